What follows belongs to an exercise in optimizing a design on an open flow for small area; a production flow would make more cautious choices.
Function was checked by simulation only, so behaviour that the tests miss may differ from the original.
The runs stand in the order in which they began. Some may have run side by side, so a run need not build on the results above it, and the first need not be the original design.
The series may have gaps, and a smaller design here may also do less where the tests do not look.
Power and IR drop assume default switching activity. No driver is modelled on the clock port, so clocking that relies on it looks cheaper here than on a real chip.

==> design.v <==
package tetris_pkg;
    typedef enum logic [4-1:0] {
        EMPTY = 4'd0,
        WALL  = 4'd1,
        I     = 4'd2,
        O     = 4'd3,
        S     = 4'd4,
        Z     = 4'd5,
        J     = 4'd6,
        L     = 4'd7,
        T     = 4'd8
    } cell_t;
    typedef logic [1:0]                 angle_t;         
    typedef logic [3:0]                 pos_x_t;
    typedef logic [4:0]                 pos_y_t;
    typedef logic [9-1:0]  field_addr_t;    
    typedef logic signed [2:0]          offset_t;
    function automatic logic [23:0] piece_offsets(input logic [2:0] kind_idx,
                                                  input angle_t   angle);
        logic [23:0] r;
        r = '0;
        case ({kind_idx, angle})
            5'b000_00: r = {3'h2, 3'h0, 3'h1, 3'h0, 3'h7, 3'h0, 3'h0, 3'h0};    
            5'b000_01: r = {3'h1, 3'h2, 3'h1, 3'h1, 3'h1, 3'h0, 3'h1, 3'h7};
            5'b000_10: r = {3'h2, 3'h1, 3'h1, 3'h1, 3'h7, 3'h1, 3'h0, 3'h1};
            5'b000_11: r = {3'h0, 3'h2, 3'h0, 3'h1, 3'h0, 3'h0, 3'h0, 3'h7};
            5'b001_00: r = {3'h7, 3'h7, 3'h7, 3'h0, 3'h0, 3'h7, 3'h0, 3'h0};    
            5'b001_01: r = {3'h7, 3'h7, 3'h7, 3'h0, 3'h0, 3'h7, 3'h0, 3'h0};
            5'b001_10: r = {3'h7, 3'h7, 3'h7, 3'h0, 3'h0, 3'h7, 3'h0, 3'h0};
            5'b001_11: r = {3'h7, 3'h7, 3'h7, 3'h0, 3'h0, 3'h7, 3'h0, 3'h0};
            5'b010_00: r = {3'h1, 3'h7, 3'h0, 3'h7, 3'h7, 3'h0, 3'h0, 3'h0};    
            5'b010_01: r = {3'h1, 3'h1, 3'h1, 3'h0, 3'h0, 3'h7, 3'h0, 3'h0};
            5'b010_10: r = {3'h7, 3'h1, 3'h0, 3'h1, 3'h1, 3'h0, 3'h0, 3'h0};
            5'b010_11: r = {3'h0, 3'h1, 3'h7, 3'h7, 3'h7, 3'h0, 3'h0, 3'h0};
            5'b011_00: r = {3'h1, 3'h0, 3'h7, 3'h7, 3'h0, 3'h7, 3'h0, 3'h0};    
            5'b011_01: r = {3'h0, 3'h1, 3'h1, 3'h7, 3'h1, 3'h0, 3'h0, 3'h0};
            5'b011_10: r = {3'h1, 3'h1, 3'h0, 3'h1, 3'h7, 3'h0, 3'h0, 3'h0};
            5'b011_11: r = {3'h7, 3'h1, 3'h7, 3'h0, 3'h0, 3'h7, 3'h0, 3'h0};
            5'b100_00: r = {3'h1, 3'h0, 3'h7, 3'h7, 3'h7, 3'h0, 3'h0, 3'h0};    
            5'b100_01: r = {3'h0, 3'h1, 3'h1, 3'h7, 3'h0, 3'h7, 3'h0, 3'h0};
            5'b100_10: r = {3'h1, 3'h1, 3'h1, 3'h0, 3'h7, 3'h0, 3'h0, 3'h0};
            5'b100_11: r = {3'h7, 3'h1, 3'h0, 3'h1, 3'h0, 3'h7, 3'h0, 3'h0};
            5'b101_00: r = {3'h1, 3'h0, 3'h1, 3'h7, 3'h7, 3'h0, 3'h0, 3'h0};    
            5'b101_01: r = {3'h1, 3'h1, 3'h0, 3'h1, 3'h0, 3'h7, 3'h0, 3'h0};
            5'b101_10: r = {3'h1, 3'h0, 3'h7, 3'h1, 3'h7, 3'h0, 3'h0, 3'h0};
            5'b101_11: r = {3'h0, 3'h1, 3'h7, 3'h7, 3'h0, 3'h7, 3'h0, 3'h0};
            5'b110_00: r = {3'h0, 3'h7, 3'h1, 3'h0, 3'h7, 3'h0, 3'h0, 3'h0};    
            5'b110_01: r = {3'h0, 3'h1, 3'h1, 3'h0, 3'h0, 3'h7, 3'h0, 3'h0};
            5'b110_10: r = {3'h0, 3'h1, 3'h1, 3'h0, 3'h7, 3'h0, 3'h0, 3'h0};
            5'b110_11: r = {3'h0, 3'h1, 3'h0, 3'h7, 3'h7, 3'h0, 3'h0, 3'h0};
            default: r = '0;
        endcase
        piece_offsets = r;
    endfunction
endpackage
`timescale 1ns/100ps
module piece_control (
    input   logic                   i_clk,
    input   logic                   i_res_n,
    input   logic   [14:0]          i_snes_state,
    input   logic                   i_fix_busy,      
    input   logic                   i_fix_done,      
    output  tetris_pkg::cell_t      o_kind,
    output  tetris_pkg::angle_t     o_angle,
    output  tetris_pkg::pos_x_t     o_pos_x,
    output  tetris_pkg::pos_y_t     o_pos_y,
    output  logic                   o_fix_req,
    output  logic                   o_clear_req
);
    logic   [14:0]  r_btn_old;
    logic   [14:0]  w_press;
    tetris_pkg::cell_t          r_next_kind;
    assign w_press = i_snes_state & ~r_btn_old;      
    always_ff @(posedge i_clk or negedge i_res_n) begin
        if (!i_res_n) begin
            r_btn_old   <= '0;
            o_fix_req   <= 1'b0;
            o_clear_req <= 1'b0;
        end else begin
            r_btn_old   <= i_snes_state;
            o_fix_req   <= w_press[13];
            o_clear_req <= w_press[12];
        end
    end
    always_ff @(posedge i_clk or negedge i_res_n) begin
        if (!i_res_n) begin
            o_kind      <= tetris_pkg::I;
            r_next_kind <= tetris_pkg::O;
            o_angle     <= tetris_pkg::angle_t'(0);
            o_pos_x     <= tetris_pkg::pos_x_t'(6);
            o_pos_y     <= tetris_pkg::pos_y_t'(1);
        end else if (i_fix_done) begin
            o_kind      <= r_next_kind;
            r_next_kind <= (r_next_kind == tetris_pkg::T) ? tetris_pkg::I : tetris_pkg::cell_t'(r_next_kind + 4'd1);
            o_angle     <= tetris_pkg::angle_t'(0);
            o_pos_x     <= tetris_pkg::pos_x_t'(6);
            o_pos_y     <= tetris_pkg::pos_y_t'(1);
        end else if (!i_fix_busy) begin
            if (w_press[6]) begin
                o_angle <= o_angle + 2'd1;
            end else if (w_press[14]) begin
                o_angle <= o_angle - 2'd1;
            end else if (w_press[9]) begin
                o_pos_y <= o_pos_y + 5'd1;
            end else if (w_press[8]) begin
                o_pos_x <= o_pos_x - 4'd1;       
            end else if (w_press[7]) begin
                o_pos_x <= o_pos_x + 4'd1;
            end
        end
    end
endmodule
`timescale 1ns/100ps
module piece_shape (
    input   tetris_pkg::pos_x_t     i_pos_x,         
    input   tetris_pkg::pos_y_t     i_pos_y,         
    input   tetris_pkg::cell_t      i_kind,
    input   tetris_pkg::angle_t     i_angle,
    input   tetris_pkg::pos_x_t     i_piece_x,
    input   tetris_pkg::pos_y_t     i_piece_y,
    output  logic                   o_covered
);
    logic           w_kind_ok;
    logic   [2:0]   w_kind_idx;
    assign w_kind_ok  = (i_kind >= tetris_pkg::I) && (i_kind <= tetris_pkg::T);
    assign w_kind_idx = w_kind_ok ? 3'(i_kind - tetris_pkg::I) : 3'd0;      
    logic   [23:0]  w_offsets;
    logic   [2:0]   w_dx;
    logic   [2:0]   w_dy;
    assign w_offsets = tetris_pkg::piece_offsets(w_kind_idx, i_angle);
    always_comb begin
        o_covered = 1'b0;
        for (int n = 0; n < 4; n++) begin
            w_dx = w_offsets[6*n+3 +: 3];
            w_dy = w_offsets[6*n   +: 3];
            if (i_pos_x == i_piece_x + {w_dx[2], w_dx} &&
                i_pos_y == i_piece_y + {{2{w_dy[2]}}, w_dy}) begin
                o_covered = w_kind_ok;
            end
        end
    end
endmodule
`timescale 1ns/100ps
module field_writer (
    input   logic                       i_clk,
    input   logic                       i_res_n,
    input   logic                       i_fix_req,
    input   logic                       i_clear_req,
    input   tetris_pkg::field_addr_t    i_vram_addr,
    input   logic                       i_covered,
    input   tetris_pkg::cell_t          i_kind,
    output  logic                       o_wr_en,
    output  tetris_pkg::field_addr_t    o_wr_addr,
    output  tetris_pkg::cell_t          o_wr_data,
    output  logic                       o_fix_busy,
    output  logic                       o_fix_done
);
    logic           r_clr_pend;
    logic           r_fix_pend;
    logic           r_clr_busy;
    logic           r_fix_busy;
    tetris_pkg::pos_x_t         r_clr_x;
    tetris_pkg::pos_y_t         r_clr_y;
    logic           r_fix_wen;
    tetris_pkg::field_addr_t    r_fix_addr;
    tetris_pkg::cell_t          r_fix_data;
    tetris_pkg::field_addr_t    w_clr_addr;
    tetris_pkg::cell_t          w_clr_data;
    logic           w_frame_start;
    logic           w_clr_start;
    logic           w_fix_start;
    assign w_frame_start = (i_vram_addr == '0) && !r_clr_busy && !r_fix_busy;
    assign w_clr_start   = w_frame_start && r_clr_pend;
    assign w_fix_start   = w_frame_start && r_fix_pend && !r_clr_pend;   
    always_ff @(posedge i_clk or negedge i_res_n) begin
        if (!i_res_n) begin
            r_clr_pend <= 1'b0;
            r_fix_pend <= 1'b0;
        end else begin
            if (w_clr_start) begin
                r_clr_pend <= 1'b0;
            end else if (i_clear_req) begin
                r_clr_pend <= 1'b1;
            end
            if (w_fix_start) begin
                r_fix_pend <= 1'b0;
            end else if (i_fix_req) begin
                r_fix_pend <= 1'b1;
            end
        end
    end
    assign w_clr_addr = tetris_pkg::field_addr_t'(r_clr_y) * tetris_pkg::field_addr_t'(12) +
                        tetris_pkg::field_addr_t'(r_clr_x);
    assign w_clr_data = (r_clr_y == tetris_pkg::pos_y_t'(22 - 1) || r_clr_x == 4'd0 ||
                         r_clr_x == tetris_pkg::pos_x_t'(12 - 1) ||
                         (r_clr_y == 5'd0 && (r_clr_x == 4'd1 || r_clr_x == 4'd2 ||
                             r_clr_x == tetris_pkg::pos_x_t'(12 - 3) ||
                             r_clr_x == tetris_pkg::pos_x_t'(12 - 2))))
                        ? tetris_pkg::WALL : tetris_pkg::EMPTY;
    always_ff @(posedge i_clk or negedge i_res_n) begin
        if (!i_res_n) begin
            r_clr_busy <= 1'b0;
            r_clr_x    <= '0;
            r_clr_y    <= '0;
        end else if (w_clr_start) begin
            r_clr_busy <= 1'b1;
            r_clr_x    <= '0;
            r_clr_y    <= '0;
        end else if (r_clr_busy) begin
            if (w_clr_addr == tetris_pkg::field_addr_t'(264 - 1)) begin
                r_clr_busy <= 1'b0;      
            end
            if (r_clr_x == tetris_pkg::pos_x_t'(12 - 1)) begin
                r_clr_x <= '0;
                r_clr_y <= r_clr_y + 5'd1;
            end else begin
                r_clr_x <= r_clr_x + 4'd1;
            end
        end
    end
    always_ff @(posedge i_clk or negedge i_res_n) begin
        if (!i_res_n) begin
            r_fix_busy <= 1'b0;
            r_fix_wen  <= 1'b0;
            o_fix_done <= 1'b0;
        end else begin
            o_fix_done <= 1'b0;
            r_fix_wen  <= 1'b0;
            if (w_fix_start) begin
                r_fix_busy <= 1'b1;
            end else if (r_fix_busy && i_vram_addr == tetris_pkg::field_addr_t'(264)) begin
                r_fix_busy <= 1'b0;
                o_fix_done <= 1'b1;
            end
            if (w_fix_start || r_fix_busy) begin
                r_fix_wen <= i_covered && (i_vram_addr < tetris_pkg::field_addr_t'(264));
            end
        end
    end
    always_ff @(posedge i_clk) begin
        r_fix_addr <= i_vram_addr;
        r_fix_data <= i_kind;
    end
    assign o_wr_en    = r_clr_busy || r_fix_wen;
    assign o_wr_addr  = r_clr_busy ? w_clr_addr : r_fix_addr;
    assign o_wr_data  = r_clr_busy ? w_clr_data : r_fix_data;
    assign o_fix_busy = r_fix_busy;
endmodule
`timescale 1ns/100ps
module field_ram (
    input   logic                       i_clk,
    input   logic                       i_wr_en,
    input   tetris_pkg::field_addr_t    i_wr_addr,
    input   tetris_pkg::cell_t          i_wr_data,
    input   tetris_pkg::field_addr_t    i_rd_addr,
    output  tetris_pkg::cell_t          o_rd_data
);
    tetris_pkg::cell_t  r_mem [264];
    always_ff @(posedge i_clk) begin
        if (i_wr_en) begin
            r_mem[i_wr_addr] <= i_wr_data;
        end
        if (i_rd_addr < tetris_pkg::field_addr_t'(264)) begin
            o_rd_data <= r_mem[i_rd_addr];
        end else begin
            o_rd_data <= tetris_pkg::EMPTY;
        end
    end
endmodule
`timescale 1ns/100ps
module scan_overlay (
    input   logic                   i_clk,
    input   logic                   i_res_n,
    input   logic                   i_covered,
    input   tetris_pkg::cell_t      i_kind,
    input   tetris_pkg::cell_t      i_field_data,    
    output  tetris_pkg::cell_t      o_block_data
);
    logic   r_covered;
    tetris_pkg::cell_t  r_kind;
    always_ff @(posedge i_clk or negedge i_res_n) begin
        if (!i_res_n) begin
            r_covered <= 1'b0;
        end else begin
            r_covered <= i_covered;
        end
    end
    always_ff @(posedge i_clk) begin
        r_kind <= i_kind;
    end
    assign o_block_data = r_covered ? r_kind : i_field_data;
endmodule
`timescale 1ns/100ps
module tetris_top (
    input   logic                       i_clk,
    input   logic                       i_res_n,
    input   tetris_pkg::field_addr_t    i_vram_addr,
    input   tetris_pkg::pos_x_t         i_pos_x,
    input   tetris_pkg::pos_y_t         i_pos_y,
    output  tetris_pkg::cell_t          o_block_data,
    input   logic   [14:0]              i_snes_state,
    output  logic                       o_game_reset_pls,
    output  logic                       o_bgm_fixed_pls
);
    tetris_pkg::cell_t          w_kind;
    tetris_pkg::angle_t         w_angle;
    tetris_pkg::pos_x_t         w_piece_x;
    tetris_pkg::pos_y_t         w_piece_y;
    logic           w_fix_req;
    logic           w_clear_req;
    logic           w_fix_busy;
    logic           w_fix_done;
    logic           w_covered;
    logic           w_wr_en;
    tetris_pkg::field_addr_t    w_wr_addr;
    tetris_pkg::cell_t          w_wr_data;
    tetris_pkg::cell_t          w_field_data;
    piece_control u_piece_control (
        .i_clk          (i_clk),
        .i_res_n        (i_res_n),
        .i_snes_state   (i_snes_state),
        .i_fix_busy     (w_fix_busy),
        .i_fix_done     (w_fix_done),
        .o_kind         (w_kind),
        .o_angle        (w_angle),
        .o_pos_x        (w_piece_x),
        .o_pos_y        (w_piece_y),
        .o_fix_req      (w_fix_req),
        .o_clear_req    (w_clear_req)
    );
    piece_shape u_piece_shape (
        .i_pos_x        (i_pos_x),
        .i_pos_y        (i_pos_y),
        .i_kind         (w_kind),
        .i_angle        (w_angle),
        .i_piece_x      (w_piece_x),
        .i_piece_y      (w_piece_y),
        .o_covered      (w_covered)
    );
    field_writer u_field_writer (
        .i_clk          (i_clk),
        .i_res_n        (i_res_n),
        .i_fix_req      (w_fix_req),
        .i_clear_req    (w_clear_req),
        .i_vram_addr    (i_vram_addr),
        .i_covered      (w_covered),
        .i_kind         (w_kind),
        .o_wr_en        (w_wr_en),
        .o_wr_addr      (w_wr_addr),
        .o_wr_data      (w_wr_data),
        .o_fix_busy     (w_fix_busy),
        .o_fix_done     (w_fix_done)
    );
    field_ram u_field_ram (
        .i_clk          (i_clk),
        .i_wr_en        (w_wr_en),
        .i_wr_addr      (w_wr_addr),
        .i_wr_data      (w_wr_data),
        .i_rd_addr      (i_vram_addr),
        .o_rd_data      (w_field_data)
    );
    scan_overlay u_scan_overlay (
        .i_clk          (i_clk),
        .i_res_n        (i_res_n),
        .i_covered      (w_covered),
        .i_kind         (w_kind),
        .i_field_data   (w_field_data),
        .o_block_data   (o_block_data)
    );
    assign o_game_reset_pls = w_clear_req;      
    assign o_bgm_fixed_pls  = w_fix_req;        
endmodule
==> run.sh <==
#!/bin/bash
# synth_recipe.tcl (not shown) runs the flow's synth.tcl, then flattens the netlist and writes it again
# the make line also repeats each setting of config.mk as NAME=value (left out here)
make -C /OpenROAD-flow-scripts/flow DESIGN_CONFIG=/design/flow/config.mk WORK_HOME=/design/flow/orfs CLKGATE_MAP_FILE= SYNTH_SCRIPT=/design/flow/synth_recipe.tcl finish
==> config.mk <==
export PLATFORM = sky130hd
export DESIGN_NAME = tetris_top
export DESIGN_NICKNAME = tetris_top
export VERILOG_FILES = /design/flow/design.v
export SDC_FILE = /design/flow/constraint.sdc
export NUM_CORES = 4
export LEC_CHECK = 0
export CAP_MARGIN = 20
export CORE_MARGIN = 2
export CORE_UTILIZATION = 40
export SLEW_MARGIN = 20
==> constraint.sdc <==
create_clock -name core_clock -period 8.0 [get_ports {i_clk}]
set_input_delay 1.6000 -clock core_clock [delete_from_list [all_inputs] [get_ports {i_clk}]]
set_output_delay 1.6000 -clock core_clock [all_outputs]
set_load 0.01 [all_outputs]
==> reports/metrics.cfg, run 1 <==
[min_path]
hold_path_end=u_piece_control.o_fix_req
holdPathStages=1
holdCritPathClass=register to register
worstHoldStart=u_piece_control.r_btn_old[13]

[die]
die_w_um=346
start_util_pct=40.4
die_area_mm2=0.120
num_rows=125
ios=41
die_y_um=346
core_mm2=0.116

[cells_and_area]
multi_input_area_mm2=0.0129
fill_cells=9819
area_growth_pct=12.5
final_util_pct=45.4
finalNonFillerCells=4352
nets=2828
drive_above_1_share_pct=19.4
layout_commonest_cell=edfxtp_1
regArea_mm2=0.0332
layout_common_cells=edfxtp_1 (1056), nor2_1 (347), mux4_2 (269), nand2_1 (150), clkbuf_16 (121)

[global_route]
grtUsageMet2_pct=31.6
grt-ovfl-total=0
grt_max_degree=265
grt_use_met1_pct=27.1
grt_pass1_vias=25649
grt_use_total_pct=19.7
busiest_layer=met2
antenna_found_initial=3
grt_util_met3_pct=3.83
grt_pass1_wl_um=174000

[critical_path]
worstRegToRegCells=14
reg2reg_from=u_piece_control.o_kind[1]
cpPeakStageDelay_ns=0.75
startpoint_type=register
regToRegSetupSlack_ns=3.39
cp_slowest_cell=dfstp_2
worstPathRequired_ns=8.59
r2r-end=u_field_writer.r_fix_wen
setup.worst_path.end_class=register
crit_buf_inv=3
cp_max_fo=18
crit_top_cell=inv_1
cp.arrival_ns=5.20
path_delay_family=adder cells
crit_chain=inv_1 -> ha_1 -> inv_1 -> nor2_1 -> mux2_2 -> o21ai_0 -> ha_1 -> inv_1 -> fa_1 -> xnor2_1 -> nor4_1 -> nand4_1 -> o32a_1 -> a211oi_1
crit_type=register to register

[timing]
setup_viol=0
tightestPinTransition_ns=1.18
fin_worst_skew_ns=0.0185
fmax_mhz=217
period_minus_slack_ns=4.61
slew_headroom_pct=21.3
report.final.slew_viol_count=0
finalHoldViolations=0
rsz0062_at_grt=false
period_share_pct=57.7

[synth]
synth-seq-cells=1117
yosys_warnings=5
synth_seq_area_share_pct=70.7
synth_edf_count=1056
syn_avg_cell_area_um2=17.5
syn_nets=2776
syn_area_mm2=0.0469
netlist_instances=2675
async_reset_ff_share_pct=3.94
ys_types=82
ys.flop_type=edfxtp_1

[clocking]
htreeDepth=3
post-cts-setup-buffers=0
cts_hold_buf=0
path_clk_slew_ns=0.06
cts_buffers=113
clock_path_buffers=3
cts_resized=0
cts_root_buffer=clkbuf_16
cts_sinks=1117
cts_tree=done
insertion_delay_ns=0.68

[power_and_ir_drop]
p_leak_uw=0.0163
ir_drop_mv=0.490
powerDensity_mw_per_mm2=312

[route]
drt_iter0_drc=3223
wl_per_cell_um=27.4
dr_total_vias=25156
drc_errors=0
antenna_left=0
routed_wl_um=119000
drt_first_pass_iters=6
vias_per_cell=5.78

[run_status]
status=timing/DRC/antenna clean

[placement]
place_inst=4134
port_buffers=32
finalWeightedCongestion=0.877
dpl.hpwl_um=75500

[run]
drv_cap=0

cell usage after synthesis (11+ instances only):
cell type,number,area [µm²]
a21o_1,20,150
a21oi_1,57,285
a22oi_1,42,315
a31oi_1,17,106
buf_1,12,45.0
buf_2,50,250
buf_4,17,128
buf_6,12,135
clkbuf_1,48,180
dfrtp_1,38,951
dfxtp_1,17,340
edfxtp_1,1056,31700
ha_1,56,701
inv_1,43,161
mux2_2,20,225
mux2i_1,49,490
mux4_2,269,6060
nand2_1,150,563
nand2b_1,13,81.3
nand3_1,29,145
nor2_1,352,1320
nor2b_1,17,106
nor3_1,15,75.1
o21ai_0,39,195
o22ai_1,11,68.8
xnor2_1,50,438
xor2_1,25,219
worst max path at each step:
stage,startpoint,end,cells after the start
after detailed placement,i_vram_addr[0],u_field_ram.o_rd_data[2],8
final,u_piece_control.o_kind[1],u_field_writer.r_fix_wen,14
after CTS,u_piece_control.o_kind[1],u_field_writer.r_fix_wen,14
after floorplan,u_field_writer.r_clr_busy,u_field_ram.r_mem[0][1],3
after global placement,i_vram_addr[0],u_field_ram.o_rd_data[2],8
after global routing,u_piece_control.o_kind[1],u_field_writer.r_fix_wen,14
area by class of cell:
type,instances,area share [%]
clock buffers,144,6.01
inverters,47,0.334
multi-input cells,1372,24.4
flip-flops and latches,1117,62.8
well taps,1524,3.61
clock inverters,70,1.32
repair buffers,76,1.43
diodes,2,0.00948
layer usage:
metal | share of wire (%) | vias up
met5 | 0.022 | -
met4 | 3.0 | 4
met3 | 7.8 | 221
met2 | 48 | 1071
met1 | 41 | 13169
li1 | - | 10691
flip-flops by register name, indices dropped and copies added (netlist names), 5 cells and up:
| name | count |
|---|---|
| u_field_ram.r_mem | 1056 |
| u_piece_control.r_btn_old | 7 |
| u_field_writer.r_clr_y | 5 |
| u_field_writer.r_fix_addr | 9 |
| u_piece_control.o_pos_y | 5 |
worst register-to-register path: stages (launching register included):
cell and delay, ns:
dfstp_2 0.75, inv_1 0.11, ha_1 0.52, inv_1 0.13, nor2_1 0.23, mux2_2 0.36
o21ai_0 0.31, ha_1 0.25, inv_1 0.07, fa_1 0.49, xnor2_1 0.15, nor4_1 0.35
nand4_1 0.12, o32a_1 0.45, a211oi_1 0.23
report_power, final:
group / internal, µW / leakage, µW / switching [µW] / total, µW
sequential: 7000 / 0.00987 / 170 / 7170
combinational: 1030 / 0.00457 / 2840 / 3870
clock: 3240 / 0.00190 / 2200 / 5440
total: 11300 / 0.0163 / 5210 / 16500
cell families after synthesis:
family / count (synthesis) / synth area share [%]
flops: 1117 / 70.7
simple gates: 619 / 5.54
mux: 339 / 14.5
compound gates: 273 / 4.05
buf+inv: 186 / 1.95
xor+xnor: 75 / 1.40
fa+ha+maj: 66 / 1.92
metrics by stage:
| stage | setup TNS (ns) | setup WS [ns] | power (µW) | hold WS (ns) | instance area, µm² |
|---|---|---|---|---|---|
| global route | 0 | 3.11 | 17100 | 0.417 | 52800 |
| CTS | 0 | 3.37 | 16500 | 0.414 | 52700 |
| finish | 0 | 3.39 | 16500 | 0.410 | 52800 |
| detailed placement | 0 | 2.84 | 11100 | 0.401 | 48800 |
| floorplan | -624.16 | -0.788 | 9750 | 0.378 | 46900 |
| global placement | 0 | 2.82 | 11000 | 0.391 | 48800 |
==> run 2: changes to the inputs <==
==> design.v (replaced) <==
`timescale 1ns/100ps
module tetris_top (
    input   logic           i_clk,
    input   logic           i_res_n,
    input   logic   [8:0]   i_vram_addr,
    input   logic   [3:0]   i_pos_x,
    input   logic   [4:0]   i_pos_y,
    output  logic   [3:0]   o_block_data,
    input   logic   [14:0]  i_snes_state,
    output  logic           o_game_reset_pls,
    output  logic           o_bgm_fixed_pls
);
    function automatic logic [15:0] shape_map(input logic [3:0] kind, input logic [1:0] angle);
        logic [15:0] m;
        case ({kind, angle})
            6'h08: m = 16'h00f0;  6'h09: m = 16'h4444;  6'h0a: m = 16'h0f00;  6'h0b: m = 16'h2222;    
            6'h0c: m = 16'h0033;  6'h0d: m = 16'h0033;  6'h0e: m = 16'h0033;  6'h0f: m = 16'h0033;    
            6'h10: m = 16'h0036;  6'h11: m = 16'h0462;  6'h12: m = 16'h0360;  6'h13: m = 16'h0231;    
            6'h14: m = 16'h0063;  6'h15: m = 16'h0264;  6'h16: m = 16'h0630;  6'h17: m = 16'h0132;    
            6'h18: m = 16'h0071;  6'h19: m = 16'h0226;  6'h1a: m = 16'h0470;  6'h1b: m = 16'h0322;    
            6'h1c: m = 16'h0074;  6'h1d: m = 16'h0622;  6'h1e: m = 16'h0170;  6'h1f: m = 16'h0223;    
            6'h20: m = 16'h0072;  6'h21: m = 16'h0262;  6'h22: m = 16'h0270;  6'h23: m = 16'h0232;    
            default: m = 16'h0000;
        endcase
        shape_map = m;
    endfunction
    logic   w_idle;
    logic   w_addr0;
    logic   w_last;
    assign w_idle  = i_vram_addr[8] & i_vram_addr[3];
    assign w_addr0 = (i_vram_addr == 9'd0);
    assign w_last  = i_vram_addr[8] & (i_vram_addr[2:0] == 3'd7);     
    logic   [6:0]   r_btn_old;       
    logic   [6:0]   w_btn;
    logic   [6:0]   w_press;
    logic           r_fix_req;
    logic           r_clr_req;
    assign w_btn   = {i_snes_state[14:12], i_snes_state[9:6]};
    assign w_press = w_btn & ~r_btn_old;
    always_ff @(posedge i_clk or negedge i_res_n) begin
        if (!i_res_n) begin
            r_btn_old <= '0;
            r_fix_req <= 1'b0;
            r_clr_req <= 1'b0;
        end else begin
            r_btn_old <= w_btn;
            r_fix_req <= w_press[5];
            r_clr_req <= w_press[4];
        end
    end
    assign o_game_reset_pls = r_clr_req;
    assign o_bgm_fixed_pls  = r_fix_req;
    logic   r_clr_pend;
    logic   r_fix_pend;
    logic   r_clr_busy;
    logic   r_fix_busy;
    logic   r_fix_done;
    logic   w_frame_start;
    logic   w_clr_start;
    logic   w_fix_start;
    assign w_frame_start = w_addr0 && !r_clr_busy && !r_fix_busy;
    assign w_clr_start   = w_frame_start && r_clr_pend;
    assign w_fix_start   = w_frame_start && r_fix_pend && !r_clr_pend;
    always_ff @(posedge i_clk or negedge i_res_n) begin
        if (!i_res_n) begin
            r_clr_pend <= 1'b0;
            r_fix_pend <= 1'b0;
            r_clr_busy <= 1'b0;
            r_fix_busy <= 1'b0;
            r_fix_done <= 1'b0;
        end else begin
            if (w_clr_start)    r_clr_pend <= 1'b0;
            else if (r_clr_req) r_clr_pend <= 1'b1;
            if (w_fix_start)    r_fix_pend <= 1'b0;
            else if (r_fix_req) r_fix_pend <= 1'b1;
            if (w_clr_start)    r_clr_busy <= 1'b1;
            else if (w_idle)    r_clr_busy <= 1'b0;
            r_fix_done <= 1'b0;
            if (w_fix_start) begin
                r_fix_busy <= 1'b1;
            end else if (r_fix_busy && w_idle) begin
                r_fix_busy <= 1'b0;
                r_fix_done <= 1'b1;
            end
        end
    end
    logic   [3:0]   r_kind;
    logic   [1:0]   r_angle;
    logic   [3:0]   r_px;
    logic   [4:0]   r_py;
    always_ff @(posedge i_clk or negedge i_res_n) begin
        if (!i_res_n) begin
            r_kind  <= 4'd2;
            r_angle <= 2'd0;
            r_px    <= 4'd5;
            r_py    <= 5'd0;
        end else if (r_fix_done) begin
            r_kind  <= (r_kind == 4'd8) ? 4'd2 : r_kind + 4'd1;
            r_angle <= 2'd0;
            r_px    <= 4'd5;
            r_py    <= 5'd0;
        end else if (!r_fix_busy) begin
            if (w_press[0])      r_angle <= r_angle + 2'd1;
            else if (w_press[6]) r_angle <= r_angle - 2'd1;
            else if (w_press[3]) r_py    <= r_py + 5'd1;
            else if (w_press[2]) r_px    <= r_px - 4'd1;
            else if (w_press[1]) r_px    <= r_px + 4'd1;
        end
    end
    logic   [3:0]   w_rx;
    logic   [4:0]   w_ry;
    logic   [15:0]  w_map;
    logic           w_covered;
    assign w_rx      = i_pos_x - r_px;
    assign w_ry      = i_pos_y - r_py;
    assign w_map     = shape_map(r_kind, r_angle);
    assign w_covered = (w_rx[3:2] == 2'd0) && (w_ry[4:2] == 3'd0) && w_map[{w_ry[1:0], w_rx[1:0]}];
    localparam int CELLS = 264;
    localparam int LOOP  = 8;
    logic   [3*CELLS-1:0]   r_chain;
    logic   [3*LOOP-1:3]    r_delay;     
    logic   [2:0]           r_phi;       
    logic   [3*LOOP-1:0]    w_past;
    logic   [2:0]           w_ahead;
    logic   [2:0]           w_old;       
    logic   [3:0]           w_old_code;
    logic                   w_wall;
    logic   [2:0]           w_new;
    logic   [3:0]           r_block;
    assign w_past  = {r_delay, r_chain[2:0]};
    assign w_ahead = r_chain[3*(LOOP-r_phi) +: 3];
    assign w_old   = (i_vram_addr[2:0] < r_phi) ? w_ahead : w_past[3*r_phi +: 3];
    assign w_wall = (i_pos_y == 5'd21) || (i_pos_x == 4'd0) || (i_pos_x == 4'd11) ||
                    (i_pos_y == 5'd0 && (i_pos_x == 4'd1 || i_pos_x == 4'd2 ||
                                         i_pos_x == 4'd9 || i_pos_x == 4'd10));
    assign w_old_code = (w_old == {2'b00, !w_wall}) ? 4'd8 : {1'b0, w_old};
    always_comb begin
        if (w_clr_start || r_clr_busy)                      w_new = {2'b00, w_wall};
        else if ((w_fix_start || r_fix_busy) && w_covered)  w_new = r_kind[2:0] | {2'b00, r_kind[3] & !w_wall};
        else                                                w_new = w_old;
    end
    always_ff @(posedge i_clk) begin
        r_delay <= w_past[3*LOOP-4:0];
        if (w_idle)
            r_phi <= r_phi + 3'd1;
        else if (w_last)
            r_phi <= 3'd0;
        r_block <= w_covered ? r_kind : w_old_code;
    end
    logic   [3*CELLS-1:0]   w_chain;
    always_comb begin
        for (int s = 0; s < CELLS; s++) begin
            if (s % LOOP != LOOP - 1)
                w_chain[3*s +: 3] = r_chain[3*(s+1) +: 3];
            else if (w_idle)
                w_chain[3*s +: 3] = r_chain[3*(s-LOOP+1) +: 3];
            else if (s == CELLS - 1)
                w_chain[3*s +: 3] = w_new;
            else
                w_chain[3*s +: 3] = r_chain[3*(s+1) +: 3];
        end
    end
    always_ff @(posedge i_clk) begin
        r_chain <= w_chain;
    end
    assign o_block_data = r_block;
endmodule
==> reports/metrics.cfg, run 2 <==
[power_and_ir_drop]
power_frac_clock_pct=42.6  ; was 33.0%
switchingPower_uw=1900  ; was 5210 µW
sequentialPowerShare_pct=51.2  ; was 43.5%
ir_drop_mv=0.153  ; was 0.490 mV
powerDensity_mw_per_mm2=338  ; was 312 mW/mm²
comb_power_share_pct=6.3  ; was 23.5%
internal_power_uw=6890  ; was 11300 µW
switching_share_pct=21.6  ; was 31.6%
p_leak_uw=0.0108  ; was 0.0163 µW

[placement]
port_buffers=32  ; unchanged
dpl.hpwl_um=19100  ; was 75500 µm
finalWeightedCongestion=0.835  ; was 0.877
place_inst=2370  ; was 4134

[cells_and_area]
layout_commonest_cell=dfxtp_1  ; was edfxtp_1
insertedDiodeCount=0  ; was 2
area_growth_pct=16.6  ; was 12.5%
largest_reg_flops=792  ; was 1056
drive_above_1_share_pct=10.5  ; was 19.4%
top_register=r_chain  ; was u_field_ram.r_mem
nets=1770  ; was 2828
layout_common_cells=dfxtp_1 (817), nand2_1 (341), clkbuf_16 (81), nor2_1 (34), clkdlybuf4s50_1 (32)  ; was edfxtp_1 (1056), nor2_1 (347), mux4_2 (269), nand2_1 (150), clkbuf_16 (121)
finalNonFillerCells=2514  ; was 4352
reg.largest.list=r_chain: 792 flops, r_delay: 21 flops, r_btn_old: 7 flops  ; was u_field_ram.r_mem: 1056 flops, u_field_writer.r_fix_addr: 9 flops, u_piece_control.r_btn_old: 7 flops

[synth]
synth_seq_area_share_pct=76.9  ; was 70.7%
ys_top_cells_by_area=dfxtp_1 (73%), nand2_1 (5.7%), mux4_2 (3.0%)  ; was edfxtp_1 (68%), mux4_2 (13%), nor2_1 (2.8%)
synth-seq-cells=849  ; was 1117
synth_edf_count=3  ; was 1056
ys_top_cells_by_count=dfxtp_1 (817), nand2_1 (342), clkbuf_1 (34), nor2_1 (34), mux4_2 (30)  ; was edfxtp_1 (1056), nor2_1 (352), mux4_2 (269), nand2_1 (150), a21oi_1 (57)
ys.flop_type=dfxtp_1  ; was edfxtp_1
syn_avg_cell_area_um2=13.6  ; was 17.5 µm²
syn_nets=1709  ; was 2776
yosysTopAreaCellShare_pct=73.2  ; was 67.6%
syn_area_mm2=0.0223  ; was 0.0469 mm²
netlist_instances=1641  ; was 2675
ys_types=78  ; was 82
yosys_warnings=1  ; was 5
yosysTopAreaCell=dfxtp_1  ; was edfxtp_1
async_reset_ff_share_pct=3.42  ; was 3.94%
synth.most_common_cell=dfxtp_1  ; was edfxtp_1

[clocking]
post-cts-setup-buffers=0  ; unchanged
cts_hold_buf=0  ; unchanged
cts_root_buffer=clkbuf_16  ; unchanged
cts_buffers=78  ; was 113
cts_resized=0  ; unchanged
clock_path_buffers=3  ; unchanged
htreeDepth=3  ; unchanged
insertion_delay_ns=0.60  ; was 0.68 ns
cts_tree=done  ; unchanged
cts_sinks=849  ; was 1117
path_clk_slew_ns=0.06  ; about the same

[critical_path]
regToRegSetupSlack_ns=2.13  ; was 3.39 ns
worstRegToRegCells=13  ; was 14
worstPathRequired_ns=8.50  ; was 8.59 ns
cpPeakStageDelay_ns=1.03  ; was 0.75 ns
startpoint_type=register  ; unchanged
reg2reg_from=r_phi[0]  ; was u_piece_control.o_kind[1]
setup.worst_path.end_class=register  ; unchanged
crit_chain=buf_4 -> inv_1 -> ha_4 -> ha_1 -> and2_1 -> fa_1 -> mux4_2 -> and3_1 -> a31oi_1 -> and4_1 -> o21ai_0 -> or2_2 -> o41ai_2  ; was inv_1 -> ha_1 -> inv_1 -> nor2_1 -> mux2_2 -> o21ai_0 -> ha_1 -> inv_1 -> fa_1 -> xnor2_1 -> nor4_1 -> nand4_1 -> o32a_1 -> a211oi_1
crit_type=register to register  ; unchanged
cp.arrival_ns=6.38  ; was 5.20 ns
r2r-end=r_block[3]  ; was u_field_writer.r_fix_wen
cp_max_fo=69  ; was 18
cp_slowest_cell=ha_4  ; was dfstp_2

[die]
die_w_um=240  ; was 346 µm
start_util_pct=40.5  ; was 40.4%
num_rows=86  ; was 125
die_area_mm2=0.0578  ; was 0.120 mm²
ios=41  ; unchanged
die_y_um=240  ; was 346 µm
core_mm2=0.0552  ; was 0.116 mm²

[min_path]
worstHoldStart=r_chain[751]  ; was u_piece_control.r_btn_old[13]
holdPathStages=0  ; was 1
hold_path_end=r_chain[748]  ; was u_piece_control.o_fix_req
holdCritPathClass=register to register  ; unchanged

[global_route]
grt_use_total_pct=12.2  ; was 19.7%
grt-ovfl-total=0  ; unchanged
grt_pass1_vias=11255  ; was 25649
antenna_found_initial=0  ; was 3
grt_pass1_wl_um=57300  ; was 174000 µm
grt_max_degree=73  ; was 265

[timing]
tightestPinTransition_ns=0.993  ; was 1.18 ns
rsz0062_at_grt=false  ; unchanged
slew_headroom_pct=33.8  ; was 21.3%
report.final.slew_viol_count=0  ; unchanged
tns_ns=0  ; unchanged
period_share_pct=73.4  ; was 57.7%
finalHoldViolations=0  ; unchanged
setup_viol=0  ; unchanged
period_minus_slack_ns=5.87  ; was 4.61 ns
fmax_mhz=170  ; was 217 MHz
fin_worst_skew_ns=0.0124  ; was 0.0185 ns

[route]
drc_errors=0  ; unchanged
antenna_left=0  ; unchanged
vias_per_cell=4.43  ; was 5.78
routed_wl_um=33400  ; was 119000 µm
wl_per_cell_um=13.3  ; was 27.4 µm
dr_total_vias=11137  ; was 25156
drt_first_pass_iters=5  ; was 6
drt_iter0_drc=665  ; was 3223

[run]
drv_cap=0  ; unchanged

[run_status]
status=timing/DRC/antenna clean  ; unchanged

[run 2: per-layer routing]
metal | share of wire (%) | track usage [%] | up-vias
met5 | 0 | 0 | -
met4 | 2.4 | 4.57 | 0
met3 | 4.7 | 3.03 | 67
met2 | 41 | 17.6 | 185
met1 | 52 | 17.5 | 5335
li1 | - | - | 5550
[run 2: worst max path at each step]
stage | to | from | cells after the start | slack, ns
floorplan | r_block[3] | r_phi[0] | 15 | 3.87
detailed placement | r_block[3] | r_phi[0] | 13 | 2.08
finish | r_block[3] | r_phi[0] | 13 | 2.13
CTS | r_block[3] | r_phi[0] | 13 | 2.07
global route | r_block[3] | r_phi[0] | 13 | 1.66
global placement | r_block[3] | r_phi[0] | 13 | 2.11
[run 2: cells by family after synthesis]
| family | Yosys count | share of synthesized area (%) |
|---|---|---|
| AND/OR/NAND/NOR | 471 | 9.02 |
| adder cells (fa/ha/maj) | 33 | 1.98 |
| buffers and inverters | 82 | 1.79 |
| XOR/XNOR | 21 | 0.823 |
| multiplexers | 72 | 5.66 |
| flip-flops | 849 | 76.9 |
| AO/OA/AOI/OAI | 113 | 3.84 |
[run 2: power groups by stage]
stage	registers [µW]	clock network (µW)	logic (µW)
floorplan	4560	0	423
global placement	4590	0	533
detailed placement	4590	0	549
CTS	4500	3850	552
global route	4520	4030	615
finish	4500	3740	550
[run 2: worst max-delay path, delay by kind of cell, from the launching register on]
| kind | cells | cell delay, ns |
|---|---|---|
| AO/OA/AOI/OAI | 3 | 0.66 |
| adder cells (fa/ha/maj) | 3 | 2.42 |
| buffers and inverters | 2 | 0.82 |
| AND/OR/NAND/NOR | 4 | 0.91 |
| flip-flops | 1 | 0.32 |
| multiplexers | 1 | 0.60 |
[run 2: final cells by class]
cell class | count | area (µm²)
clock buffer | 114 | 2320
clock inverter | 30 | 380
fill | 4803 | 29100
inverter | 25 | 93.8
multi-input combinational | 710 | 4780
sequential | 849 | 17200
tap | 748 | 936
timing repair buffer | 38 | 365
[run 2: stage by stage]
step	instance area [µm²]	power [µW]	hold slack, ns	utilization [%]	setup WS, ns
floorplan	22300	4990	0.310	-	3.87
global placement	23400	5120	0.311	42.3	2.11
detailed placement	23400	5140	0.312	42.3	2.08
CTS	26100	8910	0.315	47.2	2.07
global route	26100	9170	0.313	47.2	1.66
finish	26100	8800	0.318	47.2	2.13
==> run 3: changes to the inputs <==
--- a/design.v
+++ b/design.v
@@ -120,16 +120,26 @@
     logic   [3*CELLS-1:0]   r_chain;
     logic   [3*LOOP-1:3]    r_delay;     
     logic   [2:0]           r_phi;       
-    logic   [3*LOOP-1:0]    w_past;
     logic   [2:0]           w_ahead;
+    logic   [2:0]           w_back;
     logic   [2:0]           w_old;       
     logic   [3:0]           w_old_code;
     logic                   w_wall;
     logic   [2:0]           w_new;
     logic   [3:0]           r_block;
-    assign w_past  = {r_delay, r_chain[2:0]};
-    assign w_ahead = r_chain[3*(LOOP-r_phi) +: 3];
-    assign w_old   = (i_vram_addr[2:0] < r_phi) ? w_ahead : w_past[3*r_phi +: 3];
+    always_comb begin
+        case (r_phi)
+            3'd0: begin w_ahead = r_chain[2:0];   w_back = r_chain[2:0];   end
+            3'd1: begin w_ahead = r_chain[23:21]; w_back = r_delay[5:3];   end
+            3'd2: begin w_ahead = r_chain[20:18]; w_back = r_delay[8:6];   end
+            3'd3: begin w_ahead = r_chain[17:15]; w_back = r_delay[11:9];  end
+            3'd4: begin w_ahead = r_chain[14:12]; w_back = r_delay[14:12]; end
+            3'd5: begin w_ahead = r_chain[11:9];  w_back = r_delay[17:15]; end
+            3'd6: begin w_ahead = r_chain[8:6];   w_back = r_delay[20:18]; end
+            default: begin w_ahead = r_chain[5:3]; w_back = r_delay[23:21]; end
+        endcase
+    end
+    assign w_old = (i_vram_addr[2:0] < r_phi) ? w_ahead : w_back;
     assign w_wall = (i_pos_y == 5'd21) || (i_pos_x == 4'd0) || (i_pos_x == 4'd11) ||
                     (i_pos_y == 5'd0 && (i_pos_x == 4'd1 || i_pos_x == 4'd2 ||
                                          i_pos_x == 4'd9 || i_pos_x == 4'd10));
@@ -140,7 +150,7 @@
         else                                                w_new = w_old;
     end
     always_ff @(posedge i_clk) begin
-        r_delay <= w_past[3*LOOP-4:0];
+        r_delay <= {r_delay[3*LOOP-4:3], r_chain[2:0]};
         if (w_idle)
             r_phi <= r_phi + 3'd1;
         else if (w_last)
--- a/config.mk
+++ b/config.mk
@@ -7,5 +7,7 @@
 export LEC_CHECK = 0
 export CAP_MARGIN = 20
 export CORE_MARGIN = 2
-export CORE_UTILIZATION = 40
+export CORE_UTILIZATION = 65
+export CTS_BUF_LIST = sky130_fd_sc_hd__clkbuf_8
+export PLACE_DENSITY = 0.75
 export SLEW_MARGIN = 20
==> reports/metrics.cfg, run 3 <==
[critical_path]
cpPeakStageDelay_ns=0.72  ; was 1.03 ns
cp_slowest_cell=a311oi_2  ; was ha_4
worstRegToRegCells=9  ; was 13
startpoint_type=input port  ; was register
crit_type=input port to register  ; was register to register
cp_max_fo=12  ; was 69
crit_chain=clkdlybuf4s50_1 -> inv_1 -> ha_1 -> inv_1 -> fa_1 -> nor2_1 -> nor4b_1 -> nor2_1 -> a311oi_2 -> a21oi_1 -> a311o_1  ; was buf_4 -> inv_1 -> ha_4 -> ha_1 -> and2_1 -> fa_1 -> mux4_2 -> and3_1 -> a31oi_1 -> and4_1 -> o21ai_0 -> or2_2 -> o41ai_2
worstPathRequired_ns=8.52  ; was 8.50 ns
cp.arrival_ns=4.80  ; was 6.38 ns
setup.worst_path.end_class=register  ; unchanged

[cells_and_area]
area_growth_pct=15.4  ; was 16.6%
largest_reg_flops=792  ; unchanged
reg.largest.list=r_chain: 792 flops, r_delay: 21 flops, r_btn_old: 7 flops  ; unchanged
final_util_pct=75.7  ; was 47.2%
top_register=r_chain  ; unchanged
insertedDiodeCount=0  ; unchanged
layout_commonest_cell=dfxtp_1  ; unchanged
nets=1463  ; was 1770
fill_cells=1792  ; was 4803
layout_common_cells=dfxtp_1 (817), clkbuf_8 (145), mux2_2 (101), inv_1 (53), clkdlybuf4s50_1 (32)  ; was dfxtp_1 (817), nand2_1 (341), clkbuf_16 (81), nor2_1 (34), clkdlybuf4s50_1 (32)
drive_above_1_share_pct=19.5  ; was 10.5%

[synth]
ys.flop_type=dfxtp_1  ; unchanged
syn_area_mm2=0.0205  ; was 0.0223 mm²
synth_xor_area_share_pct=0.768  ; was 0.823%
synth_edf_count=3  ; unchanged
synth_simple_gate_area_share_pct=2.97  ; was 9.02%
synth-seq-cells=849  ; unchanged
synthAdderAreaFrac_pct=1.94  ; was 1.98%
syn_nets=1343  ; was 1709
yosysTopAreaCellShare_pct=79.6  ; was 73.2%
async_reset_ff_share_pct=3.42  ; unchanged
ys_top_cells_by_area=dfxtp_1 (80%), mux2_2 (5.5%), dfrtp_1 (3.2%)  ; was dfxtp_1 (73%), nand2_1 (5.7%), mux4_2 (3.0%)
synth-compound-area-share_pct=3.34  ; was 3.84%
yosys_warnings=1  ; unchanged
ys_top_cells_by_count=dfxtp_1 (817), mux2_2 (101), nor2_1 (29), ha_1 (27), inv_1 (27)  ; was dfxtp_1 (817), nand2_1 (342), clkbuf_1 (34), nor2_1 (34), mux4_2 (30)
synthMuxAreaShare_pct=6.27  ; was 5.66%
yosysTopAreaCell=dfxtp_1  ; unchanged
netlist_instances=1278  ; was 1641
synth.most_common_cell=dfxtp_1  ; unchanged
ys_types=67  ; was 78
synth_comb_area_leader=multiplexers  ; was simple AND/OR/NAND/NOR gates
synth_seq_area_share_pct=83.6  ; was 76.9%
syn_avg_cell_area_um2=16.1  ; was 13.6 µm²

[global_route]
grt_pass1_wl_um=47700  ; was 57300 µm
grt_max_degree=70  ; was 73
antenna_found_initial=0  ; unchanged
grt_use_total_pct=17.9  ; was 12.2%
grt-ovfl-total=0  ; unchanged
grt_pass1_vias=9517  ; was 11255

[route]
wl_per_cell_um=15.1  ; was 13.3 µm
routed_wl_um=28500  ; was 33400 µm
drt_iter0_drc=432  ; was 665
drt_first_pass_iters=4  ; was 5
drc_errors=0  ; unchanged
antenna_left=0  ; unchanged
vias_per_cell=4.80  ; was 4.43
dr_total_vias=9053  ; was 11137

[timing]
setup_slack_ns=3.72  ; was 2.13 ns
finalHoldViolations=0  ; unchanged
report.final.slew_viol_count=0  ; unchanged
fin_worst_skew_ns=0.0219  ; was 0.0124 ns
period_share_pct=53.5  ; was 73.4%
slew_headroom_pct=36.6  ; was 33.8%
rsz0062_at_grt=false  ; unchanged
period_minus_slack_ns=4.28  ; was 5.87 ns
setup_viol=0  ; unchanged
tns_ns=0  ; unchanged
fmax_mhz=233  ; was 170 MHz
tightestPinTransition_ns=0.951  ; was 0.993 ns

[clocking]
cts_resized=0  ; unchanged
cts_tree=done  ; unchanged
clock_path_buffers=3  ; unchanged
insertion_delay_ns=0.65  ; was 0.60 ns
post-cts-setup-buffers=0  ; unchanged
path_clk_slew_ns=0.06  ; about the same
htreeDepth=3  ; unchanged
cts_sinks=849  ; unchanged
cts_hold_buf=0  ; unchanged
cts_root_buffer=clkbuf_8  ; was clkbuf_16
cts_buffers=113  ; was 78

[power_and_ir_drop]
p_leak_uw=0.00994  ; was 0.0108 µW
ir_drop_mv=0.187  ; was 0.153 mV
powerDensity_mw_per_mm2=344  ; was 338 mW/mm²

[die]
die_w_um=182  ; was 240 µm
num_rows=65  ; was 86
die_y_um=182  ; was 240 µm
die_area_mm2=0.0330  ; was 0.0578 mm²
start_util_pct=65.6  ; was 40.5%
ios=41  ; unchanged
core_mm2=0.0313  ; was 0.0552 mm²

[min_path]
holdCritPathClass=register to register  ; unchanged
holdPathStages=0  ; unchanged

[placement]
pre_cts_slack_ns=3.06  ; was 2.08 ns
dpl.hpwl_um=14800  ; was 19100 µm
finalWeightedCongestion=0.841  ; was 0.835
port_buffers=32  ; unchanged

[run_status]
status=timing/DRC/antenna clean  ; unchanged

[run]
drv_cap=0  ; unchanged

run 3: cell count changes after synthesis, moves of 5 or more:
| cell | before | now |
|---|---|---|
| nand2_1 | 342 | 17 |
| mux4_2 | 30 | 0 |
| clkbuf_1 | 34 | 20 |
| mux2i_1 | 28 | 15 |
| nor2_1 | 34 | 29 |
| o211ai_1 | 8 | 1 |
| mux2_2 | 4 | 101 |
| nand3_1 | 11 | 5 |
| mux4_1 | 10 | 0 |
run 3: routing by layer:
metal	vias up	GRT usage (%)	wire [µm]	share of wire, %
met3	48	4.19	1000	3.5
met1	4353	24.9	14000	49
li1	4504	-	-	-
met4	0	7.80	567	2.0
met5	-	0	0	0
met2	148	27.3	12900	45
run 3: worst paths after layout:
check                               endpoint    startpoint  slack [ns]
worst max-delay path            r_chain[791]    i_pos_x[0]        3.72
worst min-delay path            r_chain[444]  r_chain[447]        0.31
worst max register to register  r_chain[791]    r_angle[0]        4.54
worst min register to register  r_chain[444]  r_chain[447]        0.31
max in group asynchronous          r_kind[1]       i_res_n        6.31
min in group asynchronous       r_btn_old[2]       i_res_n        1.34
run 3: where the power goes:
group          total [µW]  switching (µW)  internal, µW  leakage [µW]
Sequential           4440            73.3          4370       0.00698
Clock                3310            1500          1810       0.00137
Combinational         414             224           189       0.00159
run 3: per-stage QoR:
step | hold WS (ns) | cells | instance area [µm²] | total power (µW)
after floorplan | 0.310 | 1278 | 20500 | 4810
after global placement | 0.310 | 1685 | 21300 | 4930
after CTS | 0.305 | 1888 | 23700 | 8250
after detailed placement | 0.312 | 1685 | 21300 | 4940
final | 0.309 | 1888 | 23700 | 8160
after global routing | 0.304 | 1888 | 23700 | 8500
run 3: layout make-up:
cell class,instances,area [µm²],area share (%)
clock buffers,145,2000,8.42
clock inverters,58,445,1.88
inverters,27,101,0.428
multi-input cells,373,3150,13.3
flip-flops and latches,849,17200,72.5
well taps,402,503,2.12
repair buffers,34,335,1.41
run 3: logic make-up (layout without fill, tap and decap cells):
family                     count (synthesis)  count (layout)
AOI/OAI and AO/OA                         95              95
DFF                                      849             849
and+or+nand+nor                          114             114
xor gates and xnor gates                  18              18
adders and majority gates                 30              30
muxes                                    116             116
buffers and inverters                     56             264
run 3: worst max-delay path: cells and delay by family:
kind	cells	cell delay, ns
compound gates	3	1.23
buf+inv	3	0.63
simple gates	3	0.60
fa+ha+maj	2	0.75
==> run 4: changes to the inputs <==
--- a/design.v
+++ b/design.v
@@ -10,17 +10,17 @@
     output  logic           o_game_reset_pls,
     output  logic           o_bgm_fixed_pls
 );
-    function automatic logic [15:0] shape_map(input logic [3:0] kind, input logic [1:0] angle);
+    function automatic logic [15:0] shape_map(input logic [2:0] kind);
         logic [15:0] m;
-        case ({kind, angle})
-            6'h08: m = 16'h00f0;  6'h09: m = 16'h4444;  6'h0a: m = 16'h0f00;  6'h0b: m = 16'h2222;    
-            6'h0c: m = 16'h0033;  6'h0d: m = 16'h0033;  6'h0e: m = 16'h0033;  6'h0f: m = 16'h0033;    
-            6'h10: m = 16'h0036;  6'h11: m = 16'h0462;  6'h12: m = 16'h0360;  6'h13: m = 16'h0231;    
-            6'h14: m = 16'h0063;  6'h15: m = 16'h0264;  6'h16: m = 16'h0630;  6'h17: m = 16'h0132;    
-            6'h18: m = 16'h0071;  6'h19: m = 16'h0226;  6'h1a: m = 16'h0470;  6'h1b: m = 16'h0322;    
-            6'h1c: m = 16'h0074;  6'h1d: m = 16'h0622;  6'h1e: m = 16'h0170;  6'h1f: m = 16'h0223;    
-            6'h20: m = 16'h0072;  6'h21: m = 16'h0262;  6'h22: m = 16'h0270;  6'h23: m = 16'h0232;    
-            default: m = 16'h0000;
+        case (kind)
+            3'd2: m = 16'h00f0;    
+            3'd3: m = 16'h0033;    
+            3'd4: m = 16'h0036;    
+            3'd5: m = 16'h0063;    
+            3'd6: m = 16'h0071;    
+            3'd7: m = 16'h0074;    
+            3'd0: m = 16'h0072;    
+            default: m = 16'h0071;    
         endcase
         shape_map = m;
     endfunction
@@ -84,18 +84,20 @@
             end
         end
     end
-    logic   [3:0]   r_kind;
+    logic   [2:0]   r_kind;      
+    logic   [3:0]   w_kind;
     logic   [1:0]   r_angle;
     logic   [3:0]   r_px;
     logic   [4:0]   r_py;
+    assign w_kind = {r_kind == 3'd0, r_kind};
     always_ff @(posedge i_clk or negedge i_res_n) begin
         if (!i_res_n) begin
-            r_kind  <= 4'd2;
+            r_kind  <= 3'd2;
             r_angle <= 2'd0;
             r_px    <= 4'd5;
             r_py    <= 5'd0;
         end else if (r_fix_done) begin
-            r_kind  <= (r_kind == 4'd8) ? 4'd2 : r_kind + 4'd1;
+            r_kind  <= (r_kind == 3'd0) ? 3'd2 : r_kind + 3'd1;     
             r_angle <= 2'd0;
             r_px    <= 4'd5;
             r_py    <= 5'd0;
@@ -109,12 +111,24 @@
     end
     logic   [3:0]   w_rx;
     logic   [4:0]   w_ry;
+    logic   [1:0]   w_box;       
+    logic   [1:0]   w_bx;
+    logic   [1:0]   w_by;
     logic   [15:0]  w_map;
     logic           w_covered;
-    assign w_rx      = i_pos_x - r_px;
-    assign w_ry      = i_pos_y - r_py;
-    assign w_map     = shape_map(r_kind, r_angle);
-    assign w_covered = (w_rx[3:2] == 2'd0) && (w_ry[4:2] == 3'd0) && w_map[{w_ry[1:0], w_rx[1:0]}];
+    assign w_rx  = i_pos_x - r_px;
+    assign w_ry  = i_pos_y - r_py;
+    assign w_box = (r_kind == 3'd2) ? 2'd3 : (r_kind == 3'd3) ? 2'd1 : 2'd2;
+    always_comb begin
+        case (r_angle)
+            2'd0:    begin w_bx = w_rx[1:0];         w_by = w_ry[1:0];         end
+            2'd1:    begin w_bx = w_ry[1:0];         w_by = w_box - w_rx[1:0]; end
+            2'd2:    begin w_bx = w_box - w_rx[1:0]; w_by = w_box - w_ry[1:0]; end
+            default: begin w_bx = w_box - w_ry[1:0]; w_by = w_rx[1:0];         end
+        endcase
+    end
+    assign w_map     = shape_map(r_kind);
+    assign w_covered = (w_rx[3:2] == 2'd0) && (w_ry[4:2] == 3'd0) && w_map[{w_by, w_bx}];
     localparam int CELLS = 264;
     localparam int LOOP  = 8;
     logic   [3*CELLS-1:0]   r_chain;
@@ -146,7 +160,7 @@
     assign w_old_code = (w_old == {2'b00, !w_wall}) ? 4'd8 : {1'b0, w_old};
     always_comb begin
         if (w_clr_start || r_clr_busy)                      w_new = {2'b00, w_wall};
-        else if ((w_fix_start || r_fix_busy) && w_covered)  w_new = r_kind[2:0] | {2'b00, r_kind[3] & !w_wall};
+        else if ((w_fix_start || r_fix_busy) && w_covered)  w_new = r_kind | {2'b00, r_kind == 3'd0 && !w_wall};
         else                                                w_new = w_old;
     end
     always_ff @(posedge i_clk) begin
@@ -155,7 +169,7 @@
             r_phi <= r_phi + 3'd1;
         else if (w_last)
             r_phi <= 3'd0;
-        r_block <= w_covered ? r_kind : w_old_code;
+        r_block <= w_covered ? w_kind : w_old_code;
     end
     logic   [3*CELLS-1:0]   w_chain;
     always_comb begin
==> flow/run.sh (new file) <==
#!/bin/bash
# The standard layout, with two changes appended to its config.mk:
# CTS clusters up to 24 flip-flops per clkbuf_16 leaf buffer (within 80 um) and
# inserts no dummy loads; ports are buffered with buf_1.
set -euo pipefail
cat >> config.mk <<'EOC'
export CTS_ARGS = -sink_clustering_enable -repair_clock_nets -dont_use_dummy_load -buf_list sky130_fd_sc_hd__clkbuf_16 -sink_clustering_size 24 -sink_clustering_max_diameter 80
export BUFFER_PORTS_ARGS = -buffer_cell sky130_fd_sc_hd__buf_1
EOC
bash standard.sh > standard.log 2>&1
==> standard.sh (new file) <==
#!/bin/bash
# synth_recipe.tcl (not shown) runs the flow's synth.tcl, then flattens the netlist and writes it again
# the make line also repeats each setting of config.mk as NAME=value (left out here)
make -C /OpenROAD-flow-scripts/flow DESIGN_CONFIG=/design/flow/config.mk WORK_HOME=/design/flow/orfs CLKGATE_MAP_FILE= SYNTH_SCRIPT=/design/flow/synth_recipe.tcl "${@:-finish}"
--- a/config.mk
+++ b/config.mk
@@ -8,6 +8,7 @@
 export CAP_MARGIN = 20
 export CORE_MARGIN = 2
 export CORE_UTILIZATION = 65
-export CTS_BUF_LIST = sky130_fd_sc_hd__clkbuf_8
 export PLACE_DENSITY = 0.75
 export SLEW_MARGIN = 20
+export CTS_ARGS = -sink_clustering_enable -repair_clock_nets -dont_use_dummy_load -buf_list sky130_fd_sc_hd__clkbuf_16 -sink_clustering_size 24 -sink_clustering_max_diameter 80
+export BUFFER_PORTS_ARGS = -buffer_cell sky130_fd_sc_hd__buf_1
removed: run.sh
==> reports/metrics.cfg, run 4 <==
[power_and_ir_drop]
p_leak_uw=0.00921  ; was 0.00994 µW
powerDensity_mw_per_mm2=318  ; was 344 mW/mm²
switchingPower_uw=1470  ; was 1800 µW
power_frac_clock_pct=29.6  ; was 40.5%
ir_drop_mv=0.250  ; was 0.187 mV
sequentialPowerShare_pct=63.7  ; was 54.4%
switching_share_pct=21.1  ; was 22.0%
power_uw=6960  ; was 8160 µW
comb_power_share_pct=6.7  ; was 5.1%
internal_power_uw=5490  ; was 6360 µW

[clocking]
cts_resized=0  ; unchanged
cts_buffers=41  ; was 113
cts_sinks=848  ; was 849
cts_tree=done  ; unchanged
clock_path_buffers=3  ; unchanged
cts_root_buffer=clkbuf_16  ; was clkbuf_8
cts_hold_buf=0  ; unchanged
post-cts-setup-buffers=0  ; unchanged
path_clk_slew_ns=0.09  ; was 0.06 ns
insertion_delay_ns=0.54  ; was 0.65 ns
htreeDepth=2  ; was 3

[min_path]
holdCritPathClass=register to register  ; unchanged

[die]
ios=41  ; unchanged
num_rows=64  ; was 65
die_area_mm2=0.0327  ; was 0.0330 mm²
die_y_um=181  ; was 182 µm
die_w_um=181  ; was 182 µm
start_util_pct=66.2  ; was 65.6%
core_mm2=0.0307  ; was 0.0313 mm²

[route]
wl_per_cell_um=14.1  ; was 15.1 µm
drc_errors=0  ; unchanged
dr_total_vias=9111  ; was 9053
wl_met2_um=11900  ; was 12900 µm
routed_wl_um=26500  ; was 28500 µm
vias_per_cell=4.85  ; was 4.80
wl_met1_um=13300  ; was 14000 µm
antenna_left=0  ; unchanged
met3_length_um=910  ; was 1000 µm
drt_first_pass_iters=5  ; was 4
drt_iter0_drc=471  ; was 432
dr.max_layer_used=met4  ; unchanged

[cells_and_area]
finalInstanceArea_mm2=0.0219  ; was 0.0237 mm²
largest_reg_flops=792  ; unchanged
insertedDiodeCount=0  ; unchanged
drive_above_1_share_pct=4.25  ; was 19.5%
top_register=r_chain  ; unchanged
layout_commonest_cell=dfxtp_1  ; unchanged
area_growth_pct=7.51  ; was 15.4%
layout_common_cells=dfxtp_1 (817), nand2_1 (305), clkbuf_16 (41), buf_1 (32), ha_1 (28)  ; was dfxtp_1 (817), clkbuf_8 (145), mux2_2 (101), inv_1 (53), clkdlybuf4s50_1 (32)
final_util_pct=71.2  ; was 75.7%
nets=1551  ; was 1463
reg.largest.list=r_chain: 792 flops, r_delay: 21 flops, r_btn_old: 7 flops  ; unchanged

[critical_path]
worstRegToRegCells=10  ; was 9
cp_slowest_cell=fa_1  ; was a311oi_2
endpoint=r_chain[791]  ; unchanged
crit_type=input port to register  ; unchanged
crit_chain=buf_1 -> inv_1 -> ha_1 -> inv_1 -> fa_1 -> nor2b_1 -> a221o_1 -> a21oi_1 -> a2bb2oi_1 -> mux2i_1 -> a211oi_2 -> nand3_1 -> a32o_1  ; was clkdlybuf4s50_1 -> inv_1 -> ha_1 -> inv_1 -> fa_1 -> nor2_1 -> nor4b_1 -> nor2_1 -> a311oi_2 -> a21oi_1 -> a311o_1
cpPeakStageDelay_ns=0.49  ; was 0.72 ns
setup.worst_path.end_class=register  ; unchanged
cp.arrival_ns=4.18  ; was 4.80 ns
worstPathRequired_ns=8.40  ; was 8.52 ns
crit_top_cell=inv_1
cp_max_fo=5  ; was 12
critPathLaunch=i_pos_x[0]  ; unchanged
regToRegSetupSlack_ns=4.76  ; was 4.54 ns
reg2reg_from=r_kind[0]  ; was r_angle[0]
startpoint_type=input port  ; unchanged
r2r-end=r_block[3]  ; was r_chain[791]

[timing]
fin_worst_skew_ns=0.0474  ; was 0.0219 ns
setup_viol=0  ; unchanged
period_minus_slack_ns=3.78  ; was 4.28 ns
report.final.slew_viol_count=0  ; unchanged
period_share_pct=47.3  ; was 53.5%
fmax_mhz=264  ; was 233 MHz
rsz0062_at_grt=false  ; unchanged
setup_slack_ns=4.22  ; was 3.72 ns
slew_headroom_pct=35.1  ; was 36.6%
tns_ns=0  ; unchanged
tightestPinTransition_ns=0.974  ; was 0.951 ns
finalHoldViolations=0  ; unchanged

[synth]
ys_top_cells_by_count=dfxtp_1 (817), nand2_1 (306), clkbuf_1 (29), ha_1 (28), dfrtp_1 (25)  ; was dfxtp_1 (817), mux2_2 (101), nor2_1 (29), ha_1 (27), inv_1 (27)
syn_avg_cell_area_um2=14.1  ; was 16.1 µm²
synth.most_common_cell=dfxtp_1  ; unchanged
yosys_warnings=1  ; unchanged
synth_edf_count=3  ; unchanged
synth_seq_area_share_pct=84.3  ; was 83.6%
ys.flop_type=dfxtp_1  ; unchanged
ys_top_cells_by_area=dfxtp_1 (80%), nand2_1 (5.6%), dfrtp_1 (3.1%)  ; was dfxtp_1 (80%), mux2_2 (5.5%), dfrtp_1 (3.2%)
ys_types=60  ; was 67
yosysTopAreaCellShare_pct=80.4  ; was 79.6%
syn_nets=1507  ; was 1343
yosysTopAreaCell=dfxtp_1  ; unchanged
syn_area_mm2=0.0204  ; was 0.0205 mm²
netlist_instances=1441  ; was 1278
synth-seq-cells=848  ; was 849
async_reset_ff_share_pct=3.30  ; was 3.42%

[placement]
finalWeightedCongestion=0.786  ; was 0.841
place_area_mm2=0.0209  ; was 0.0213 mm²
port_buffers=32  ; unchanged
dpl.hpwl_um=14900  ; was 14800 µm
pre_cts_slack_ns=3.71  ; was 3.06 ns

[run]
drv_cap=0  ; unchanged

[global_route]
antenna_found_initial=0  ; unchanged
grt_pass1_wl_um=45100  ; was 47700 µm
grt-ovfl-total=0  ; unchanged
grt_use_total_pct=16.7  ; was 17.9%
grt_pass1_vias=9297  ; was 9517
grt_max_degree=86  ; was 70

[run_status]
status=timing/DRC/antenna clean  ; unchanged

-- run 4: cell count changes in the layout (fill, tap and decap cells not counted), moves of 8 or more --
cell             delta
mux2i_1             -9
clkinv_2           -18
clkdlybuf4s50_1    -32
clkbuf_16          +41
clkbuf_8          -145
nand2b_1            -8
mux2_2            -101
inv_1              -30
nand2_1           +289
buf_1              +32
-- run 4: cells by family (layout without fill, tap and decap cells) --
kind of cell,Yosys count,after routing,share of synthesized area (%)
flip-flops,848,848,84.3
buffers and inverters,57,99,1.14
AND/OR/NAND/NOR,380,380,7.76
XOR/XNOR,19,19,0.818
adder cells (fa/ha/maj),31,31,2.02
multiplexers,9,9,0.516
AO/OA/AOI/OAI,97,97,3.49
-- run 4: power groups by stage --
stage / combinational [µW] / sequential, µW / clock [µW]
detailed placement: 463 / 4530 / 0
global placement: 446 / 4520 / 0
global route: 530 / 4450 / 2270
CTS: 467 / 4440 / 2130
floorplan: 373 / 4510 / 0
finish: 465 / 4430 / 2060
-- run 4: worst max-delay path: cells and delay by family --
kind | cells | cell delay (ns)
muxes | 1 | 0.17
and+or+nand+nor | 2 | 0.33
buffers and inverters | 3 | 0.26
AOI/OAI and AO/OA | 5 | 1.15
adders and majority gates | 2 | 0.67
-- run 4: worst min path at each step --
stage                     cells after the start    startpoint      endpoint  slack (ns)
after floorplan                               0  r_chain[103]  r_chain[100]        0.31
after global placement                        0  r_chain[219]  r_chain[216]        0.31
after detailed placement                      0  r_chain[172]  r_chain[169]        0.31
after CTS                                     0   r_chain[34]   r_chain[31]        0.30
after global routing                          0   r_chain[34]   r_chain[31]        0.31
final                                         0   r_chain[28]   r_chain[25]        0.30
-- run 4: area by class of cell --
| class | instances | area, µm² |
|---|---|---|
| fill | 2032 | 8870 |
| timing repair buffer | 35 | 143 |
| clock buffer | 41 | 1030 |
| tap | 396 | 495 |
| multi-input combinational | 536 | 2980 |
| sequential | 848 | 17200 |
| inverter | 23 | 86.3 |
-- run 4: routing by layer --
layer  track usage, %  up-vias
li1                 -     4643
met1             23.8     4325
met2             27.0      105
met3             2.74       38
met4             4.33        0
met5                0        -
-- run 4: through the flow --
stage	instances	hold slack [ns]
after global placement	1838	0.311
after detailed placement	1838	0.312
after CTS	1879	0.297
after floorplan	1441	0.310
after global routing	1879	0.305
final	1879	0.300
==> run 5: changes to the inputs <==
==> flow/run.sh (replaced) <==
#!/bin/bash
# The standard layout, with two changes appended to its config.mk:
# CTS clusters up to 30 flip-flops per clkbuf_16 leaf buffer (within 80 um) and
# inserts no dummy loads; ports are buffered with buf_1.
set -euo pipefail
cat >> config.mk <<'EOC'
export CTS_ARGS = -sink_clustering_enable -repair_clock_nets -dont_use_dummy_load -buf_list sky130_fd_sc_hd__clkbuf_16 -sink_clustering_size 30 -sink_clustering_max_diameter 80
export BUFFER_PORTS_ARGS = -buffer_cell sky130_fd_sc_hd__buf_1
EOC
bash standard.sh > standard.log 2>&1
--- a/config.mk
+++ b/config.mk
@@ -10,5 +10,5 @@
 export CORE_UTILIZATION = 65
 export PLACE_DENSITY = 0.75
 export SLEW_MARGIN = 20
-export CTS_ARGS = -sink_clustering_enable -repair_clock_nets -dont_use_dummy_load -buf_list sky130_fd_sc_hd__clkbuf_16 -sink_clustering_size 24 -sink_clustering_max_diameter 80
+export CTS_ARGS = -sink_clustering_enable -repair_clock_nets -dont_use_dummy_load -buf_list sky130_fd_sc_hd__clkbuf_16 -sink_clustering_size 30 -sink_clustering_max_diameter 80
 export BUFFER_PORTS_ARGS = -buffer_cell sky130_fd_sc_hd__buf_1
==> reports/metrics.cfg, run 5 <==
[run_status]
status=timing/DRC/antenna clean  ; unchanged

[global_route]
grt_use_total_pct=16.2  ; was 16.7%
grt_max_degree=86  ; unchanged
grt_pass1_wl_um=43800  ; was 45100 µm
grt-ovfl-total=0  ; unchanged
grt_pass1_vias=9013  ; was 9297
antenna_found_initial=0  ; unchanged

[route]
drt_iter0_drc=470  ; was 471
drc_errors=0  ; unchanged
dr_total_vias=9054  ; was 9111
drt_first_pass_iters=5  ; unchanged
routed_wl_um=25900  ; was 26500 µm
vias_per_cell=4.84  ; was 4.85
wl_per_cell_um=13.8  ; was 14.1 µm
antenna_left=0  ; unchanged

[critical_path]
startpoint_type=input port  ; unchanged
cp.arrival_ns=4.18  ; about the same
setup.worst_path.end_class=register  ; unchanged
cp_max_fo=5  ; unchanged
crit_type=input port to register  ; unchanged
worstPathRequired_ns=8.39  ; was 8.40 ns

[placement]
finalWeightedCongestion=0.786  ; unchanged
port_buffers=32  ; unchanged
dpl.hpwl_um=14900  ; unchanged
pre_cts_slack_ns=3.71  ; unchanged

[cells_and_area]
largest_reg_flops=792  ; unchanged
nets=1544  ; was 1551
area_growth_pct=6.65  ; was 7.51%
layout_common_cells=dfxtp_1 (817), nand2_1 (305), clkbuf_16 (34), buf_1 (32), ha_1 (28)  ; was dfxtp_1 (817), nand2_1 (305), clkbuf_16 (41), buf_1 (32), ha_1 (28)
multi_input_area_mm2=0.00298  ; unchanged
top_register=r_chain  ; unchanged
insertedDiodeCount=0  ; unchanged
fill_cells=2059  ; was 2032
layout_commonest_cell=dfxtp_1  ; unchanged
reg.largest.list=r_chain: 792 flops, r_delay: 21 flops, r_btn_old: 7 flops  ; unchanged
regArea_mm2=0.0172  ; unchanged
drive_above_1_share_pct=3.79  ; was 4.25%

[synth]
ys_types=60  ; unchanged
ys_top_cells_by_area=dfxtp_1 (80%), nand2_1 (5.6%), dfrtp_1 (3.1%)  ; unchanged
syn_avg_cell_area_um2=14.1  ; unchanged
netlist_instances=1441  ; unchanged
syn_area_mm2=0.0204  ; unchanged
synth_edf_count=3  ; unchanged
synth-seq-cells=848  ; unchanged
async_reset_ff_share_pct=3.30  ; unchanged
yosys_warnings=1  ; unchanged
synth.most_common_cell=dfxtp_1  ; unchanged
ys_top_cells_by_count=dfxtp_1 (817), nand2_1 (306), clkbuf_1 (29), ha_1 (28), dfrtp_1 (25)  ; unchanged
synth_seq_area_share_pct=84.3  ; unchanged
yosysTopAreaCell=dfxtp_1  ; unchanged
ys.flop_type=dfxtp_1  ; unchanged
yosysTopAreaCellShare_pct=80.4  ; unchanged
syn_nets=1507  ; unchanged

[timing]
report.final.slew_viol_count=0  ; unchanged
fmax_mhz=264  ; about the same
period_share_pct=47.4  ; was 47.3%
period_minus_slack_ns=3.79  ; was 3.78 ns
fin_worst_skew_ns=0.0507  ; was 0.0474 ns
finalHoldViolations=0  ; unchanged
rsz0062_at_grt=false  ; unchanged
tightestPinTransition_ns=0.974  ; about the same
setup_slack_ns=4.21  ; was 4.22 ns
setup_viol=0  ; unchanged
tns_ns=0  ; unchanged
hold_slack_ns=0.312  ; was 0.300 ns
slew_headroom_pct=35.0  ; was 35.1%

[power_and_ir_drop]
internal_power_uw=5340  ; was 5490 µW
power_frac_clock_pct=27.8  ; was 29.6%
switchingPower_uw=1440  ; was 1470 µW
switching_share_pct=21.2  ; was 21.1%
powerDensity_mw_per_mm2=312  ; was 318 mW/mm²
sequentialPowerShare_pct=65.4  ; was 63.7%
ir_drop_mv=0.202  ; was 0.250 mV
comb_power_share_pct=6.9  ; was 6.7%
p_leak_uw=0.00913  ; was 0.00921 µW

[clocking]
clock_path_buffers=3  ; unchanged
cts_hold_buf=0  ; unchanged
cts_sinks=848  ; unchanged
cts_resized=0  ; unchanged
post-cts-setup-buffers=0  ; unchanged
cts_root_buffer=clkbuf_16  ; unchanged
htreeDepth=2  ; unchanged
insertion_delay_ns=0.54  ; about the same
path_clk_slew_ns=0.10  ; was 0.09 ns
cts_buffers=34  ; was 41
cts_tree=done  ; unchanged

[min_path]
holdCritPathClass=register to register  ; unchanged

[die]
die_area_mm2=0.0327  ; unchanged
start_util_pct=66.2  ; unchanged
ios=41  ; unchanged
num_rows=64  ; unchanged
core_mm2=0.0307  ; unchanged
die_y_um=181  ; unchanged
die_w_um=181  ; unchanged

[run]
drv_cap=0  ; unchanged

## run 5: worst paths after layout
path / from / to / slack [ns] / depth (start not counted)
max in group asynchronous: i_res_n / r_kind[1] / 6.57 / 2
hold reg to reg: r_chain[91] / r_chain[88] / 0.31 / 0
min in group asynchronous: i_res_n / r_btn_old[4] / 1.07 / 2
setup / recovery: i_pos_x[0] / r_chain[790] / 4.21 / 13
setup reg to reg: r_kind[2] / r_chain[790] / 4.74 / 10
hold / removal: r_chain[91] / r_chain[88] / 0.31 / 0
## run 5: kinds of logic (layout without fill, tap and decap cells)
kind of cell    after synthesis  count (layout)  synth area share (%)
flops                       848             848                  84.3
simple gates                380             380                  7.76
compound gates               97              97                  3.49
buf+inv                      57              92                  1.14
fa+ha+maj                    31              31                  2.02
xor+xnor                     19              19                 0.818
mux                           9               9                 0.516
## run 5: stage by stage
step	utilization (%)	total power (µW)	instances	area, µm²
finish	70.6	6780	1872	21700
CTS	70.6	6840	1872	21700
global route	70.6	7070	1872	21700
detailed placement	67.8	4990	1838	20900
global placement	67.8	4970	1838	20900
floorplan	-	4880	1441	20400
## run 5: layer usage
metal | track usage, % | part of all wire [%]
met4 | 4.59 | 2.2
met3 | 2.42 | 2.9
met2 | 25.3 | 43
met5 | 0 | 0
met1 | 23.9 | 52
## run 5: cell type report
| type | count | share of cell area [%] |
|---|---|---|
| Inverter | 23 | 0.398 |
| Clock buffer | 34 | 3.92 |
| Sequential cell | 848 | 79.0 |
| Multi-Input combinational cell | 536 | 13.7 |
| Timing Repair Buffer | 35 | 0.657 |
| Tap cell | 396 | 2.28 |
## run 5: power by group through the flow
stage	registers [µW]	logic [µW]	clock network, µW
3_3_place_gp	4520	446	0
5_1_grt	4450	529	2090
4_1_cts	4440	466	1940
3_5_place_dp	4530	463	0
6_report	4430	466	1880
2_1_floorplan	4510	373	0
## run 5: worst max-delay path: stages
cell,delay (ns)
buf_1,0.11
inv_1,0.06
ha_1,0.18
inv_1,0.08
fa_1,0.49
nor2b_1,0.20
a221o_1,0.17
a21oi_1,0.04
a2bb2oi_1,0.29
mux2i_1,0.17
a211oi_2,0.38
nand3_1,0.13
a32o_1,0.26
==> run 6: changes to the inputs <==
==> flow/run.sh (replaced) <==
#!/bin/bash
# The standard layout, with two changes appended to its config.mk:
# CTS clusters up to 36 flip-flops per clkbuf_16 leaf buffer (within 60 um) and
# inserts no dummy loads; ports are buffered with buf_1.
set -euo pipefail
cat >> config.mk <<'EOC'
export CTS_ARGS = -sink_clustering_enable -repair_clock_nets -dont_use_dummy_load -buf_list sky130_fd_sc_hd__clkbuf_16 -sink_clustering_size 36 -sink_clustering_max_diameter 60
export BUFFER_PORTS_ARGS = -buffer_cell sky130_fd_sc_hd__buf_1
EOC
bash standard.sh > standard.log 2>&1
==> config.mk (replaced) <==
export PLATFORM = sky130hd
export DESIGN_NAME = tetris_top
export DESIGN_NICKNAME = tetris_top
export VERILOG_FILES = /design/flow/design.v
export SDC_FILE = /design/flow/constraint.sdc
export NUM_CORES = 4
export LEC_CHECK = 0
export CAP_MARGIN = 20
export CORE_MARGIN = 2
export CORE_UTILIZATION = 70
export PLACE_DENSITY = 0.85
export SLEW_MARGIN = 20
export CTS_ARGS = -sink_clustering_enable -repair_clock_nets -dont_use_dummy_load -buf_list sky130_fd_sc_hd__clkbuf_16 -sink_clustering_size 36 -sink_clustering_max_diameter 60
export BUFFER_PORTS_ARGS = -buffer_cell sky130_fd_sc_hd__buf_1
==> reports/metrics.cfg, run 6 <==
[global_route]
grt_use_total_pct=20.1  ; was 16.2%
antenna_found_initial=0  ; unchanged
grt-ovfl-total=0  ; unchanged
grt_pass1_vias=9712  ; was 9013
grt_pass1_wl_um=49100  ; was 43800 µm
grt_max_degree=86  ; unchanged

[placement]
pre_cts_slack_ns=3.65  ; was 3.71 ns
finalWeightedCongestion=0.806  ; was 0.786
dpl.hpwl_um=17600  ; was 14900 µm
port_buffers=32  ; unchanged

[route]
antenna_left=0  ; unchanged
drc_errors=0  ; unchanged
dr_total_vias=9361  ; was 9054
wl_per_cell_um=16.2  ; was 13.8 µm
drt_first_pass_iters=5  ; unchanged
routed_wl_um=30200  ; was 25900 µm
vias_per_cell=5.03  ; was 4.84
drt_iter0_drc=729  ; was 470

[clocking]
cts_root_buffer=clkbuf_16  ; unchanged
post-cts-setup-buffers=0  ; unchanged
htreeDepth=2  ; unchanged
cts_hold_buf=0  ; unchanged
insertion_delay_ns=0.53  ; was 0.54 ns
cts_tree=done  ; unchanged
clock_path_buffers=3  ; unchanged
cts_buffers=34  ; unchanged
cts_sinks=848  ; unchanged
cts_resized=0  ; unchanged
path_clk_slew_ns=0.11  ; was 0.10 ns

[timing]
fmax_mhz=256  ; was 264 MHz
rsz0062_at_grt=false  ; unchanged
setup_slack_ns=4.09  ; was 4.21 ns
period_minus_slack_ns=3.91  ; was 3.79 ns
tns_ns=0  ; unchanged
finalHoldViolations=0  ; unchanged
setup_viol=0  ; unchanged
tightestPinTransition_ns=1.00  ; was 0.974 ns
period_share_pct=48.9  ; was 47.4%
fin_worst_skew_ns=0.0641  ; was 0.0507 ns
report.final.slew_viol_count=0  ; unchanged
slew_headroom_pct=33.1  ; was 35.0%

[cells_and_area]
drive_above_1_share_pct=3.79  ; unchanged
nets=1544  ; unchanged
insertedDiodeCount=0  ; unchanged
layout_common_cells=dfxtp_1 (817), nand2_1 (305), clkbuf_16 (34), buf_1 (32), ha_1 (28)  ; unchanged
area_growth_pct=6.57  ; was 6.65%
largest_reg_flops=792  ; unchanged
reg.largest.list=r_chain: 792 flops, r_delay: 21 flops, r_btn_old: 7 flops  ; unchanged
fill_cells=1692  ; was 2059
top_register=r_chain  ; unchanged
layout_commonest_cell=dfxtp_1  ; unchanged

[power_and_ir_drop]
p_leak_uw=0.00913  ; unchanged
ir_drop_mv=0.208  ; was 0.202 mV
sequentialPowerShare_pct=65.1  ; was 65.4%
switchingPower_uw=1480  ; was 1440 µW
power_frac_clock_pct=27.9  ; was 27.8%
switching_share_pct=21.6  ; was 21.2%
internal_power_uw=5350  ; was 5340 µW
comb_power_share_pct=7.0  ; was 6.9%
powerDensity_mw_per_mm2=315  ; was 312 mW/mm²

[run_status]
status=timing/DRC/antenna clean  ; unchanged

[synth]
async_reset_ff_share_pct=3.30  ; unchanged
yosysTopAreaCell=dfxtp_1  ; unchanged
synth-seq-cells=848  ; unchanged
syn_nets=1507  ; unchanged
syn_area_mm2=0.0204  ; unchanged
synth.most_common_cell=dfxtp_1  ; unchanged
yosysTopAreaCellShare_pct=80.4  ; unchanged
ys_top_cells_by_count=dfxtp_1 (817), nand2_1 (306), clkbuf_1 (29), ha_1 (28), dfrtp_1 (25)  ; unchanged
netlist_instances=1441  ; unchanged
ys.flop_type=dfxtp_1  ; unchanged
synth_edf_count=3  ; unchanged
yosys_warnings=1  ; unchanged
synth_seq_area_share_pct=84.3  ; unchanged
ys_top_cells_by_area=dfxtp_1 (80%), nand2_1 (5.6%), dfrtp_1 (3.1%)  ; unchanged
ys_types=60  ; unchanged
syn_avg_cell_area_um2=14.1  ; unchanged

[run]
drv_cap=0  ; unchanged

[critical_path]
cp.arrival_ns=4.33  ; was 4.18 ns
startpoint_type=input port  ; unchanged
worstPathRequired_ns=8.41  ; was 8.39 ns
reg2reg_from=r_kind[0]  ; was r_kind[2]
setup.worst_path.end_class=register  ; unchanged
regToRegSetupSlack_ns=4.67  ; was 4.74 ns
crit_type=input port to register  ; unchanged
cp_max_fo=5  ; unchanged
critPathLaunch=i_pos_x[0]  ; unchanged

[die]
die_w_um=175  ; was 181 µm
num_rows=62  ; was 64
ios=41  ; unchanged
core_mm2=0.0287  ; was 0.0307 mm²
die_y_um=175  ; was 181 µm
start_util_pct=70.9  ; was 66.2%
die_area_mm2=0.0305  ; was 0.0327 mm²

[min_path]
holdCritPathClass=register to register  ; unchanged
worstHoldStart=r_chain[404]  ; was r_chain[91]

==> run 6: cell counts in the layout (fill, tap and decap cells not counted) <==
Identical to the previous run, type by type.
==> run 6: layout make-up <==
| class | count | area [µm²] | share of cell area, % |
|---|---|---|---|
| inverters | 23 | 86.3 | 0.398 |
| flip-flops and latches | 848 | 17200 | 79.1 |
| repair buffers | 35 | 143 | 0.658 |
| clock buffers | 34 | 851 | 3.92 |
| well taps | 384 | 480 | 2.22 |
| multi-input cells | 536 | 2980 | 13.7 |
==> run 6: worst max-delay path: stages <==
cell       delay, ns
buf_1           0.12
inv_1           0.07
ha_1            0.19
inv_1           0.08
fa_1            0.49
nor2b_1         0.21
a221o_1         0.18
a21oi_1         0.05
a2bb2oi_1       0.33
mux2i_1         0.18
a211oi_2        0.38
nand3_1         0.14
a32o_1          0.30
==> run 6: path summary, 6_finish.rpt <==
check | to | cells past startpoint
min in group asynchronous | r_angle[1] | 2
worst max-delay path | r_chain[791] | 13
worst max register to register | r_block[2] | 10
max in group asynchronous | r_kind[1] | 2
worst min register to register | r_chain[401] | 0
worst min-delay path | r_chain[401] | 0
==> run 6: through the flow <==
step | hold slack [ns] | utilization, % | cells | power (µW) | cell area [µm²]
final | 0.295 | 75.6 | 1860 | 6820 | 21700
after global routing | 0.298 | 75.6 | 1860 | 7070 | 21700
after CTS | 0.298 | 75.6 | 1860 | 6860 | 21700
after detailed placement | 0.312 | 72.6 | 1826 | 5000 | 20800
after global placement | 0.310 | 72.6 | 1826 | 4960 | 20800
after floorplan | 0.310 | - | 1441 | 4880 | 20400
==> run 6: cells by family after synthesis <==
logic type               after synthesis  share of synthesized area [%]
XOR/XNOR                              19                          0.818
multiplexers                           9                          0.516
buffers and inverters                 57                           1.14
AO/OA/AOI/OAI                         97                           3.49
flip-flops                           848                           84.3
adder cells (fa/ha/maj)               31                           2.02
AND/OR/NAND/NOR                      380                           7.76
==> run 6: power groups by stage <==
stage	logic, µW	clock network, µW	registers (µW)
4_1_cts	473	1940	4440
6_report	475	1910	4440
3_3_place_gp	441	0	4520
3_5_place_dp	469	0	4530
2_1_floorplan	373	0	4510
5_1_grt	533	2080	4460
==> run 6: metal layers <==
metal / up-vias / track usage [%] / wire length [µm]
li1: 4629 / - / -
met2: 177 / 35.1 / 14700
met4: 0 / 5.76 / 637
met1: 4503 / 26.5 / 13800
met3: 52 / 2.78 / 1050
met5: - / 0 / 0
==> run 7: changes to the inputs <==
--- a/design.v
+++ b/design.v
@@ -133,7 +133,9 @@
     localparam int LOOP  = 8;
     logic   [3*CELLS-1:0]   r_chain;
     logic   [3*LOOP-1:3]    r_delay;     
-    logic   [2:0]           r_phi;       
+    logic   [3:0]           r_idle;      
+    logic   [2:0]           w_phi;       
+    logic                   w_ahead_sel;
     logic   [2:0]           w_ahead;
     logic   [2:0]           w_back;
     logic   [2:0]           w_old;       
@@ -141,8 +143,9 @@
     logic                   w_wall;
     logic   [2:0]           w_new;
     logic   [3:0]           r_block;
+    assign w_phi = r_idle[2:0];
     always_comb begin
-        case (r_phi)
+        case (w_phi)
             3'd0: begin w_ahead = r_chain[2:0];   w_back = r_chain[2:0];   end
             3'd1: begin w_ahead = r_chain[23:21]; w_back = r_delay[5:3];   end
             3'd2: begin w_ahead = r_chain[20:18]; w_back = r_delay[8:6];   end
@@ -153,7 +156,8 @@
             default: begin w_ahead = r_chain[5:3]; w_back = r_delay[23:21]; end
         endcase
     end
-    assign w_old = (i_vram_addr[2:0] < r_phi) ? w_ahead : w_back;
+    assign w_ahead_sel = (i_vram_addr[2:0] < w_phi);
+    assign w_old = (w_ahead_sel ? w_ahead : w_back) ^ {3{r_idle[3] ^ !w_ahead_sel}};
     assign w_wall = (i_pos_y == 5'd21) || (i_pos_x == 4'd0) || (i_pos_x == 4'd11) ||
                     (i_pos_y == 5'd0 && (i_pos_x == 4'd1 || i_pos_x == 4'd2 ||
                                          i_pos_x == 4'd9 || i_pos_x == 4'd10));
@@ -166,9 +170,9 @@
     always_ff @(posedge i_clk) begin
         r_delay <= {r_delay[3*LOOP-4:3], r_chain[2:0]};
         if (w_idle)
-            r_phi <= r_phi + 3'd1;
+            r_idle <= r_idle + 4'd1;
         else if (w_last)
-            r_phi <= 3'd0;
+            r_idle <= 4'd0;
         r_block <= w_covered ? w_kind : w_old_code;
     end
     logic   [3*CELLS-1:0]   w_chain;
@@ -177,11 +181,11 @@
             if (s % LOOP != LOOP - 1)
                 w_chain[3*s +: 3] = r_chain[3*(s+1) +: 3];
             else if (w_idle)
-                w_chain[3*s +: 3] = r_chain[3*(s-LOOP+1) +: 3];
+                w_chain[3*s +: 3] = ~r_chain[3*(s-LOOP+1) +: 3];
             else if (s == CELLS - 1)
-                w_chain[3*s +: 3] = w_new;
+                w_chain[3*s +: 3] = ~w_new;
             else
-                w_chain[3*s +: 3] = r_chain[3*(s+1) +: 3];
+                w_chain[3*s +: 3] = ~r_chain[3*(s+1) +: 3];
         end
     end
     always_ff @(posedge i_clk) begin
==> flow/run.sh (replaced) <==
#!/bin/bash
# The standard layout, with two changes appended to its config.mk:
# CTS clusters up to 33 flip-flops per clkbuf_16 leaf buffer (within 70 um) and
# inserts no dummy loads; ports are buffered with buf_1.
set -euo pipefail
cat >> config.mk <<'EOC'
export CTS_ARGS = -sink_clustering_enable -repair_clock_nets -dont_use_dummy_load -buf_list sky130_fd_sc_hd__clkbuf_16 -sink_clustering_size 33 -sink_clustering_max_diameter 70
export BUFFER_PORTS_ARGS = -buffer_cell sky130_fd_sc_hd__buf_1
EOC
bash standard.sh > standard.log 2>&1
==> config.mk (replaced) <==
export PLATFORM = sky130hd
export DESIGN_NAME = tetris_top
export DESIGN_NICKNAME = tetris_top
export VERILOG_FILES = /design/flow/design.v
export SDC_FILE = /design/flow/constraint.sdc
export NUM_CORES = 4
export LEC_CHECK = 0
export CAP_MARGIN = 20
export CORE_MARGIN = 2
export CORE_UTILIZATION = 65
export PLACE_DENSITY = 0.75
export SLEW_MARGIN = 20
export CTS_ARGS = -sink_clustering_enable -repair_clock_nets -dont_use_dummy_load -buf_list sky130_fd_sc_hd__clkbuf_16 -sink_clustering_size 33 -sink_clustering_max_diameter 70
export BUFFER_PORTS_ARGS = -buffer_cell sky130_fd_sc_hd__buf_1
==> reports/metrics.cfg, run 7 <==
[critical_path]
regToRegSetupSlack_ns=4.49  ; was 4.67 ns
setup.worst_path.end_class=register  ; unchanged
crit_top_cell=inv_1  ; unchanged
endpoint=r_block[1]  ; was r_chain[791]
cp_max_fo=4  ; was 5
worstRegToRegCells=9  ; was 10
crit_chain=buf_1 -> inv_1 -> ha_1 -> inv_1 -> fa_1 -> or3_1 -> a32o_1 -> or4_4 -> a31oi_4 -> mux2_1  ; was buf_1 -> inv_1 -> ha_1 -> inv_1 -> fa_1 -> nor2b_1 -> a221o_1 -> a21oi_1 -> a2bb2oi_1 -> mux2i_1 -> a211oi_2 -> nand3_1 -> a32o_1
critPathLaunch=i_pos_x[0]  ; unchanged
worstPathRequired_ns=8.40  ; was 8.41 ns
cp_slowest_cell=or4_4  ; was fa_1
cpPeakStageDelay_ns=0.57  ; was 0.49 ns
r2r-end=r_block[3]  ; was r_block[2]
startpoint_type=input port  ; unchanged
cp.arrival_ns=4.42  ; was 4.33 ns
crit_type=input port to register  ; unchanged
reg2reg_from=r_idle[2]  ; was r_kind[0]

[global_route]
grt_max_degree=52  ; was 86
grt-ovfl-total=0  ; unchanged
grt_pass1_vias=8212  ; was 9712
antenna_found_initial=1  ; was 0
grt_pass1_wl_um=41500  ; was 49100 µm
grt_use_total_pct=15.5  ; was 20.1%

[synth]
yosys_warnings=1  ; unchanged
syn_nets=1309  ; was 1507
netlist_instances=1243  ; was 1441
async_reset_ff_share_pct=3.30  ; about the same
syn_avg_cell_area_um2=16.3  ; was 14.1 µm²
ys.flop_type=dfxtp_1  ; unchanged
ys_top_cells_by_count=dfxtp_1 (817), mux2i_1 (104), ha_1 (28), inv_1 (27), nor2_1 (26)  ; was dfxtp_1 (817), nand2_1 (306), clkbuf_1 (29), ha_1 (28), dfrtp_1 (25)
synth_edf_count=4  ; was 3
synth_seq_area_share_pct=84.8  ; was 84.3%
synth.most_common_cell=dfxtp_1  ; unchanged
ys_types=58  ; was 60
syn_area_mm2=0.0203  ; was 0.0204 mm²
yosysTopAreaCell=dfxtp_1  ; unchanged
ys_top_cells_by_area=dfxtp_1 (81%), mux2i_1 (5.1%), dfrtp_1 (3.1%)  ; was dfxtp_1 (80%), nand2_1 (5.6%), dfrtp_1 (3.1%)
yosysTopAreaCellShare_pct=80.7  ; was 80.4%
synth-seq-cells=849  ; was 848

[clocking]
cts_tree=done  ; unchanged
path_clk_slew_ns=0.08  ; was 0.11 ns
htreeDepth=2  ; unchanged
post-cts-setup-buffers=0  ; unchanged
cts_resized=0  ; unchanged
clock_path_buffers=3  ; unchanged
cts_root_buffer=clkbuf_16  ; unchanged
cts_hold_buf=0  ; unchanged
cts_buffers=35  ; was 34
cts_sinks=849  ; was 848
insertion_delay_ns=0.53  ; about the same

[route]
drt_first_pass_iters=6  ; was 5
vias_per_cell=4.86  ; was 5.03
wl_per_cell_um=14.9  ; was 16.2 µm
routed_wl_um=25100  ; was 30200 µm
drc_errors=0  ; unchanged
antenna_left=0  ; unchanged
drt_iter0_drc=451  ; was 729
dr_total_vias=8193  ; was 9361

[run]
drv_cap=0  ; unchanged

[power_and_ir_drop]
comb_power_share_pct=6.9  ; was 7.0%
sequentialPowerShare_pct=65.4  ; was 65.1%
p_leak_uw=0.00898  ; was 0.00913 µW
ir_drop_mv=0.215  ; was 0.208 mV
switching_share_pct=21.3  ; was 21.6%
powerDensity_mw_per_mm2=318  ; was 315 mW/mm²
internal_power_uw=5430  ; was 5350 µW
switchingPower_uw=1470  ; was 1480 µW
power_frac_clock_pct=27.8  ; was 27.9%

[die]
num_rows=64  ; was 62
core_mm2=0.0307  ; was 0.0287 mm²
start_util_pct=66.0  ; was 70.9%
ios=41  ; unchanged
die_area_mm2=0.0326  ; was 0.0305 mm²
die_y_um=181  ; was 175 µm
die_w_um=181  ; was 175 µm

[cells_and_area]
insertedDiodeCount=0  ; unchanged
layout_common_cells=dfxtp_1 (817), mux2i_1 (104), clkbuf_16 (35), buf_1 (31), ha_1 (28)  ; was dfxtp_1 (817), nand2_1 (305), clkbuf_16 (34), buf_1 (32), ha_1 (28)
area_growth_pct=7.02  ; was 6.57%
layout_commonest_cell=dfxtp_1  ; unchanged
nets=1359  ; was 1544
drive_above_1_share_pct=4.03  ; was 3.79%
final_util_pct=70.7  ; was 75.6%
largest_reg_flops=792  ; unchanged
reg.largest.list=r_chain: 792 flops, r_delay: 21 flops, r_btn_old: 7 flops  ; unchanged
top_register=r_chain  ; unchanged

[run_status]
status=timing/DRC/antenna clean  ; unchanged

[timing]
report.final.slew_viol_count=0  ; unchanged
setup_viol=0  ; unchanged
fmax_mhz=249  ; was 256 MHz
tightestPinTransition_ns=1.09  ; was 1.00 ns
period_minus_slack_ns=4.02  ; was 3.91 ns
rsz0062_at_grt=false  ; unchanged
slew_headroom_pct=26.6  ; was 33.1%
tns_ns=0  ; unchanged
fin_worst_skew_ns=0.0581  ; was 0.0641 ns
period_share_pct=50.3  ; was 48.9%
finalHoldViolations=0  ; unchanged

[placement]
finalWeightedCongestion=0.795  ; was 0.806
port_buffers=32  ; unchanged
dpl.hpwl_um=15000  ; was 17600 µm

[min_path]
holdCritPathClass=register to register  ; unchanged
holdPathStages=0  ; unchanged

==> run 7: cell count changes after synthesis, moves of 4 or more <==
cell | before | now
a21o_1 | 8 | 4
buf_1 | 2 | 8
clkbuf_1 | 29 | 11
inv_1 | 23 | 27
mux2i_1 | 6 | 104
nand2_1 | 306 | 9
nor2_1 | 22 | 26
nor2b_1 | 13 | 9
or3_1 | 5 | 9
xnor2_1 | 13 | 18
==> run 7: cell type report <==
| class | count | area [µm²] |
|---|---|---|
| clock buffers | 35 | 876 |
| fillers | 2031 | 8990 |
| inverters | 27 | 101 |
| multi-input cells | 346 | 2890 |
| flip-flops and latches | 849 | 17200 |
| well taps | 396 | 495 |
| repair buffers | 34 | 136 |
==> run 7: logic make-up after synthesis <==
group / count (synthesis) / synth area share, %
compound gates: 96 / 3.58
xor+xnor: 22 / 0.951
fa+ha+maj: 31 / 2.03
buf+inv: 48 / 0.964
flops: 849 / 84.8
mux: 107 / 5.31
simple gates: 90 / 2.36
==> run 7: worst max-delay path, delay by kind of cell <==
kind	cells	cell delay, ns
buffers and inverters	3	0.27
and+or+nand+nor	2	0.96
AOI/OAI and AO/OA	2	0.57
adders and majority gates	2	0.66
muxes	1	0.34
==> run 7: power by group through the flow <==
stage / Combinational (µW) / Sequential [µW] / Clock, µW
detailed placement: 467 / 4610 / 0
CTS: 472 / 4520 / 1970
global route: 526 / 4540 / 2110
floorplan: 372 / 4580 / 0
finish: 473 / 4510 / 1920
global placement: 450 / 4600 / 0
==> run 7: routing by layer <==
layer	part of all wire, %	vias up	track usage [%]
li1	-	4166	-
met2	42	101	22.9
met1	52	3882	23.8
met4	2.4	2	4.48
met3	3.2	42	2.73
met5	0.032	-	0
==> run 7: worst min-delay path by stage <==
stage	from	endpoint	slack [ns]
finish	r_chain[692]	r_chain[689]	0.29
global route	r_chain[692]	r_chain[689]	0.29
CTS	r_chain[692]	r_chain[689]	0.29
detailed placement	r_chain[354]	r_chain[351]	0.31
global placement	r_chain[29]	r_chain[26]	0.31
floorplan	r_chain[103]	r_chain[100]	0.31
==> run 7: through the flow <==
stage | hold slack, ns | std cells | power [µW] | area, µm² | setup WS [ns]
6_report | 0.290 | 1687 | 6900 | 21700 | 3.98
5_1_grt | 0.294 | 1687 | 7170 | 21700 | 3.90
4_1_cts | 0.287 | 1687 | 6960 | 21700 | 4.00
3_5_place_dp | 0.312 | 1652 | 5080 | 20800 | 3.47
3_3_place_gp | 0.310 | 1652 | 5050 | 20800 | 3.50
2_1_floorplan | 0.310 | 1243 | 4950 | 20300 | 3.78
==> run 8: changes to the inputs <==
==> flow/run.sh (replaced) <==
#!/bin/bash
# The standard layout, with two changes appended to its config.mk:
# CTS clusters up to 30 flip-flops per clkbuf_16 leaf buffer (within 80 um) and
# inserts no dummy loads; ports are buffered with buf_1.
set -euo pipefail
cat >> config.mk <<'EOC'
export CTS_ARGS = -sink_clustering_enable -repair_clock_nets -dont_use_dummy_load -buf_list sky130_fd_sc_hd__clkbuf_16 -sink_clustering_size 30 -sink_clustering_max_diameter 80
export BUFFER_PORTS_ARGS = -buffer_cell sky130_fd_sc_hd__buf_1
EOC
bash standard.sh > standard.log 2>&1
--- a/config.mk
+++ b/config.mk
@@ -10,5 +10,5 @@
 export CORE_UTILIZATION = 65
 export PLACE_DENSITY = 0.75
 export SLEW_MARGIN = 20
-export CTS_ARGS = -sink_clustering_enable -repair_clock_nets -dont_use_dummy_load -buf_list sky130_fd_sc_hd__clkbuf_16 -sink_clustering_size 33 -sink_clustering_max_diameter 70
+export CTS_ARGS = -sink_clustering_enable -repair_clock_nets -dont_use_dummy_load -buf_list sky130_fd_sc_hd__clkbuf_16 -sink_clustering_size 30 -sink_clustering_max_diameter 80
 export BUFFER_PORTS_ARGS = -buffer_cell sky130_fd_sc_hd__buf_1
==> reports/metrics.cfg, run 8 <==
[cells_and_area]
multi_input_area_mm2=0.00289  ; unchanged
regArea_mm2=0.0172  ; unchanged
reg.largest.list=r_chain: 792 flops, r_delay: 21 flops, r_btn_old: 7 flops  ; unchanged
layout_commonest_cell=dfxtp_1  ; unchanged
drive_above_1_share_pct=3.95  ; was 4.03%
nets=1358  ; was 1359
area_growth_pct=6.90  ; was 7.02%
finalInstanceArea_mm2=0.0217  ; about the same
largest_reg_flops=792  ; unchanged
top_register=r_chain  ; unchanged
insertedDiodeCount=0  ; unchanged
layout_common_cells=dfxtp_1 (817), mux2i_1 (104), clkbuf_16 (34), buf_1 (31), ha_1 (28)  ; was dfxtp_1 (817), mux2i_1 (104), clkbuf_16 (35), buf_1 (31), ha_1 (28)
fill_cells=2035  ; was 2031

[synth]
synth_xor_area_share_pct=0.951  ; unchanged
ys_types=58  ; unchanged
yosysTopAreaCellShare_pct=80.7  ; unchanged
yosys_warnings=1  ; unchanged
synth-compound-area-share_pct=3.58  ; unchanged
synthMuxAreaShare_pct=5.31  ; unchanged
synth_comb_area_leader=multiplexers  ; unchanged
synth-seq-cells=849  ; unchanged
async_reset_ff_share_pct=3.30  ; unchanged
synth_simple_gate_area_share_pct=2.36  ; unchanged
syn_avg_cell_area_um2=16.3  ; unchanged
synth_seq_area_share_pct=84.8  ; unchanged
synth_edf_count=4  ; unchanged
synthAdderAreaFrac_pct=2.03  ; unchanged
yosysTopAreaCell=dfxtp_1  ; unchanged
netlist_instances=1243  ; unchanged
ys_top_cells_by_area=dfxtp_1 (81%), mux2i_1 (5.1%), dfrtp_1 (3.1%)  ; unchanged
synth.most_common_cell=dfxtp_1  ; unchanged
syn_nets=1309  ; unchanged
ys_top_cells_by_count=dfxtp_1 (817), mux2i_1 (104), ha_1 (28), inv_1 (27), nor2_1 (26)  ; unchanged
ys.flop_type=dfxtp_1  ; unchanged
syn_area_mm2=0.0203  ; unchanged

[timing]
fmax_mhz=248  ; was 249 MHz
finalHoldViolations=0  ; unchanged
tns_ns=0  ; unchanged
report.final.slew_viol_count=0  ; unchanged
period_minus_slack_ns=4.03  ; was 4.02 ns
slew_headroom_pct=26.6  ; about the same
fin_worst_skew_ns=0.0448  ; was 0.0581 ns
setup_viol=0  ; unchanged
hold_slack_ns=0.291  ; was 0.290 ns
period_share_pct=50.4  ; was 50.3%
rsz0062_at_grt=false  ; unchanged
tightestPinTransition_ns=1.09  ; about the same

[die]
num_rows=64  ; unchanged
ios=41  ; unchanged
die_y_um=181  ; unchanged
die_area_mm2=0.0326  ; unchanged
die_w_um=181  ; unchanged
start_util_pct=66.0  ; unchanged
core_mm2=0.0307  ; unchanged

[clocking]
path_clk_slew_ns=0.10  ; was 0.08 ns
cts_hold_buf=0  ; unchanged
htreeDepth=2  ; unchanged
cts_resized=0  ; unchanged
insertion_delay_ns=0.54  ; was 0.53 ns
clock_path_buffers=3  ; unchanged
post-cts-setup-buffers=0  ; unchanged
cts_root_buffer=clkbuf_16  ; unchanged
cts_tree=done  ; unchanged
cts_sinks=849  ; unchanged
cts_buffers=34  ; was 35

[route]
drc_errors=0  ; unchanged
vias_per_cell=4.85  ; was 4.86
dr_total_vias=8181  ; was 8193
wl_per_cell_um=14.8  ; was 14.9 µm
drt_iter0_drc=450  ; was 451
routed_wl_um=24900  ; was 25100 µm
drt_first_pass_iters=5  ; was 6
antenna_left=0  ; unchanged

[placement]
finalWeightedCongestion=0.795  ; unchanged
dpl.hpwl_um=15000  ; unchanged
port_buffers=32  ; unchanged
place_area_mm2=0.0208  ; unchanged

[min_path]
holdPathStages=0  ; unchanged
holdCritPathClass=register to register  ; unchanged

[run_status]
status=timing/DRC/antenna clean  ; unchanged

[power_and_ir_drop]
power_uw=6860  ; was 6900 µW
sequentialPowerShare_pct=65.7  ; was 65.4%
ir_drop_mv=0.204  ; was 0.215 mV
switchingPower_uw=1450  ; was 1470 µW
power_frac_clock_pct=27.4  ; was 27.8%
p_leak_uw=0.00897  ; was 0.00898 µW
switching_share_pct=21.2  ; was 21.3%
powerDensity_mw_per_mm2=317  ; was 318 mW/mm²
internal_power_uw=5410  ; was 5430 µW
comb_power_share_pct=6.9  ; about the same

[global_route]
antenna_found_initial=1  ; unchanged
grt-ovfl-total=0  ; unchanged
grt_use_total_pct=15.4  ; was 15.5%
grt_pass1_vias=8141  ; was 8212
grt_max_degree=52  ; unchanged
grt_pass1_wl_um=41100  ; was 41500 µm

[critical_path]
crit_type=input port to register  ; unchanged
worstPathRequired_ns=8.39  ; was 8.40 ns
startpoint_type=input port  ; unchanged
worstRegToRegCells=9  ; unchanged
cp_max_fo=4  ; unchanged
setup.worst_path.end_class=register  ; unchanged
cp.arrival_ns=4.42  ; about the same

[run]
drv_cap=0  ; unchanged

## run 8: cell counts after synthesis
Identical to the previous run, type by type.
## run 8: area by class of cell
class | instances | area share [%]
clock buffers | 34 | 3.93
multi-input cells | 346 | 13.3
inverters | 27 | 0.468
well taps | 396 | 2.29
flip-flops and latches | 849 | 79.3
repair buffers | 34 | 0.630
## run 8: cells by family after synthesis
logic type	Yosys count
compound gates	96
xor+xnor	22
fa+ha+maj	31
buf+inv	48
flops	849
mux	107
simple gates	90
## run 8: final timing paths
| check | start | end | slack (ns) |
|---|---|---|---|
| worst min register to register | r_chain[286] | r_chain[283] | 0.29 |
| worst max-delay path | i_pos_x[0] | r_block[1] | 3.97 |
| min in group asynchronous | i_res_n | r_clr_pend | 1.12 |
| max in group asynchronous | i_res_n | r_kind[0] | 6.37 |
| worst max register to register | r_idle[2] | r_block[3] | 4.44 |
| worst min-delay path | r_chain[286] | r_chain[283] | 0.29 |
## run 8: power groups by stage
stage | combinational, µW | sequential, µW | clock (µW)
after floorplan | 372 | 4580 | 0
after CTS | 471 | 4520 | 1930
final | 472 | 4510 | 1880
after global routing | 525 | 4530 | 2070
after global placement | 450 | 4600 | 0
after detailed placement | 467 | 4610 | 0
## run 8: routing by layer
layer,part of all wire (%),track usage (%),up-vias
li1,-,-,4166
met1,52,23.4,3875
met2,42,23.0,97
met3,3.0,2.65,41
met4,2.3,4.58,2
met5,0.052,0,-
## run 8: per-stage QoR
| stage | util (%) | setup slack (ns) | instances |
|---|---|---|---|
| after global placement | 67.8 | 3.50 | 1652 |
| after detailed placement | 67.8 | 3.47 | 1652 |
| final | 70.6 | 3.97 | 1686 |
| after global routing | 70.6 | 3.90 | 1686 |
| after CTS | 70.6 | 3.99 | 1686 |
| after floorplan | - | 3.78 | 1243 |
## run 8: worst max-delay path, cell delays in order
cell and delay [ns]:
buf_1 0.13, inv_1 0.06, ha_1 0.19, inv_1 0.08, fa_1 0.47, or3_1 0.39
a32o_1 0.32, or4_4 0.57, a31oi_4 0.26, mux2_1 0.34
==> run 9: changes to the inputs <==
==> flow/run.sh (replaced) <==
#!/bin/bash
# The standard layout, with two changes appended to its config.mk:
# CTS clusters up to 34 flip-flops per clkbuf_16 leaf buffer (within 110 um) and
# inserts no dummy loads; ports are buffered with buf_1.
set -euo pipefail
cat >> config.mk <<'EOC'
export CTS_ARGS = -sink_clustering_enable -repair_clock_nets -dont_use_dummy_load -buf_list sky130_fd_sc_hd__clkbuf_16 -sink_clustering_size 34 -sink_clustering_max_diameter 110
export BUFFER_PORTS_ARGS = -buffer_cell sky130_fd_sc_hd__buf_1
EOC
bash standard.sh > standard.log 2>&1
--- a/config.mk
+++ b/config.mk
@@ -10,5 +10,5 @@
 export CORE_UTILIZATION = 65
 export PLACE_DENSITY = 0.75
 export SLEW_MARGIN = 20
-export CTS_ARGS = -sink_clustering_enable -repair_clock_nets -dont_use_dummy_load -buf_list sky130_fd_sc_hd__clkbuf_16 -sink_clustering_size 30 -sink_clustering_max_diameter 80
+export CTS_ARGS = -sink_clustering_enable -repair_clock_nets -dont_use_dummy_load -buf_list sky130_fd_sc_hd__clkbuf_16 -sink_clustering_size 34 -sink_clustering_max_diameter 110
 export BUFFER_PORTS_ARGS = -buffer_cell sky130_fd_sc_hd__buf_1
==> reports/metrics.cfg, run 9 <==
[cells_and_area]
final_util_pct=70.1  ; was 70.6%
finalNonFillerCells=1680  ; was 1686
layout_common_cells=dfxtp_1 (817), mux2i_1 (104), buf_1 (31), ha_1 (28), clkbuf_16 (28)  ; was dfxtp_1 (817), mux2i_1 (104), clkbuf_16 (34), buf_1 (31), ha_1 (28)
fill_cells=2049  ; was 2035
reg.largest.list=r_chain: 792 flops, r_delay: 21 flops, r_btn_old: 7 flops  ; unchanged
layout_commonest_cell=dfxtp_1  ; unchanged
nets=1352  ; was 1358
top_register=r_chain  ; unchanged
drive_above_1_share_pct=3.50  ; was 3.95%
insertedDiodeCount=0  ; unchanged
area_growth_pct=6.16  ; was 6.90%
largest_reg_flops=792  ; unchanged

[die]
die_y_um=181  ; unchanged
ios=41  ; unchanged
start_util_pct=66.0  ; unchanged
num_rows=64  ; unchanged
core_mm2=0.0307  ; unchanged
die_area_mm2=0.0326  ; unchanged
die_w_um=181  ; unchanged

[run_status]
status=timing/DRC/antenna clean  ; unchanged

[timing]
fmax_mhz=252  ; was 248 MHz
tightestPinTransition_ns=1.07  ; was 1.09 ns
report.final.slew_viol_count=0  ; unchanged
period_share_pct=49.6  ; was 50.4%
rsz0062_at_grt=false  ; unchanged
finalHoldViolations=0  ; unchanged
period_minus_slack_ns=3.97  ; was 4.03 ns
tns_ns=0  ; unchanged
setup_viol=0  ; unchanged
fin_worst_skew_ns=0.0218  ; was 0.0448 ns
slew_headroom_pct=27.8  ; was 26.6%

[clocking]
clock_path_buffers=3  ; unchanged
cts_resized=0  ; unchanged
post-cts-setup-buffers=0  ; unchanged
insertion_delay_ns=0.58  ; was 0.54 ns
cts_tree=done  ; unchanged
cts_hold_buf=0  ; unchanged
htreeDepth=1  ; was 2
cts_buffers=28  ; was 34
path_clk_slew_ns=0.11  ; was 0.10 ns
cts_sinks=849  ; unchanged
cts_root_buffer=clkbuf_16  ; unchanged

[synth]
ys_types=58  ; unchanged
yosysTopAreaCell=dfxtp_1  ; unchanged
ys.flop_type=dfxtp_1  ; unchanged
ys_top_cells_by_area=dfxtp_1 (81%), mux2i_1 (5.1%), dfrtp_1 (3.1%)  ; unchanged
syn_area_mm2=0.0203  ; unchanged
synth_seq_area_share_pct=84.8  ; unchanged
async_reset_ff_share_pct=3.30  ; unchanged
syn_nets=1309  ; unchanged
yosysTopAreaCellShare_pct=80.7  ; unchanged
syn_avg_cell_area_um2=16.3  ; unchanged
synth.most_common_cell=dfxtp_1  ; unchanged
yosys_warnings=1  ; unchanged
synth_edf_count=4  ; unchanged
synth-seq-cells=849  ; unchanged
netlist_instances=1243  ; unchanged
ys_top_cells_by_count=dfxtp_1 (817), mux2i_1 (104), ha_1 (28), inv_1 (27), nor2_1 (26)  ; unchanged

[critical_path]
cp_max_fo=4  ; unchanged
crit_type=input port to register  ; unchanged
setup.worst_path.end_class=register  ; unchanged
crit_top_cell=inv_1  ; unchanged
cp.arrival_ns=4.43  ; was 4.42 ns
startpoint_type=input port  ; unchanged
cpPeakStageDelay_ns=0.58  ; was 0.57 ns
crit_chain=buf_1 -> inv_1 -> ha_1 -> inv_1 -> fa_1 -> or3_1 -> a32o_1 -> or4_4 -> a31oi_4 -> mux2_1  ; unchanged
cp_slowest_cell=or4_4  ; unchanged
crit_buf_inv=3  ; unchanged
worstPathRequired_ns=8.46  ; was 8.39 ns
path_delay_family=simple AND/OR/NAND/NOR gates  ; unchanged

[power_and_ir_drop]
switching_share_pct=21.3  ; was 21.2%
power_frac_clock_pct=25.7  ; was 27.4%
switchingPower_uw=1430  ; was 1450 µW
ir_drop_mv=0.224  ; was 0.204 mV
sequentialPowerShare_pct=67.3  ; was 65.7%
comb_power_share_pct=7.0  ; was 6.9%
p_leak_uw=0.00889  ; was 0.00897 µW
internal_power_uw=5280  ; was 5410 µW
powerDensity_mw_per_mm2=312  ; was 317 mW/mm²

[global_route]
grt-ovfl-total=0  ; unchanged
grt_pass1_wl_um=40700  ; was 41100 µm
grt_use_total_pct=15.1  ; was 15.4%
grt_pass1_vias=8054  ; was 8141
antenna_found_initial=1  ; unchanged
grt_max_degree=52  ; unchanged

[route]
routed_wl_um=24500  ; was 24900 µm
wl_per_cell_um=14.6  ; was 14.8 µm
drt_first_pass_iters=4  ; was 5
antenna_left=0  ; unchanged
dr_total_vias=8123  ; was 8181
drc_errors=0  ; unchanged
vias_per_cell=4.84  ; was 4.85
drt_iter0_drc=408  ; was 450

[run]
drv_cap=0  ; unchanged

[placement]
dpl.hpwl_um=15000  ; unchanged
finalWeightedCongestion=0.795  ; unchanged
port_buffers=32  ; unchanged
place_inst=1652  ; unchanged

[min_path]
holdCritPathClass=register to register  ; unchanged

## run 9: cell counts after synthesis
No cell type changed its count.
## run 9: logic make-up after synthesis
group	count (synthesis)	share of synthesized area, %
flops	849	84.8
mux	107	5.31
compound gates	96	3.58
simple gates	90	2.36
buf+inv	48	0.964
fa+ha+maj	31	2.03
xor+xnor	22	0.951
## run 9: worst paths after layout
check,start,to,slack [ns],cells after the start
max in group asynchronous,i_res_n,r_clr_busy,6.45,1
worst min-delay path,r_chain[126],r_chain[123],0.32,0
worst max-delay path,i_pos_x[0],r_block[2],4.03,10
worst min register to register,r_chain[126],r_chain[123],0.32,0
worst max register to register,r_idle[2],r_block[3],4.50,9
min in group asynchronous,i_res_n,r_btn_old[1],1.06,1
## run 9: per-stage QoR
step / worst slack [ns] / hold WS, ns / cell area [µm²] / total power, µW
finish: 4.03 / 0.324 / 21500 / 6700
CTS: 4.05 / 0.318 / 21500 / 6760
global placement: 3.50 / 0.310 / 20800 / 5050
detailed placement: 3.47 / 0.312 / 20800 / 5080
global route: 3.96 / 0.321 / 21500 / 6960
floorplan: 3.78 / 0.310 / 20300 / 4950
## run 9: worst register-to-register path: stages (launching register included)
cell and delay (ns):
edfxtp_1 0.59, inv_1 0.27, ha_1 0.38, nor4_1 0.94
a211o_1 0.24, mux2i_1 0.08, xnor2_1 0.34, xnor2_1 0.13
or3_1 0.33, mux2i_1 0.14
## run 9: power by group through the flow
stage / logic, µW / registers, µW / clock network (µW)
floorplan: 372 / 4580 / 0
global placement: 450 / 4600 / 0
detailed placement: 467 / 4610 / 0
CTS: 470 / 4520 / 1770
global route: 524 / 4540 / 1900
finish: 470 / 4510 / 1720
## run 9: cell type report
class	count	area (µm²)	share of cell area [%]
sequential	849	17200	79.9
multi-input combinational	346	2890	13.4
clock buffer	28	701	3.26
tap	396	495	2.30
timing repair buffer	34	136	0.634
inverter	27	101	0.471
## run 9: metal layers
metal	vias up	global-route usage [%]	routed length, µm
met2	71	22.7	10200
met4	2	3.84	518
met5	-	0	10
li1	4152	-	-
met1	3868	23.2	13000
met3	30	2.41	763
==> run 10: changes to the inputs <==
==> flow/run.sh (replaced) <==
#!/bin/bash
# The standard layout, with two changes appended to its config.mk:
# CTS clusters up to 36 flip-flops per clkbuf_16 leaf buffer (within 110 um) and
# inserts no dummy loads; ports are buffered with buf_1.
set -euo pipefail
cat >> config.mk <<'EOC'
export CTS_ARGS = -sink_clustering_enable -repair_clock_nets -dont_use_dummy_load -buf_list sky130_fd_sc_hd__clkbuf_16 -sink_clustering_size 36 -sink_clustering_max_diameter 110
export BUFFER_PORTS_ARGS = -buffer_cell sky130_fd_sc_hd__buf_1
EOC
bash standard.sh > standard.log 2>&1
--- a/config.mk
+++ b/config.mk
@@ -10,5 +10,5 @@
 export CORE_UTILIZATION = 65
 export PLACE_DENSITY = 0.75
 export SLEW_MARGIN = 20
-export CTS_ARGS = -sink_clustering_enable -repair_clock_nets -dont_use_dummy_load -buf_list sky130_fd_sc_hd__clkbuf_16 -sink_clustering_size 34 -sink_clustering_max_diameter 110
+export CTS_ARGS = -sink_clustering_enable -repair_clock_nets -dont_use_dummy_load -buf_list sky130_fd_sc_hd__clkbuf_16 -sink_clustering_size 36 -sink_clustering_max_diameter 110
 export BUFFER_PORTS_ARGS = -buffer_cell sky130_fd_sc_hd__buf_1
==> reports/metrics.cfg, run 10 <==
[synth]
netlist_instances=1243  ; unchanged
ys_top_cells_by_area=dfxtp_1 (81%), mux2i_1 (5.1%), dfrtp_1 (3.1%)  ; unchanged
syn_area_mm2=0.0203  ; unchanged
ys_types=58  ; unchanged
yosys_warnings=1  ; unchanged
syn_avg_cell_area_um2=16.3  ; unchanged
ys.flop_type=dfxtp_1  ; unchanged
synth.most_common_cell=dfxtp_1  ; unchanged
synth_seq_area_share_pct=84.8  ; unchanged
ys_top_cells_by_count=dfxtp_1 (817), mux2i_1 (104), ha_1 (28), inv_1 (27), nor2_1 (26)  ; unchanged
synth-seq-cells=849  ; unchanged
synth_edf_count=4  ; unchanged
syn_nets=1309  ; unchanged
yosysTopAreaCellShare_pct=80.7  ; unchanged
yosysTopAreaCell=dfxtp_1  ; unchanged
async_reset_ff_share_pct=3.30  ; unchanged

[global_route]
grt_use_total_pct=14.9  ; was 15.1%
grt_max_degree=52  ; unchanged
grt-ovfl-total=0  ; unchanged
antenna_found_initial=1  ; unchanged
grt_pass1_wl_um=40400  ; was 40700 µm
grt_pass1_vias=7974  ; was 8054

[clocking]
cts_buffers=27  ; was 28
cts_root_buffer=clkbuf_16  ; unchanged
cts_tree=done  ; unchanged
htreeDepth=1  ; unchanged
cts_sinks=849  ; unchanged
clock_path_buffers=3  ; unchanged
path_clk_slew_ns=0.12  ; was 0.11 ns
insertion_delay_ns=0.57  ; was 0.58 ns
cts_resized=0  ; unchanged
cts_hold_buf=0  ; unchanged
post-cts-setup-buffers=0  ; unchanged

[critical_path]
setup.worst_path.end_class=register  ; unchanged
worstRegToRegCells=9  ; unchanged
crit_top_cell=inv_1  ; unchanged
cp_max_fo=4  ; unchanged
reg2reg_from=r_idle[2]  ; unchanged
crit_chain=buf_1 -> inv_1 -> ha_1 -> inv_1 -> fa_1 -> or3_1 -> a32o_1 -> or4_4 -> a31oi_4 -> mux2_1  ; unchanged
cp.arrival_ns=4.42  ; was 4.43 ns
regToRegSetupSlack_ns=4.51  ; was 4.50 ns
worstPathRequired_ns=8.46  ; about the same
cpPeakStageDelay_ns=0.57  ; was 0.58 ns
startpoint_type=input port  ; unchanged
r2r-end=r_block[3]  ; unchanged
crit_type=input port to register  ; unchanged
cp_slowest_cell=or4_4  ; unchanged

[route]
vias_per_cell=4.83  ; was 4.84
drt_first_pass_iters=5  ; was 4
routed_wl_um=24300  ; was 24500 µm
dr_total_vias=8112  ; was 8123
antenna_left=0  ; unchanged
met3_length_um=748  ; was 763 µm
wl_per_cell_um=14.5  ; was 14.6 µm
drc_errors=0  ; unchanged
wl_met1_um=12900  ; was 13000 µm
drt_iter0_drc=409  ; was 408
wl_met2_um=10200  ; about the same
dr.max_layer_used=met5  ; unchanged

[timing]
report.final.slew_viol_count=0  ; unchanged
period_minus_slack_ns=3.96  ; was 3.97 ns
tns_ns=0  ; unchanged
fin_worst_skew_ns=0.0331  ; was 0.0218 ns
fmax_mhz=252  ; about the same
rsz0062_at_grt=false  ; unchanged
tightestPinTransition_ns=1.08  ; was 1.07 ns
finalHoldViolations=0  ; unchanged
slew_headroom_pct=27.6  ; was 27.8%
setup_viol=0  ; unchanged
period_share_pct=49.5  ; was 49.6%

[cells_and_area]
fill_cells=2048  ; was 2049
reg.largest.list=r_chain: 792 flops, r_delay: 21 flops, r_btn_old: 7 flops  ; unchanged
layout_common_cells=dfxtp_1 (817), mux2i_1 (104), buf_1 (31), ha_1 (28)  ; was dfxtp_1 (817), mux2i_1 (104), buf_1 (31), ha_1 (28), clkbuf_16 (28)
insertedDiodeCount=0  ; unchanged
drive_above_1_share_pct=3.43  ; was 3.50%
nets=1351  ; was 1352
area_growth_pct=6.03  ; was 6.16%
regArea_mm2=0.0172  ; unchanged
finalNonFillerCells=1679  ; was 1680
largest_reg_flops=792  ; unchanged
multi_input_area_mm2=0.00289  ; unchanged
layout_commonest_cell=dfxtp_1  ; unchanged
top_register=r_chain  ; unchanged

[placement]
place_inst=1652  ; unchanged
port_buffers=32  ; unchanged
dpl.hpwl_um=15000  ; unchanged
finalWeightedCongestion=0.795  ; unchanged

[power_and_ir_drop]
power_frac_clock_pct=25.3  ; was 25.7%
comb_power_share_pct=7.0  ; about the same
sequentialPowerShare_pct=67.7  ; was 67.3%
internal_power_uw=5260  ; was 5280 µW
powerDensity_mw_per_mm2=311  ; was 312 mW/mm²
p_leak_uw=0.00888  ; was 0.00889 µW
switchingPower_uw=1410  ; was 1430 µW
switching_share_pct=21.2  ; was 21.3%
ir_drop_mv=0.240  ; was 0.224 mV

[min_path]
holdCritPathClass=register to register  ; unchanged
worstHoldStart=r_chain[328]  ; was r_chain[126]
hold_path_end=r_chain[325]  ; was r_chain[123]
holdPathStages=0  ; unchanged

[die]
die_area_mm2=0.0326  ; unchanged
num_rows=64  ; unchanged
die_y_um=181  ; unchanged
ios=41  ; unchanged
core_mm2=0.0307  ; unchanged
die_w_um=181  ; unchanged
start_util_pct=66.0  ; unchanged

[run_status]
status=timing/DRC/antenna clean  ; unchanged

[run]
drv_cap=0  ; unchanged

run 10: changes by cell type in the layout (fill, tap and decap cells not counted):
cell,previous run,this run
clkbuf_16,28,27
run 10: through the flow:
stage | worst slack (ns) | power, µW | hold WS, ns | utilization [%] | cell area (µm²)
detailed placement | 3.47 | 5080 | 0.312 | 67.8 | 20800
CTS | 4.07 | 6730 | 0.296 | 70.0 | 21500
global route | 3.98 | 6940 | 0.298 | 70.0 | 21500
floorplan | 3.78 | 4950 | 0.310 | - | 20300
finish | 4.04 | 6670 | 0.293 | 70.0 | 21500
global placement | 3.50 | 5050 | 0.310 | 67.8 | 20800
run 10: power groups by stage:
| stage | Combinational (µW) | Sequential (µW) | Clock [µW] |
|---|---|---|---|
| after floorplan | 372 | 4580 | 0 |
| after global placement | 450 | 4600 | 0 |
| after detailed placement | 467 | 4610 | 0 |
| after CTS | 470 | 4520 | 1740 |
| after global routing | 524 | 4540 | 1880 |
| final | 470 | 4510 | 1690 |
run 10: area by class of cell:
cell class              instances  share of cell area [%]
flip-flops and latches        849                    80.0
multi-input cells             346                    13.5
clock buffers                  27                    3.15
well taps                     396                    2.31
repair buffers                 34                   0.635
inverters                      27                   0.472
run 10: worst max path at each step:
stage / cells past startpoint / endpoint / slack (ns) / start
after global routing: 10 / r_block[1] / 3.98 / i_pos_x[0]
after floorplan: 9 / r_block[1] / 3.78 / i_pos_x[0]
after detailed placement: 10 / r_block[2] / 3.47 / i_pos_x[0]
after global placement: 10 / r_block[2] / 3.50 / i_pos_x[0]
final: 10 / r_block[1] / 4.04 / i_pos_x[0]
after CTS: 10 / r_block[2] / 4.07 / i_pos_x[0]
run 10: kinds of logic after synthesis:
family | Yosys count | share of synthesized area (%)
AND/OR/NAND/NOR | 90 | 2.36
buffers and inverters | 48 | 0.964
flip-flops | 849 | 84.8
XOR/XNOR | 22 | 0.951
AO/OA/AOI/OAI | 96 | 3.58
adder cells (fa/ha/maj) | 31 | 2.03
multiplexers | 107 | 5.31
run 10: worst max-delay path: cells and delay by family:
kind | cells | cell delay [ns]
and+or+nand+nor | 2 | 0.97
adders and majority gates | 2 | 0.66
AOI/OAI and AO/OA | 2 | 0.58
muxes | 1 | 0.34
buffers and inverters | 3 | 0.28
run 10: routing by layer:
metal,up-vias,global-route usage [%]
li1,4153,-
met1,3854,23.2
met2,71,22.3
met3,32,2.41
met4,2,3.45
met5,-,0

## static timing again, ports no longer ideal
How much do the figures lean on ideal ports? The routed layouts below were timed once more, with nothing changed but the port constraints. Step 1 (the two cells are an assumption about what drives the block):
set clk [get_ports {i_clk}]
set_driving_cell -lib_cell sky130_fd_sc_hd__clkbuf_16 $clk
set_driving_cell -lib_cell sky130_fd_sc_hd__buf_2 [delete_from_list [all_inputs] $clk]
Step 2 adds t to the input delays and takes it off the output delays; t is the mean of the earliest and latest rising clock arrival at the registers after step 1. Input paths then give back, and output paths get back, about the clock's delay inside the block. a / b / c = no drivers / after step 1 / after step 2; a / b = the first two.
| run | t, ns | setup WS [ns] | worst setup path at the end | worst data-port slew with drivers (ns) | cell pins on the clock port's net |
|---|---|---|---|---|---|
| run 1 | 0.750 | 3.387 / 3.387 / 2.782 | input to register | 0.05 | 1 |
| run 2 | 0.653 | 2.125 / 2.125 / 2.125 | register to register | 0.04 | 1 |
| run 3 | 0.683 | 3.716 / 3.734 / 3.050 | input to register | 0.07 | 1 |
| run 4 | 0.565 | 4.219 / 4.242 / 3.677 | input to register | 0.03 | 1 |
| run 5 | 0.559 | 4.209 / 4.232 / 3.672 | input to register | 0.03 | 1 |
| run 6 | 0.557 | 4.088 / 4.114 / 3.557 | input to register | 0.04 | 1 |
| run 7 | 0.553 | 3.978 / 3.998 / 3.445 | input to register | 0.08 | 1 |
| run 8 | 0.562 | 3.965 / 3.987 / 3.425 | input to register | 0.08 | 1 |
| run 9 | 0.621 | 4.032 / 4.054 / 3.433 | input to register | 0.08 | 1 |
| run 10 | 0.606 | 4.038 / 4.060 / 3.454 | input to register | 0.08 | 1 |
After both steps every run listed still meets setup and hold. The setup slack of run 3, which loses most, moves by +0.018 ns with the drivers and by -0.666 ns with both steps.
